From an optimization exercise on the open Yosys and OpenROAD flow, aimed at small area; shortcuts taken in it are not production practice. At most, simulation tests tie the RTL to the original design; equivalence was not proved. Runs are listed by start time; runs that overlapped did not see each other's results, and the first one shown may already differ from the original design. Not every run is shown, and edits may drop behaviour that the tests do not exercise. Function not checked in runs 1, 2 and 5: the RTL went through the layout flow alone. Power figures rest on the tool's default switching activity, not on a simulated workload.

==> flow/design.v <==
package reindeer_mm_timer_hub_pkg;
    localparam int XLEN       = 32;
    localparam int XLEN_BYTES = XLEN / 8;
    localparam int REG_MTIME_LO   = 0;
    localparam int REG_MTIME_HI   = 1;
    localparam int REG_PRESCALER  = 2;
    localparam int REG_IRQ_EN     = 3;
    localparam int REG_IRQ_STATUS = 4;
    localparam int CMP_BASE       = 8;
    localparam logic [0:0] ST_IDLE = 1'b0;
    localparam logic [0:0] ST_WAIT = 1'b1;
endpackage
import reindeer_mm_timer_hub_pkg::*;
module reindeer_mm_timer_hub
#(
    parameter int              NUM_CMP       = 8,
    parameter int              ADDR_BITS     = 16,
    parameter int              PRESCALE_BITS = 8,
    parameter int              WB_TIMEOUT    = 255,
    parameter logic [XLEN-1:0] ERR_WORD      = 32'hDEAD_BEEF
) (
    input  logic                  clk,
    input  logic                  reset_n,
    input  logic                  sync_reset,
    input  logic                  data_read_enable,
    input  logic [XLEN_BYTES-1:0] data_write_enable,
    input  logic [ADDR_BITS-1:0]  data_rw_addr,
    input  logic [XLEN-1:0]       data_write_word,
    output logic                  WB_RD_CYC_O,
    output logic                  WB_RD_STB_O,
    output logic [ADDR_BITS-1:0]  WB_RD_ADR_O,
    input  logic [XLEN-1:0]       WB_RD_DAT_I,
    input  logic                  WB_RD_ACK_I,
    output logic                  WB_WR_CYC_O,
    output logic                  WB_WR_STB_O,
    output logic                  WB_WR_WE_O,
    output logic [XLEN_BYTES-1:0] WB_WR_SEL_O,
    output logic [ADDR_BITS-1:0]  WB_WR_ADR_O,
    output logic [XLEN-1:0]       WB_WR_DAT_O,
    input  logic                  WB_WR_ACK_I,
    output logic                  enable_out,
    output logic [XLEN-1:0]       word_out,
    output logic                  write_busy,
    output logic                  bus_error,
    output logic [NUM_CMP-1:0]    timer_irq,
    output logic                  timer_triggered
);
    localparam logic [ADDR_BITS-1:0] LOCAL_TOP = ADDR_BITS'(7 + 2 * NUM_CMP);
    localparam int                   TMO_BITS  = $clog2(WB_TIMEOUT + 1);
    localparam logic [TMO_BITS-1:0]  TMO_LAST  = TMO_BITS'(WB_TIMEOUT - 1);
    localparam int                   NW        = 2 * NUM_CMP;
    logic                     clr;
    logic                     rd_busy, wr_busy;
    logic [TMO_BITS-1:0]      rd_timer, wr_timer;
    logic                     rd_done, wr_done, rd_start, rd_local;
    logic [PRESCALE_BITS-1:0] prescaler, count;
    logic                     tick;
    logic [NUM_CMP-1:0]       irq_en, cmp_hit;
    logic [XLEN-1:0]          cmpw [NW];
    logic [63:0]              mtime, mtime_inc;
    logic [XLEN-1:0]          local_rdata, wdat_clr;
    logic                     is_local, wr_accept, local_wr, ext_wr;
    logic                     lo_wr, hi_wr, presc_wr, irqen_wr;
    logic [4:0]               a;
    assign clr = !reset_n || sync_reset;
    assign a   = data_rw_addr[4:0];
    assign is_local  = (data_rw_addr <= LOCAL_TOP);
    assign wr_accept = (|data_write_enable) && !wr_busy && !sync_reset;
    assign local_wr  = wr_accept && is_local;
    assign ext_wr    = wr_accept && !is_local;
    assign lo_wr    = local_wr && a == 5'd0;
    assign hi_wr    = local_wr && a == 5'd1;
    assign presc_wr = local_wr && a == 5'd2;
    assign irqen_wr = local_wr && a == 5'd3;
    assign write_busy      = wr_busy || ext_wr;
    assign timer_irq       = cmp_hit & irq_en;
    assign timer_triggered = |timer_irq;
    assign WB_RD_CYC_O = rd_busy;
    assign WB_RD_STB_O = rd_busy;
    assign WB_WR_CYC_O = wr_busy;
    assign WB_WR_STB_O = wr_busy;
    assign WB_WR_WE_O  = wr_busy;
    assign tick = (count == prescaler);
    always_ff @(posedge clk) begin
        if (clr || presc_wr || tick) count <= '0;
        else                         count <= count + 1'b1;
    end
    always_ff @(posedge clk) begin
        if (clr) begin
            prescaler <= '0;
            irq_en    <= '0;
        end else begin
            if (presc_wr && data_write_enable[0]) prescaler <= data_write_word[PRESCALE_BITS-1:0];
            if (irqen_wr && data_write_enable[0]) irq_en    <= data_write_word[NUM_CMP-1:0];
        end
    end
    assign mtime_inc = mtime + {63'd0, tick && !lo_wr && !hi_wr};
    always_ff @(posedge clk) begin
        for (int b = 0; b < XLEN_BYTES; b++) begin
            if (clr)
                mtime[8*b +: 8] <= 8'd0;
            else if (lo_wr && data_write_enable[b])
                mtime[8*b +: 8] <= data_write_word[8*b +: 8];
            else
                mtime[8*b +: 8] <= mtime_inc[8*b +: 8];
            if (clr)
                mtime[32+8*b +: 8] <= 8'd0;
            else if (hi_wr && data_write_enable[b])
                mtime[32+8*b +: 8] <= data_write_word[8*b +: 8];
            else
                mtime[32+8*b +: 8] <= mtime_inc[32+8*b +: 8];
        end
    end
    function automatic logic ge64(input logic [63:0] x, input logic [63:0] y);
        logic c, g, p;
        c = 1'b1;
        for (int blk = 0; blk < 64 / 8; blk++) begin
            g = 1'b0;
            p = 1'b1;
            for (int i = 8 * blk; i < 8 * blk + 8; i++) begin
                g = (x[i] & ~y[i]) | ((x[i] | ~y[i]) & g);
                p = p & (x[i] | ~y[i]);
            end
            c = g | (p & c);
        end
        ge64 = c;
    endfunction
    assign wdat_clr = data_write_word | {XLEN{clr}};
    always_ff @(posedge clk) begin
        for (int j = 0; j < NW; j++) begin
            for (int b = 0; b < XLEN_BYTES; b++) begin
                if (clr || (local_wr && data_write_enable[b] && a == 5'(8 + j)))
                    cmpw[j][8*b +: 8] <= wdat_clr[8*b +: 8];
            end
        end
    end
    always_ff @(posedge clk or negedge reset_n) begin
        if (!reset_n) begin
            cmp_hit <= '0;
        end else begin
            for (int k = 0; k < NUM_CMP; k++)
                cmp_hit[k] <= !sync_reset && ge64(mtime, {cmpw[2*k+1], cmpw[2*k]});
        end
    end
    always_comb begin
        if (a[4] || a[3]) begin
            local_rdata = cmpw[{a[4], a[2:0]}];
        end else begin
            local_rdata = '0;
            case (a[2:0])
                3'd0: local_rdata = mtime[31:0];
                3'd1: local_rdata = mtime[63:32];
                3'd2: local_rdata[PRESCALE_BITS-1:0] = prescaler;
                3'd3: local_rdata[NUM_CMP-1:0] = irq_en;
                3'd4: local_rdata[NUM_CMP-1:0] = cmp_hit;
                default: local_rdata = '0;
            endcase
        end
    end
    assign rd_done  = rd_busy && (WB_RD_ACK_I || rd_timer == TMO_LAST);
    assign rd_start = !rd_busy && data_read_enable;
    assign rd_local = rd_start && is_local;
    always_ff @(posedge clk) begin
        if (rd_busy) rd_timer <= rd_timer + 1'b1;
        else         rd_timer <= '0;
    end
    always_ff @(posedge clk or negedge reset_n) begin
        if (!reset_n) begin
            rd_busy     <= 1'b0;
            enable_out  <= 1'b0;
            word_out    <= '0;
            WB_RD_ADR_O <= '0;
        end else if (sync_reset) begin
            rd_busy     <= 1'b0;
            enable_out  <= 1'b0;
            word_out    <= '0;
            WB_RD_ADR_O <= '0;
        end else begin
            enable_out <= rd_local || rd_done;
            if (rd_busy) rd_busy <= !rd_done;
            else         rd_busy <= data_read_enable && !is_local;
            if (rd_local)
                word_out <= local_rdata;
            else if (rd_done)
                word_out <= WB_RD_ACK_I ? WB_RD_DAT_I : ERR_WORD;
            if (rd_start && !is_local)
                WB_RD_ADR_O <= data_rw_addr;
        end
    end
    assign wr_done = wr_busy && (WB_WR_ACK_I || wr_timer == TMO_LAST);
    always_ff @(posedge clk) begin
        if (wr_busy) wr_timer <= wr_timer + 1'b1;
        else         wr_timer <= '0;
    end
    always_ff @(posedge clk or negedge reset_n) begin
        if (!reset_n) begin
            wr_busy     <= 1'b0;
            bus_error   <= 1'b0;
            WB_WR_SEL_O <= '0;
            WB_WR_ADR_O <= '0;
            WB_WR_DAT_O <= '0;
        end else if (sync_reset) begin
            wr_busy     <= 1'b0;
            bus_error   <= 1'b0;
            WB_WR_SEL_O <= '0;
            WB_WR_ADR_O <= '0;
            WB_WR_DAT_O <= '0;
        end else begin
            bus_error <= (rd_done && !WB_RD_ACK_I) || (wr_done && !WB_WR_ACK_I);
            if (wr_busy) wr_busy <= !wr_done;
            else         wr_busy <= ext_wr;
            if (ext_wr) begin
                WB_WR_SEL_O <= data_write_enable;
                WB_WR_ADR_O <= data_rw_addr;
                WB_WR_DAT_O <= data_write_word;
            end
        end
    end
endmodule
==> flow/run.sh <==
#!/bin/bash
# synth_recipe.tcl (not shown) runs the flow's synth.tcl, then flattens the netlist and writes it again
# the make line also repeats each setting of config.mk as NAME=value (left out here)
make -C /OpenROAD-flow-scripts/flow DESIGN_CONFIG=/design/flow/config.mk WORK_HOME=/design/flow/orfs CLKGATE_MAP_FILE= SYNTH_SCRIPT=/design/flow/synth_recipe.tcl finish
==> flow/config.mk <==
export PLATFORM = sky130hd
export DESIGN_NAME = reindeer_mm_timer_hub
export DESIGN_NICKNAME = reindeer_mm_timer_hub
export VERILOG_FILES = /design/flow/design.v
export SDC_FILE = /design/flow/constraint.sdc
export NUM_CORES = 4
export LEC_CHECK = 0
export ABC_AREA = 1
export CAP_MARGIN = 20
export CORE_MARGIN = 2
export CORE_UTILIZATION = 40
export SLEW_MARGIN = 20
==> flow/constraint.sdc <==
create_clock -name core_clock -period 5.0 [get_ports {clk}]
set_input_delay 1.0000 -clock core_clock [delete_from_list [all_inputs] [get_ports {clk}]]
set_output_delay 1.0000 -clock core_clock [all_outputs]
set_load 0.01 [all_outputs]
==> results.txt, run 1 <==
number of global-route vias before repair=34400; clk sink count=728; grt total ovfl=0; PortBufs=206; Root Driver=clkbuf_16; Initial Util=40.4%; GRT Overall Usage=37.9%; num rows=113; Simple-Gate Fraction of Synth Area=20.9%; top cell type's share of synthesized area=40.1%; clock buffer count from CTS=84; Post-DP HPWL=143000 microns; Syn Nets=4502; CTS tree=built; die area=98400 sq um; maximum clock frequency=229 MHz; CP endpoint kind=flop; Netlist Area Pre-Place=38300 sq um; # hold bufs at CTS=0; initial drt markers=6079; post-synth top area cell=edfxtp_1; CP required=5.54 ns; first-pass GRT wire length=264000 microns; crit-path max FO=17; Top FF cell, synth=edfxtp_1; CP Class=reg2reg; PwrDens=333 nW/um^2; routability cong.=1.07; Layout area overhead=20.0%; core area=95000 sq um; Layout Nets=4832; total negative slack=0 ns; final setup vio count=0; part of the cycle the worst path needs=87.2%; Worst slew margin=17.1%; post-synthesis sequential area ratio=52.8%; Synth Instances=4405; most common cell in the netlist=nand2_1; worst r2r path cells=20; clk_skew=0.0365 ns; CP Launch Type=flop; IO Pins=207; XOR/XNOR Fraction of Synth Area=0.868%; DRT Pass-1 Iters=8; Lkg Pwr=18.9 nW; initial antenna violation count=16; total number of H-tree levels=3; status=no timing/DRC/antenna violations; Hold Path Class=in2async; Post-synth EDFFs=512; post-route minimum period=4.36 ns; Max Slew Vio Count=0; DRC Markers=0; RSZ-0062 raised after global routing=false; worst slew pin tran=1.24 ns; worst hold slack=0.425 ns; Syn Area/Cell=8.70 sq um; layout cell share with drive strength beyond 1=10.8%; setup repair bufs after CTS=0; register bit total from synthesis=728; Longest Clk Path Bufs=3; largest cells by area after synthesis=edfxtp_1, nand2_1, dfrtp_1; Arrival @ worst endpoint=4.90 ns; Filler cells=9124; post-synthesis cell type count=64; largest family of logic cells by synthesized area=simple AND/OR/NAND/NOR gates; Synth top cells by count=nand2_1, edfxtp_1, inv_1; Compound-Gate Fraction of Synth Area=16.8%; DRT antenna net count=0; max-cap violations=0; post-synthesis mux area share=0.940%; Yosys warnings=2; largest net degree at the start of global routing=86; routed len/inst=31.6 microns; adder-cell share of the synthesized area=0.228%; worst skew pair latency=0.69 ns; worst vdd ir=0.320 mV; total wire length=192000 microns; die height=314 microns; final number of hold-violating endpoints=0; Die W=314 microns; post_cts resized=0; utilization after layout=48.4%; vias per cell=6.25; ys async rst share=15.4%; routed vias=38000; clock-pin slew on the worst setup and hold paths=0.07 ns; Reg2Reg Setup Slack=0.64 ns
per-stage QoR:
step	instance area, sq um	setup WS, ns	instances	power (mW)
2_1_floorplan	38300	1.30	4405	7.93
3_3_place_gp	43100	0.0847	5914	8.85
3_5_place_dp	43100	0.219	5914	8.85
4_1_cts	46000	0.894	6071	15.3
5_1_grt	46000	0.554	6073	15.7
6_report	46000	0.642	6079	15.3
sequential cells by signal (all words and copies together) (netlist names):
signal,cells
irq_en,8
count,8
enable_out,1
mtime,64
WB_WR_SEL_O,4
WB_WR_ADR_O,16
prescaler,8
bus_error,1
cmpw,512
rd_busy,1
WB_WR_DAT_O,32
word_out,32
wr_busy,1
cmp_hit,8
rd_timer,8
wr_timer,8
WB_RD_ADR_O,16
layout by cell type, fill, tap and decap left out, types with 21 or more instances in the layout:
cell type / synthesis / final
dfxtp_1: 104 / 104
dfrtp_1: 112 / 112
nor3_1: 81 / 81
nand2_1: 1188 / 1187
a21oi_1: 114 / 113
edfxtp_1: 512 / 512
a31oi_1: 35 / 35
or2_2: 21 / 21
xor2_1: 37 / 37
o221ai_1: 92 / 92
clkdlybuf4s50_1: 0 / 205
a211oi_1: 23 / 23
inv_2: 21 / 21
inv_1: 470 / 469
nor4_1: 43 / 43
nor2_1: 201 / 197
a221oi_1: 70 / 70
o22ai_1: 173 / 173
nand4_1: 80 / 80
clkbuf_16: 0 / 89
nand3_1: 201 / 201
mux2_2: 32 / 32
o21ai_0: 340 / 340
buf_4: 8 / 242
o2111ai_1: 21 / 21
clkinv_1: 32 / 37
o211ai_1: 37 / 37
path summary, 6_finish.rpt:
check | from | end
max in group asynchronous | reset_n | WB_WR_DAT_O[13]$_DFFE_PN0P_
min in group core_clock | rd_timer[0]$_SDFF_PN0_ | rd_timer[0]$_SDFF_PN0_
hold reg to reg | rd_timer[0]$_SDFF_PN0_ | rd_timer[0]$_SDFF_PN0_
hold / removal | reset_n | bus_error$_DFF_PN0_
setup / recovery | mtime[13]$_SDFF_PP0_ | cmp_hit[3]$_DFF_PN0_
setup reg to reg | mtime[13]$_SDFF_PP0_ | cmp_hit[3]$_DFF_PN0_
power by group:
| group | total, mW | switching, mW | internal, mW |
|---|---|---|---|
| clock network | 6.54 | 2.71 | 3.84 |
| registers | 7.30 | 0.377 | 6.92 |
| logic | 1.50 | 1.01 | 0.495 |
| total | 15.3 | 4.09 | 11.3 |
routing by layer:
| metal | vias up | track usage, % | routed length [microns] |
|---|---|---|---|
| met5 | - | 0 | 63 |
| met4 | 10 | 23.7 | 14100 |
| met3 | 617 | 10.3 | 23800 |
| met2 | 2826 | 55.5 | 80900 |
| met1 | 18300 | 49.9 | 72900 |
| li1 | 16300 | - | - |
cell type report:
| type | count | area [sq um] | share of cell area, % |
|---|---|---|---|
| clock buffers | 114 | 2420 | 5.26 |
| flip-flops and latches | 728 | 20300 | 44.0 |
| repair buffers | 453 | 3990 | 8.67 |
| inverters | 523 | 1970 | 4.27 |
| well taps | 1265 | 1580 | 3.44 |
| diodes | 8 | 20.0 | 0.0435 |
| clock inverters | 43 | 485 | 1.05 |
| multi-input cells | 2945 | 15300 | 33.2 |
kinds of logic after synthesis:
family                   count (synthesis)
AND/OR/NAND/NOR                       1863
AO/OA/AOI/OAI                         1005
buffers and inverters                  732
flip-flops                             728
XOR/XNOR                                38
multiplexers                            32
adder cells (fa/ha/maj)                  7
critical path, stage by stage (launching register included):
cell     delay (ns)
dfxtp_1        0.71
inv_2          0.39
nand2_1        0.14
nand2_1        0.05
inv_1          0.07
nand3_1        0.07
nor3_1         0.15
nand2_1        0.07
nand2_1        0.26
nand2_1        0.08
nand2_1        0.24
nand2_1        0.09
nand2_1        0.23
nand2_1        0.08
nand2_1        0.28
nand2_1        0.10
nand2_1        0.24
nand2_1        0.09
nand2_1        0.34
nand2_1        0.10
a21oi_1        0.39
==> run 2: changes to the inputs <==
--- a/flow/config.mk
+++ b/flow/config.mk
@@ -6,7 +6,9 @@
 export NUM_CORES = 4
 export LEC_CHECK = 0
 export ABC_AREA = 1
-export CAP_MARGIN = 20
+export CAP_MARGIN = 5
 export CORE_MARGIN = 2
 export CORE_UTILIZATION = 40
-export SLEW_MARGIN = 20
+export CTS_BUF_LIST = sky130_fd_sc_hd__clkbuf_4
+export GPL_TIMING_DRIVEN = 0
+export SLEW_MARGIN = 5
==> results.txt, run 2 <==
largest cells by area after synthesis=edfxtp_1, nand2_1, dfrtp_1; Net Switching=4.32 mW; WL met3=32700 microns; Syn Area/Cell=8.70 sq um; utilization after layout=47.5%; Reg2Reg Setup Slack=0.01 ns; DRT antenna net count=0; Combinational Power Share=10.8%; Hold Path Class=in2async; Worst slew margin=-7.87%; clock share of power=39.0%; clock buffer count from CTS=198; routed vias=40500; initial antenna violation count=30; Synth top cells by count=nand2_1, edfxtp_1, inv_1; Root Driver=clkbuf_4; switching portion of total power=29.5%; Die W=314 microns; routability cong.=1.11; routed len/inst=35.6 microns; die height=314 microns; status=failed layout checks; worst skew pair latency=1.21 ns; Yosys warnings=2; CP required=6.06 ns; Netlist Area Pre-Place=38300 sq um; clk_skew=0.0998 ns; register bit total from synthesis=728; Layout Nets=4950; most frequent cells in the layout=nand2_1, edfxtp_1, inv_1; PortBufs=205; Synth Instances=4405; Reg-to-Reg Start=wr_busy$_DFF_PN0_; post-route setup slack=-0.468 ns; number of global-route vias before repair=36300; Int Power=10.3 mW; SO Faults=capacitance limit, slew limit, setup timing; worst vdd ir=0.230 mV; Regs by FF count=cmpw: 512 flops, mtime: 64 flops; worst slack, placed=-1.62 ns; Sequential Power Share=50.2%; post-synth top area cell=edfxtp_1; Arrival @ worst endpoint=6.52 ns; total chip power=14.6 mW; PwrDens=324 nW/um^2; num rows=113; Initial Util=40.4%; clk sink count=728; worst slew pin tran=1.62 ns; wl on met1=83000 microns; clock-pin slew on the worst setup and hold paths=0.07 ns; first-pass GRT wire length=297000 microns; Post-DP HPWL=167000 microns; post-synthesis cell type count=64; worst r2r path cells=19; GRT Overall Usage=44.4%; core area=95000 sq um; layout cell share with drive strength beyond 1=10.9%; post-synthesis sequential area ratio=52.8%; Layout area overhead=17.7%; RSZ-0062 raised after global routing=true; Post-synth EDFFs=512; Top Metal Used=met5; Met2 Wirelength=89300 microns; die area=98400 sq um; part of the cycle the worst path needs=109%; Max Slew Vio Count=45; IO Pins=207; CP Class=in2reg; DRC Markers=0; post-route minimum period=5.47 ns; max-cap violations=5; CP Launch Type=input pin; most common cell after layout, fill and taps aside=nand2_1; reg-to-reg endpoint=mtime[52]$_SDFF_PP0_; Largest Register=cmpw; CTS tree=built; total number of H-tree levels=4; grt total ovfl=0; final setup vio count=181; maximum clock frequency=183 MHz; final number of hold-violating endpoints=0; CP endpoint kind=flop; Syn Nets=4502; initial drt markers=7342; Longest Clk Path Bufs=3; largest net degree at the start of global routing=86; top cell type's share of synthesized area=40.1%; ys async rst share=15.4%; crit-path max FO=11; Lkg Pwr=18.5 nW; total wire length=224000 microns; Top FF cell, synth=edfxtp_1; most common cell in the netlist=nand2_1; Largest register FFs=512; DRT Pass-1 Iters=10; vias per cell=6.43
-- run 2: changes by cell type in the layout (fill, tap and decap cells not counted), sizes merged --
cell and change:
diode +12, dlygate4sd3 +1, clkinvlp +4, clkbuf +348
dlymetal6s2s +1, bufinv -4, clkdlybuf4s50 -2, buf -160
clkinv +31, inv -6, clkdlybuf4s15 +1
-- run 2: cell type report --
cell class | count | area (sq um)
fillers | 9508 | 49900
clock buffers | 299 | 2240
flip-flops and latches | 728 | 20300
well taps | 1265 | 1580
diodes | 20 | 50.0
repair buffers | 249 | 2460
clock inverters | 68 | 395
inverters | 523 | 1970
plain buffers | 208 | 872
multi-input cells | 2945 | 15300
-- run 2: through the flow --
step | TNS [ns] | hold WS (ns) | std cells | area, sq um
2_1_floorplan | 0 | 0.430 | 4405 | 38300
6_report | -23.11 | 0.316 | 6305 | 45100
3_5_place_dp | -476.12 | 0.452 | 5910 | 42300
4_1_cts | 0 | 0.243 | 6278 | 45000
5_1_grt | -0.0346 | 0.289 | 6292 | 45100
3_3_place_gp | -4689.03 | 0.446 | 5875 | 42000
-- run 2: worst max-delay path by stage --
| stage | endpoint | cells past startpoint | slack (ns) | start |
|---|---|---|---|---|
| after floorplan | mtime[58]$_SDFF_PP0_ | 22 | 1.30 | data_rw_addr[2] |
| after global placement | cmpw[15][0]$_DFFE_PP_ | 6 | -4.40 | reset_n |
| after detailed placement | cmpw[2][29]$_DFFE_PP_ | 8 | -1.62 | data_rw_addr[1] |
| after CTS | word_out[23]$_DFFE_PN0P_ | 14 | 0.02 | data_rw_addr[4] |
| after global routing | word_out[11]$_DFFE_PN0P_ | 12 | -0.03 | data_rw_addr[1] |
| final | word_out[11]$_DFFE_PN0P_ | 12 | -0.47 | data_rw_addr[1] |
-- run 2: cell families (layout without fill, tap and decap cells) --
group	count (synthesis)	after routing	share of synthesized area, %
flops	728	728	52.8
fa+ha+maj	7	7	0.228
xor+xnor	38	38	0.868
other cells	0	20	0
mux	32	32	0.940
simple gates	1863	1863	20.9
buf+inv	732	1347	7.35
compound gates	1005	1005	16.8
-- run 2: per-layer routing --
layer	global-route usage [%]	vias to the layer above
li1	-	16600
met1	57.0	19500
met2	61.0	3557
met3	16.6	779
met4	32.3	18
met5	0	-
-- run 2: power by group through the flow --
stage / clock, mW / sequential, mW / combinational (mW)
detailed placement: 0 / 7.44 / 1.48
CTS: 5.75 / 7.31 / 1.49
global placement: 0 / 7.44 / 1.45
global route: 6.06 / 7.36 / 1.61
floorplan: 0 / 7.27 / 0.657
finish: 5.72 / 7.35 / 1.58
-- run 2: critical path, cell delays in order --
cell and delay, ns:
clkdlybuf4s50_1 0.52, inv_1 0.08, nor2_1 0.87, nand2_2 0.74
inv_1 0.75, buf_2 0.66, a221oi_1 0.21, o2111ai_1 0.13
nor2_1 0.15, o211ai_1 0.91, o311ai_0 0.29, o21ai_0 0.14
-- run 2: repair_timing --
item                       in CTS  in global routing
hold buffers                    1                  0
setup endpoints to repair     101                 51
setup buffers                   0                  5
hold endpoints to repair       28                  0
gates resized for setup        18                  7
pin swaps                       0                  3
==> run 3: changes to the inputs <==
--- a/flow/design.v
+++ b/flow/design.v
@@ -142,20 +142,16 @@
                 cmp_hit[k] <= !sync_reset && ge64(mtime, {cmpw[2*k+1], cmpw[2*k]});
         end
     end
+    logic [NW-1:0] rsel_c;
+    logic [4:0]    rsel_l;
     always_comb begin
-        if (a[4] || a[3]) begin
-            local_rdata = cmpw[{a[4], a[2:0]}];
-        end else begin
-            local_rdata = '0;
-            case (a[2:0])
-                3'd0: local_rdata = mtime[31:0];
-                3'd1: local_rdata = mtime[63:32];
-                3'd2: local_rdata[PRESCALE_BITS-1:0] = prescaler;
-                3'd3: local_rdata[NUM_CMP-1:0] = irq_en;
-                3'd4: local_rdata[NUM_CMP-1:0] = cmp_hit;
-                default: local_rdata = '0;
-            endcase
-        end
+        for (int j = 0; j < NW; j++) rsel_c[j] = (a == 5'(8 + j));
+        for (int r = 0; r < 5; r++)  rsel_l[r] = (a == 5'(r));
+        local_rdata = '0;
+        for (int j = 0; j < NW; j++) local_rdata = local_rdata | (cmpw[j] & {XLEN{rsel_c[j]}});
+        local_rdata = local_rdata | (mtime[31:0] & {XLEN{rsel_l[0]}}) | (mtime[63:32] & {XLEN{rsel_l[1]}});
+        local_rdata[PRESCALE_BITS-1:0] = local_rdata[PRESCALE_BITS-1:0] | (prescaler & {PRESCALE_BITS{rsel_l[2]}});
+        local_rdata[NUM_CMP-1:0] = local_rdata[NUM_CMP-1:0] | (irq_en & {NUM_CMP{rsel_l[3]}}) | (cmp_hit & {NUM_CMP{rsel_l[4]}});
     end
     assign rd_done  = rd_busy && (WB_RD_ACK_I || rd_timer == TMO_LAST);
     assign rd_start = !rd_busy && data_read_enable;
--- a/flow/config.mk
+++ b/flow/config.mk
@@ -6,9 +6,7 @@
 export NUM_CORES = 4
 export LEC_CHECK = 0
 export ABC_AREA = 1
-export CAP_MARGIN = 5
+export CAP_MARGIN = 20
 export CORE_MARGIN = 2
 export CORE_UTILIZATION = 40
-export CTS_BUF_LIST = sky130_fd_sc_hd__clkbuf_4
-export GPL_TIMING_DRIVEN = 0
-export SLEW_MARGIN = 5
+export SLEW_MARGIN = 20
==> results.txt, run 3 <==
status=no timing/DRC/antenna violations; routed len/inst=29.4 microns; initial drt markers=5765; DRT Pass-1 Iters=14; Layout area overhead=19.0%; CP bufs+invs=2; routed vias=36200; cell total after placement=5675; GRT Overall Usage=34.9%; layout cell share with drive strength beyond 1=9.08%; Root Driver=clkbuf_16; wl on met1=64700 microns; Post-Layout Cell Count=5827; Lkg Pwr=18.1 nW; Slowest-stage cell, CP=a21oi_1; post-route minimum period=4.50 ns; Reg-to-Reg Start=mtime[2]$_SDFF_PP0_; post_cts resized=0; core area=93200 sq um; routability cong.=1.05; number of global-route vias before repair=32800; Syn Area/Cell=8.88 sq um; PwrDens=332 nW/um^2; Top Family by Delay on Critical Path=simple AND/OR/NAND/NOR gates; clock-pin slew on the worst setup and hold paths=0.07 ns; vias per cell=6.21; Top FF cell, synth=edfxtp_1; RSZ-0062 raised after global routing=false; largest net degree at the start of global routing=91; Netlist Area Pre-Place=37500 sq um; Hold Path Class=in2async; Post-synth EDFFs=512; Yosys warnings=2; final setup vio count=0; CP endpoint kind=flop; most frequent cells in the layout=nand2_1, edfxtp_1, inv_1; most used cell, CP=nand2_1; first-pass GRT wire length=239000 microns; Initial Util=40.3%; Post-DP HPWL=123000 microns; worst slack, placed=0.243 ns; CTS tree=built; Max Slew Vio Count=0; Layout Nets=4601; die area=96300 sq um; Met2 Wirelength=69900 microns; top cell type's share of synthesized area=41.0%; initial antenna violation count=14; register bit total from synthesis=728; clk_skew=0.0398 ns; Arrival @ worst endpoint=4.96 ns; # hold bufs at CTS=0; grt total ovfl=0; CP required=5.46 ns; num rows=112; Largest Register=cmpw; post-route setup slack=0.503 ns; die height=310 microns; post-synth top area cell=edfxtp_1; max-cap violations=0; maximum clock frequency=222 MHz; post-synthesis cell type count=63; IO Pins=207; utilization after layout=47.9%; post-synthesis sequential area ratio=54.0%; CP Class=reg2reg; Largest register FFs=512; crit-path max cell delay=0.53 ns; PortBufs=206; Top Metal Used=met5; Syn Nets=4324; Synth top cells by count=nand2_1, edfxtp_1, inv_1; total number of H-tree levels=3; part of the cycle the worst path needs=89.9%; worst skew pair latency=0.67 ns; Worst slew margin=22.6%; CP Launch Type=flop; worst slew pin tran=1.15 ns; Critical Path Start=mtime[2]$_SDFF_PP0_; DRC Markers=0; most common cell in the netlist=nand2_1; final number of hold-violating endpoints=0; total negative slack=0 ns; clk sink count=728; worst vdd ir=0.222 mV; total wire length=171000 microns; critical-path cell list=inv_1 > o21ai_0 > inv_1 > nand2_1 > nand2_1 > nand2_1 > nand2_1 > nand2_1 > nand2_1 > nand2_1 > nand2_1 > nand2_1 > nand2_1 > nand2_1 > nand2_1 > nand2_1 > nand2_1 > nand2_1 > nand2_1 > nand2_1 > nand2_1 > nand2_1 > nand2_1 > a21oi_1; DRT antenna net count=0; setup repair bufs after CTS=0; Die W=310 microns; Longest Clk Path Bufs=3; largest cells by area after synthesis=edfxtp_1, nand2_1, dfrtp_1; Synth Instances=4227; clock buffer count from CTS=81; Regs by FF count=cmpw: 512 flops, mtime: 64 flops; ys async rst share=15.4%; most common cell after layout, fill and taps aside=nand2_1; WL met3=24200 microns; crit-path max FO=16; Filler cells=8848
[run 3: cell count changes in the layout (fill, tap and decap cells not counted), sizes merged, moves of 21 or more]
cell / before / now
buf: 88 / 182
nand2: 1196 / 1140
clkbuf: 462 / 104
nand3: 204 / 183
o21ai: 354 / 325
inv: 492 / 448
[run 3: where the power goes]
part | switching [mW] | total, mW | internal [mW]
Clock | 2.63 | 6.30 | 3.68
Combinational | 0.815 | 1.24 | 0.429
Sequential | 0.371 | 7.29 | 6.92
Total | 3.81 | 14.8 | 11.0
[run 3: cell type report]
| cell class | instances | area (sq um) | area share, % |
|---|---|---|---|
| sequential | 728 | 20300 | 45.4 |
| multi-input combinational | 2824 | 14800 | 33.0 |
| timing repair buffer | 387 | 3500 | 7.83 |
| clock buffer | 104 | 2260 | 5.05 |
| inverter | 482 | 1810 | 4.06 |
| tap | 1254 | 1570 | 3.51 |
| clock inverter | 46 | 515 | 1.15 |
| antenna | 2 | 5.00 | 0.0112 |
[run 3: per-stage QoR]
stage | hold WS [ns] | total power, mW | cell area, sq um
after global routing | 0.290 | 15.2 | 44700
final | 0.266 | 14.8 | 44700
after CTS | 0.256 | 14.8 | 44700
after detailed placement | 0.456 | 8.60 | 41900
after floorplan | 0.430 | 7.83 | 37500
after global placement | 0.449 | 8.60 | 41900
[run 3: final timing paths]
kind / endpoint / slack (ns) / cells after the start
setup / recovery: cmp_hit[2]$_DFF_PN0_ / 0.50 / 24
hold / removal: WB_RD_ADR_O[0]$_DFFE_PN0P_ / 0.27 / 1
setup reg to reg: cmp_hit[2]$_DFF_PN0_ / 0.50 / 24
hold reg to reg: wr_timer[0]$_SDFF_PN0_ / 0.48 / 1
max in group asynchronous: WB_WR_DAT_O[9]$_DFFE_PN0P_ / 3.63 / 2
min in group core_clock: wr_timer[0]$_SDFF_PN0_ / 0.48 / 1
[run 3: metal layers]
layer,track usage [%],up-vias
met5,0,-
li1,-,15600
met1,46.9,17200
met4,22.1,8
met2,49.8,2816
met3,9.54,548
[run 3: logic make-up after synthesis]
group	share of synthesized area (%)
and+or+nand+nor	19.9
AOI/OAI and AO/OA	16.8
muxes	0.960
xor gates and xnor gates	1.24
buffers and inverters	6.87
adders and majority gates	0.233
DFF	54.0
[run 3: worst register-to-register path: cells and delay by family (launching register included)]
kind / cells / cell delay (ns)
buffers and inverters: 2 / 0.48
AOI/OAI and AO/OA: 2 / 0.84
and+or+nand+nor: 20 / 2.48
DFF: 1 / 0.52
==> run 4: changes to the inputs <==
==> flow/flow/run.sh (new file) <==
#!/bin/bash
# Own layout flow: the standard ORFS flow (standard.sh, unchanged synthesis)
# with smaller port buffers, a clock tree without dummy loads built from
# clkbuf_8 sink clusters.
# Each tool's full output goes to a log file in this folder; ORFS also keeps
# its per-step logs under orfs/logs/.
set -euo pipefail
export BUFFER_PORTS_ARGS="-buffer_cell sky130_fd_sc_hd__buf_1"
export CTS_ARGS="-sink_clustering_enable -repair_clock_nets -dont_use_dummy_load -buf_list sky130_fd_sc_hd__clkbuf_8 -sink_clustering_size 20 -sink_clustering_max_diameter 50"

bash standard.sh finish > standard_flow.log 2>&1
==> flow/standard.sh (new file) <==
#!/bin/bash
# synth_recipe.tcl (not shown) runs the flow's synth.tcl, then flattens the netlist and writes it again
# the make line also repeats each setting of config.mk as NAME=value (left out here)
make -C /OpenROAD-flow-scripts/flow DESIGN_CONFIG=/design/flow/config.mk WORK_HOME=/design/flow/orfs CLKGATE_MAP_FILE= SYNTH_SCRIPT=/design/flow/synth_recipe.tcl "${@:-finish}"
removed: flow/run.sh
==> results.txt, run 4 <==
clock share of power=31.1%; clk sink count=728; PwrDens=291 nW/um^2; Top Family by Delay on Critical Path=simple AND/OR/NAND/NOR gates; DRT antenna net count=0; GRT Overall Usage=35.7%; Combinational Power Share=9.2%; CTS tree=built; Reg-to-Reg Start=mtime[13]$_SDFF_PP0_; utilization after layout=45.2%; post_cts resized=0; Sequential Power Share=59.6%; crit-path max FO=10; die area=96300 sq um; CP Depth=20; initial antenna violation count=13; most frequent cells in the layout=nand2_1, edfxtp_1, inv_1; post-route minimum period=4.22 ns; placed cell areas=40800 sq um; initial drt markers=6198; vias per cell=6.23; Die W=310 microns; # hold bufs at CTS=0; DRC Markers=0; total chip power=12.2 mW; PortBufs=206; number of global-route vias before repair=32800; worst slew pin tran=1.10 ns; final number of hold-violating endpoints=0; Layout Nets=4642; layout cell share with drive strength beyond 1=8.96%; most common cell in the netlist=nand2_1; Syn Nets=4324; largest net degree at the start of global routing=113; part of the cycle the worst path needs=84.4%; Largest Register=cmpw; worst hold slack=0.445 ns; total number of H-tree levels=3; routed vias=36200; post-synthesis sequential area ratio=54.0%; final setup vio count=0; setup repair bufs after CTS=0; Synth Instances=4227; num rows=112; Critical Path Start=mtime[13]$_SDFF_PP0_; worst vdd ir=0.160 mV; Filler cells=9064; Post-DP HPWL=126000 microns; IO Pins=207; Post-synth EDFFs=512; critical-path cell list=inv_1 > nand2_1 > o21ai_0 > inv_1 > nand3_1 > o21ai_0 > a21oi_1 > nand2_1 > nand2_1 > nand2_1 > nand2_1 > nand2_1 > nand2_1 > nand2_1 > nand2_1 > nand2_1 > nand2_1 > nand2_1 > nand2_1 > a21oi_1; Final Cell Area=42100 sq um; maximum clock frequency=237 MHz; RSZ-0062 raised after global routing=false; status=no timing/DRC/antenna violations; most used cell, CP=nand2_1; switching portion of total power=27.5%; Slowest-stage cell, CP=dfxtp_1; Syn Area/Cell=8.88 sq um; most common cell after layout, fill and taps aside=nand2_1; Synth top cells by count=nand2_1, edfxtp_1, inv_1; CP bufs+invs=2; Hold Path Class=in2async; core area=93200 sq um; die height=310 microns; Max Slew Vio Count=0; Top FF cell, synth=edfxtp_1; ys async rst share=15.4%; crit-path max cell delay=0.50 ns; Int Power=8.88 mW; Regs by FF count=cmpw: 512 flops, mtime: 64 flops; clk_skew=0.117 ns; Layout area overhead=12.2%; Longest Clk Path Bufs=3; Yosys warnings=2; grt total ovfl=0; Initial Util=40.3%; Lkg Pwr=17.0 nW; Largest register FFs=512; CP Class=reg2reg; clock buffer count from CTS=94; Netlist Area Pre-Place=37500 sq um; CP endpoint kind=flop; routability cong.=1.04; DRT Pass-1 Iters=6; register bit total from synthesis=728; Root Driver=clkbuf_8; first-pass GRT wire length=242000 microns; worst skew pair latency=0.81 ns; total negative slack=0 ns; post-synth top area cell=edfxtp_1; total wire length=175000 microns; top cell type's share of synthesized area=41.0%; Net Switching=3.36 mW; Worst slew margin=24.5%; worst r2r path cells=20; clock-pin slew on the worst setup and hold paths=0.09 ns; CP Launch Type=flop; Arrival @ worst endpoint=4.82 ns; max-cap violations=0; largest cells by area after synthesis=edfxtp_1, nand2_1, dfrtp_1; routed len/inst=30.1 microns; CP required=5.60 ns; post-synthesis cell type count=63
[run 4: final cells by class]
type                    instances  area [sq um]  share of cell area, %
inverters                     482          1810                   4.30
diodes                          9          22.5                 0.0535
repair buffers                415          2380                   5.66
clock buffers                  94          1290                   3.07
well taps                    1254          1570                   3.73
multi-input cells            2824         14800                   35.1
flip-flops and latches        728         20300                   48.1
[run 4: cell families after synthesis]
family / after synthesis / share of synthesized area, %
AOI/OAI and AO/OA: 976 / 16.8
xor gates and xnor gates: 53 / 1.24
adders and majority gates: 7 / 0.233
buffers and inverters: 675 / 6.87
DFF: 728 / 54.0
muxes: 32 / 0.960
and+or+nand+nor: 1756 / 19.9
[run 4: through the flow]
step,setup WS (ns),std cells
after global routing,0.801,5800
after detailed placement,0.461,5703
after floorplan,1.34,4227
after global placement,0.516,5703
final,0.779,5806
after CTS,1.04,5797
[run 4: final timing paths]
check                                             end  slack, ns
min in group core_clock        rd_timer[0]$_SDFF_PN0_       0.47
setup reg to reg                 cmp_hit[4]$_DFF_PN0_       0.78
hold / removal             WB_RD_ADR_O[0]$_DFFE_PN0P_       0.45
max in group asynchronous    word_out[10]$_DFFE_PN0P_       3.87
setup / recovery                 cmp_hit[4]$_DFF_PN0_       0.78
hold reg to reg                rd_timer[0]$_SDFF_PN0_       0.47
[run 4: metal layers]
metal	share of wire (%)	GRT usage (%)	routed length (microns)	vias up
met5	0.037	0	65	-
met4	7.3	23.1	12800	10
met3	14	9.58	23700	576
met2	40	50.2	70400	2791
met1	39	48.3	67900	17200
li1	-	-	-	15600
[run 4: power by group through the flow]
stage	logic [mW]	registers (mW)	clock network (mW)
finish	1.13	7.30	3.81
global placement	1.09	7.40	0
CTS	1.10	7.28	3.85
floorplan	0.554	7.28	0
global route	1.21	7.33	4.06
detailed placement	1.09	7.40	0
==> run 5: changes to the inputs <==
--- a/flow/design.v
+++ b/flow/design.v
@@ -56,8 +56,11 @@
     logic [PRESCALE_BITS-1:0] prescaler, count;
     logic                     tick;
     logic [NUM_CMP-1:0]       irq_en, cmp_hit;
-    logic [XLEN-1:0]          cmpw [NW];
-    logic [63:0]              mtime, mtime_inc;
+    logic [XLEN-1:0]          ncmpw [NW];   
+    logic [63:0]              mtime, mtime_inc, mtime_d;
+    logic [6:0]               ones;
+    logic [7:0]               bcin;
+    logic                     mtime_up;
     logic [XLEN-1:0]          local_rdata, wdat_clr;
     logic                     is_local, wr_accept, local_wr, ext_wr;
     logic                     lo_wr, hi_wr, presc_wr, irqen_wr;
@@ -94,43 +97,50 @@
             if (irqen_wr && data_write_enable[0]) irq_en    <= data_write_word[NUM_CMP-1:0];
         end
     end
-    assign mtime_inc = mtime + {63'd0, tick && !lo_wr && !hi_wr};
-    always_ff @(posedge clk) begin
+    assign mtime_up = tick && !lo_wr && !hi_wr;
+    always_comb begin
+        bcin[0] = mtime_up;
+        for (int b = 1; b < 8; b++) bcin[b] = bcin[b-1] && ones[b-1];
+        for (int b = 0; b < 8; b++) mtime_inc[8*b +: 8] = mtime[8*b +: 8] + {7'd0, bcin[b]};
         for (int b = 0; b < XLEN_BYTES; b++) begin
             if (clr)
-                mtime[8*b +: 8] <= 8'd0;
+                mtime_d[8*b +: 8] = 8'd0;
             else if (lo_wr && data_write_enable[b])
-                mtime[8*b +: 8] <= data_write_word[8*b +: 8];
+                mtime_d[8*b +: 8] = data_write_word[8*b +: 8];
             else
-                mtime[8*b +: 8] <= mtime_inc[8*b +: 8];
+                mtime_d[8*b +: 8] = mtime_inc[8*b +: 8];
             if (clr)
-                mtime[32+8*b +: 8] <= 8'd0;
+                mtime_d[32+8*b +: 8] = 8'd0;
             else if (hi_wr && data_write_enable[b])
-                mtime[32+8*b +: 8] <= data_write_word[8*b +: 8];
+                mtime_d[32+8*b +: 8] = data_write_word[8*b +: 8];
             else
-                mtime[32+8*b +: 8] <= mtime_inc[32+8*b +: 8];
-        end
-    end
-    function automatic logic ge64(input logic [63:0] x, input logic [63:0] y);
+                mtime_d[32+8*b +: 8] = mtime_inc[32+8*b +: 8];
+        end
+    end
+    always_ff @(posedge clk) begin
+        mtime <= mtime_d;
+        for (int b = 0; b < 7; b++) ones[b] <= &mtime_d[8*b +: 8];
+    end
+    function automatic logic ge64(input logic [63:0] x, input logic [63:0] ny);
         logic c, g, p;
         c = 1'b1;
         for (int blk = 0; blk < 64 / 8; blk++) begin
             g = 1'b0;
             p = 1'b1;
             for (int i = 8 * blk; i < 8 * blk + 8; i++) begin
-                g = (x[i] & ~y[i]) | ((x[i] | ~y[i]) & g);
-                p = p & (x[i] | ~y[i]);
+                g = (x[i] & ny[i]) | ((x[i] | ny[i]) & g);
+                p = p & (x[i] | ny[i]);
             end
             c = g | (p & c);
         end
         ge64 = c;
     endfunction
-    assign wdat_clr = data_write_word | {XLEN{clr}};
+    assign wdat_clr = ~data_write_word & ~{XLEN{clr}};
     always_ff @(posedge clk) begin
         for (int j = 0; j < NW; j++) begin
             for (int b = 0; b < XLEN_BYTES; b++) begin
                 if (clr || (local_wr && data_write_enable[b] && a == 5'(8 + j)))
-                    cmpw[j][8*b +: 8] <= wdat_clr[8*b +: 8];
+                    ncmpw[j][8*b +: 8] <= wdat_clr[8*b +: 8];
             end
         end
     end
@@ -139,7 +149,7 @@
             cmp_hit <= '0;
         end else begin
             for (int k = 0; k < NUM_CMP; k++)
-                cmp_hit[k] <= !sync_reset && ge64(mtime, {cmpw[2*k+1], cmpw[2*k]});
+                cmp_hit[k] <= !sync_reset && ge64(mtime, {ncmpw[2*k+1], ncmpw[2*k]});
         end
     end
     logic [NW-1:0] rsel_c;
@@ -148,7 +158,7 @@
         for (int j = 0; j < NW; j++) rsel_c[j] = (a == 5'(8 + j));
         for (int r = 0; r < 5; r++)  rsel_l[r] = (a == 5'(r));
         local_rdata = '0;
-        for (int j = 0; j < NW; j++) local_rdata = local_rdata | (cmpw[j] & {XLEN{rsel_c[j]}});
+        for (int j = 0; j < NW; j++) local_rdata = local_rdata | (~ncmpw[j] & {XLEN{rsel_c[j]}});
         local_rdata = local_rdata | (mtime[31:0] & {XLEN{rsel_l[0]}}) | (mtime[63:32] & {XLEN{rsel_l[1]}});
         local_rdata[PRESCALE_BITS-1:0] = local_rdata[PRESCALE_BITS-1:0] | (prescaler & {PRESCALE_BITS{rsel_l[2]}});
         local_rdata[NUM_CMP-1:0] = local_rdata[NUM_CMP-1:0] | (irq_en & {NUM_CMP{rsel_l[3]}}) | (cmp_hit & {NUM_CMP{rsel_l[4]}});
==> flow/flow/run.sh (replaced) <==
#!/bin/bash
# Own layout flow: the standard ORFS flow (standard.sh, unchanged synthesis)
# with the combinational logic re-mapped for area after floorplan
# (flow/restructure.tcl), smaller port buffers, and a clock tree without
# dummy loads built from clkbuf_8 sink clusters.
# Each tool's full output goes to a log file in this folder; ORFS also keeps
# its per-step logs under orfs/logs/.
set -euo pipefail
here=$(pwd)
export RMP_DIR="$here/rmp"
export POST_FLOORPLAN_TCL="$here/flow/restructure.tcl"
export BUFFER_PORTS_ARGS="-buffer_cell sky130_fd_sc_hd__buf_1"
export CTS_ARGS="-sink_clustering_enable -repair_clock_nets -dont_use_dummy_load -buf_list sky130_fd_sc_hd__clkbuf_8 -sink_clustering_size 20 -sink_clustering_max_diameter 50"
bash standard.sh finish > standard_flow.log 2>&1
==> flow/flow/restructure.tcl (new file) <==
# POST_FLOORPLAN hook: re-map the combinational logic of the standard
# synthesis for area with OpenROAD's restructure (ABC). Registers are not
# touched; placement and the later repair steps fix slew and timing.
# restructure maps to every cell of the liberty file it is given, so it gets
# a copy without the cells the platform marks don't-use.
set src [lindex $::env(LIB_FILES) 0]
file mkdir $::env(RMP_DIR)
set lib $::env(RMP_DIR)/restructure_cells.lib
set dont_use {}
foreach pat $::env(DONT_USE_CELLS) { lappend dont_use $pat }
set in [open $src r]
set out [open $lib w]
set skip 0
set depth 0
while {[gets $in line] >= 0} {
  if {!$skip && [regexp {^\s*cell\s*\(\s*"?([A-Za-z0-9_]+)"?\s*\)} $line -> name]} {
    foreach pat $dont_use {
      if {[string match $pat $name]} { set skip 1; set depth 0; break }
    }
  }
  if {$skip} {
    incr depth [expr {[string length $line] - [string length [string map {"\{" ""} $line]]}]
    incr depth [expr {[string length [string map {"\}" ""} $line]] - [string length $line]}]
    if {$depth <= 0 && [string first "\}" $line] >= 0} { set skip 0 }
    continue
  }
  puts $out $line
}
close $in
close $out
puts "Area before restructure: [sta::format_area [rsz::design_area] 0]"
restructure -target area -liberty_file $lib \
  -tielo_port sky130_fd_sc_hd__conb_1/LO -tiehi_port sky130_fd_sc_hd__conb_1/HI \
  -work_dir $::env(RMP_DIR) -abc_logfile $::env(RMP_DIR)/abc.log
puts "Area after restructure: [sta::format_area [rsz::design_area] 0]"
foreach inst [get_cells *] {
  set m [get_property [get_lib_cells -of_objects $inst] name]
  foreach pat $dont_use {
    if {[string match $pat $m]} { error "restructure placed don't-use cell $m" }
  }
}
==> results.txt, run 5 <==
GRT Overall Usage=28.9%; Lkg Pwr=12.8 nW; Syn Area/Cell=8.86 sq um; register bit total from synthesis=735; total wire length=147000 microns; Combinational Power Share=7.4%; post-route setup slack=-0.0155 ns; Worst slew margin=16.4%; Largest Register=ncmpw; Top FF cell, synth=edfxtp_1; post-route minimum period=5.02 ns; clock buffer count from CTS=92; routed vias=32500; initial drt markers=6390; crit-path max FO=15; CTS tree=built; Net Switching=3.18 mW; Layout Nets=3614; worst slack, placed=-0.487 ns; clock share of power=30.9%; vias per cell=6.80; top cell type's share of synthesized area=40.7%; PwrDens=306 nW/um^2; most common cell in the netlist=nand2_1; CP bufs+invs=6; largest cells by area after synthesis=edfxtp_1, nand2_1, dfrtp_1; routed len/inst=30.7 microns; DRT antenna net count=0; die height=311 microns; largest net degree at the start of global routing=75; total number of H-tree levels=3; Hold Path Class=in2async; number of global-route vias before repair=29500; status=failed layout checks; CP endpoint kind=flop; DRT Pass-1 Iters=13; crit-path max cell delay=0.52 ns; Netlist Area Pre-Place=37800 sq um; Max Slew Vio Count=0; Post-synth EDFFs=512; critical-path cell list=buf_4 > buf_4 > a222oi_1 > a2bb2oi_1 > o21ai_0 > a222oi_1 > o221a_2 > o221a_1 > o221a_1 > nor2_1 > a211oi_1 > buf_4 > nor2_1 > a211oi_1 > buf_4 > nor2_1 > a211oi_2 > buf_4 > nor4_1 > a211oi_1 > buf_4 > nor2_1; maximum clock frequency=199 MHz; max-cap violations=0; final setup vio count=1; most used cell, CP=buf_4; CP Launch Type=flop; Yosys warnings=2; Post-DP HPWL=102000 microns; CP required=5.59 ns; worst skew pair latency=0.78 ns; Longest Clk Path Bufs=3; most common cell after layout, fill and taps aside=o22ai_1; clk sink count=735; IO Pins=207; Largest register FFs=512; Initial Util=40.4%; Layout area overhead=4.17%; post-synthesis cell type count=70; Regs by FF count=ncmpw: 512 flops, mtime: 64 flops; DRC Markers=0; RSZ-0062 raised after global routing=true; grt total ovfl=0; most frequent cells in the layout=o22ai_1, edfxtp_1, clkinv_1; initial antenna violation count=6; routability cong.=1.01; Synth Instances=4263; Final Cell Area=39400 sq um; switching portion of total power=26.4%; num rows=112; worst slew pin tran=1.25 ns; total chip power=12.1 mW; Root Driver=clkbuf_8; SO Faults=setup timing; part of the cycle the worst path needs=100%; Syn Nets=4374; post-synthesis sequential area ratio=54.0%; post-synth top area cell=edfxtp_1; worst vdd ir=0.203 mV; layout cell share with drive strength beyond 1=11.1%; Synth top cells by count=nand2_1, edfxtp_1, nor2_1; clock-pin slew on the worst setup and hold paths=0.11 ns; ys async rst share=15.2%; Die W=311 microns; Sequential Power Share=61.7%; CP Class=reg2reg; final number of hold-violating endpoints=0; first-pass GRT wire length=207000 microns; placed cell areas=38000 sq um; PortBufs=206; Top Family by Delay on Critical Path=compound AO/OA/AOI/OAI gates; die area=96900 sq um; Arrival @ worst endpoint=5.61 ns; core area=93500 sq um; Int Power=8.87 mW; clk_skew=0.112 ns; Slowest-stage cell, CP=a222oi_1
-- run 5: cell count changes in the layout (fill, tap and decap cells not counted), moves of 72 or more --
cell      delta
a222oi_1    +72
a22oi_1     +93
clkinv_1   +302
inv_1      -432
nand2_1   -1048
nand3_1    -170
o21ai_0    -126
o22ai_1    +385
or4_1       +92
-- run 5: path summary, 6_finish.rpt --
path	slack (ns)	to	cells after the start	startpoint
min reg2reg	0.46	irq_en[6]$_SDFFE_PN0P_	2	irq_en[6]$_SDFFE_PN0P_
min in group core_clock	0.46	irq_en[6]$_SDFFE_PN0P_	2	irq_en[6]$_SDFFE_PN0P_
min	0.41	WB_WR_DAT_O[24]$_DFFE_PN0P_	2	reset_n
max reg2reg	-0.02	cmp_hit[3]$_DFF_PN0_	22	mtime[3]$_DFF_P_
max	-0.02	cmp_hit[3]$_DFF_PN0_	22	mtime[3]$_DFF_P_
max in group asynchronous	3.28	word_out[8]$_DFFE_PN0P_	3	reset_n
-- run 5: timing repair --
item / CTS / global route
setup buffers: 0 / 2
resized for setup: 0 / 12
endpoints found under the setup margin: 0 / 13
hold buffers: 0 / 0
-- run 5: power by group through the flow --
| stage | clock network [mW] | logic [mW] | registers (mW) |
|---|---|---|---|
| final | 3.73 | 0.887 | 7.44 |
| after global placement | 0 | 0.851 | 7.53 |
| after global routing | 3.99 | 0.937 | 7.45 |
| after detailed placement | 0 | 0.857 | 7.53 |
| after floorplan | 0 | 0.559 | 7.32 |
| after CTS | 3.77 | 0.860 | 7.40 |
-- run 5: per-layer routing --
layer	track usage, %	share of wire (%)
met5	0	0.025
met2	41.9	41
met1	39.0	38
met4	14.1	5.5
met3	9.20	15
-- run 5: cell type report --
class,instances,area [sq um]
clock buffer,92,1270
timing repair buffer,450,2640
tap,1254,1570
sequential,735,20400
multi-input combinational,1901,12200
inverter,344,1290
antenna,3,7.51
fill,8954,54100
-- run 5: cells by family (layout without fill, tap and decap cells) --
group / count (synthesis) / in the layout / synth area share [%]
flops: 735 / 735 / 54.0
xor+xnor: 52 / 0 / 1.21
compound gates: 1023 / 1314 / 17.0
simple gates: 1682 / 587 / 18.5
mux: 32 / 0 / 0.954
buf+inv: 718 / 886 / 7.60
fa+ha+maj: 21 / 0 / 0.695
other cells: 0 / 3 / 0
-- run 5: worst reg2reg max path, cell delays in order (launching register included) --
cell and delay, ns:
dfxtp_1 0.33, buf_4 0.16, buf_4 0.20, a222oi_1 0.33
a2bb2oi_1 0.21, o21ai_0 0.25, a222oi_1 0.52, o221a_2 0.42
o221a_1 0.35, o221a_1 0.31, nor2_1 0.07, a211oi_1 0.19
buf_4 0.19, nor2_1 0.06, a211oi_1 0.19, buf_4 0.19
nor2_1 0.06, a211oi_2 0.25, buf_4 0.19, nor4_1 0.05
a211oi_1 0.20, buf_4 0.18, nor2_1 0.05
-- run 5: through the flow --
step	setup TNS [ns]	instances	hold slack (ns)	utilization (%)
2_1_floorplan	0	4263	0.430	-
3_5_place_dp	-3.67	4682	0.456	40.7
3_3_place_gp	-3.12	4682	0.448	40.7
4_1_cts	0	4774	0.465	42.0
6_report	-0.0155	4779	0.412	42.1
5_1_grt	-0.00914	4778	0.449	42.1
==> run 6: changes to the inputs <==
--- a/flow/design.v
+++ b/flow/design.v
@@ -122,18 +122,27 @@
         for (int b = 0; b < 7; b++) ones[b] <= &mtime_d[8*b +: 8];
     end
     function automatic logic ge64(input logic [63:0] x, input logic [63:0] ny);
-        logic c, g, p;
-        c = 1'b1;
-        for (int blk = 0; blk < 64 / 8; blk++) begin
-            g = 1'b0;
-            p = 1'b1;
+        logic [7:0] g, p;
+        logic [3:0] g1, p1;
+        logic [1:0] g2, p2;
+        for (int blk = 0; blk < 8; blk++) begin
+            g[blk] = 1'b0;
+            p[blk] = 1'b1;
             for (int i = 8 * blk; i < 8 * blk + 8; i++) begin
-                g = (x[i] & ny[i]) | ((x[i] | ny[i]) & g);
-                p = p & (x[i] | ny[i]);
+                g[blk] = (x[i] & ny[i]) | ((x[i] | ny[i]) & g[blk]);
+                p[blk] = p[blk] & (x[i] | ny[i]);
             end
-            c = g | (p & c);
-        end
-        ge64 = c;
+        end
+        g[0] = g[0] | p[0];   
+        for (int i = 0; i < 4; i++) begin
+            g1[i] = g[2*i+1] | (p[2*i+1] & g[2*i]);
+            p1[i] = p[2*i+1] & p[2*i];
+        end
+        for (int i = 0; i < 2; i++) begin
+            g2[i] = g1[2*i+1] | (p1[2*i+1] & g1[2*i]);
+            p2[i] = p1[2*i+1] & p1[2*i];
+        end
+        ge64 = g2[1] | (p2[1] & g2[0]);
     endfunction
     assign wdat_clr = ~data_write_word & ~{XLEN{clr}};
     always_ff @(posedge clk) begin
--- a/flow/config.mk
+++ b/flow/config.mk
@@ -8,5 +8,7 @@
 export ABC_AREA = 1
 export CAP_MARGIN = 20
 export CORE_MARGIN = 2
-export CORE_UTILIZATION = 40
+export CORE_UTILIZATION = 55
+export PLACE_DENSITY = 0.7
+export SETUP_SLACK_MARGIN = 0.2
 export SLEW_MARGIN = 20
==> results.txt, run 6 <==
Regs by FF count=ncmpw: 512 flops, mtime: 64 flops; grt total ovfl=0; top cell type's share of synthesized area=40.9%; maximum clock frequency=219 MHz; Syn Area/Cell=8.79 sq um; Post-DP HPWL=109000 microns; PortBufs=206; Layout area overhead=2.21%; Arrival @ worst endpoint=5.14 ns; DRT antenna net count=0; Worst slew margin=18.4%; Post-synth EDFFs=512; core area=67400 sq um; area of the multi-input gates=12200 sq um; Post-Layout Cell Count=4283; worst skew pair latency=0.74 ns; Net Switching=3.17 mW; IO Pins=207; Largest Register=ncmpw; CP endpoint kind=flop; Lkg Pwr=12.9 nW; crit-path max FO=4; Synth top cells by count=nand2_1, nor2_1, edfxtp_1; layout cell share with drive strength beyond 1=9.48%; initial drt markers=5898; routed vias=32500; most common cell in the netlist=nand2_1; GRT Overall Usage=42.5%; RSZ-0062 raised after global routing=true; part of the cycle the worst path needs=91.3%; largest net degree at the start of global routing=64; total chip power=11.9 mW; most common cell after layout, fill and taps aside=edfxtp_1; max-cap violations=0; total wire length=154000 microns; largest cells by area after synthesis=edfxtp_1, nand2_1, dfrtp_1; Layout Nets=3499; worst slack, placed=-0.135 ns; post_cts resized=0; Combinational Power Share=7.5%; PwrDens=309 nW/um^2; num rows=95; Sequential Power Share=62.7%; clk_skew=0.0845 ns; die height=265 microns; die area=70400 sq um; post-route minimum period=4.57 ns; Int Power=8.70 mW; post-route setup slack=0.435 ns; Yosys warnings=2; Die W=265 microns; Top FF cell, synth=edfxtp_1; DRT Pass-1 Iters=10; clock share of power=29.8%; post-synthesis sequential area ratio=54.3%; FF+latch area=20400 sq um; CP required=5.58 ns; CTS tree=built; Synth Instances=4273; total number of H-tree levels=3; worst hold slack=0.468 ns; number of global-route vias before repair=30400; Max Slew Vio Count=0; routability cong.=1.03; # hold bufs at CTS=0; ys async rst share=15.2%; first-pass GRT wire length=216000 microns; routed len/inst=35.8 microns; Root Driver=clkbuf_8; initial antenna violation count=7; register bit total from synthesis=735; worst vdd ir=0.214 mV; final setup vio count=0; Netlist Area Pre-Place=37600 sq um; cell total after placement=4198; CP Class=reg2reg; setup repair bufs after CTS=0; status=no timing/DRC/antenna violations; most frequent cells in the layout=edfxtp_1, o22ai_1, clkinv_1; Initial Util=55.7%; Filler cells=5752; switching portion of total power=26.7%; Largest register FFs=512; Syn Nets=4384; DRC Markers=0; vias per cell=7.59; CP Launch Type=flop; clock-pin slew on the worst setup and hold paths=0.10 ns; clock buffer count from CTS=82; post-synthesis cell type count=57; Longest Clk Path Bufs=3; post-synth top area cell=edfxtp_1; worst slew pin tran=1.22 ns; final number of hold-violating endpoints=0; clk sink count=735; Hold Path Class=reg2reg
-- run 6: through the flow --
stage / setup TNS, ns / instance area (sq um) / utilization, %
after CTS: 0 / 38400 / 56.9
final: 0 / 38400 / 57.0
after global routing: 0 / 38400 / 57.0
after global placement: -0.359 / 37200 / 55.2
after floorplan: 0 / 37600 / -
after detailed placement: -0.372 / 37200 / 55.2
-- run 6: final timing paths --
check | from | end | slack (ns) | cells past startpoint
max in group asynchronous | reset_n | WB_WR_ADR_O[12]$_DFFE_PN0P_ | 3.05 | 3
min in group asynchronous | reset_n | WB_WR_DAT_O[2]$_DFFE_PN0P_ | 0.48 | 2
worst max register to register | prescaler[3]$_SDFFE_PN0P_ | ones[5]$_DFF_P_ | 0.43 | 26
worst min-delay path | rd_timer[7]$_SDFF_PN0_ | rd_timer[7]$_SDFF_PN0_ | 0.47 | 2
worst min register to register | rd_timer[7]$_SDFF_PN0_ | rd_timer[7]$_SDFF_PN0_ | 0.47 | 2
worst max-delay path | prescaler[3]$_SDFFE_PN0P_ | ones[5]$_DFF_P_ | 0.43 | 26
-- run 6: routing by layer --
| metal | wire (microns) | track usage (%) | vias up |
|---|---|---|---|
| li1 | - | - | 13200 |
| met1 | 54700 | 54.7 | 15900 |
| met2 | 67700 | 64.9 | 2863 |
| met3 | 20900 | 11.7 | 579 |
| met4 | 10200 | 24.6 | 6 |
| met5 | 36 | 0 | - |
-- run 6: worst max-delay path: stages (launching register included) --
cell and delay, ns:
dfxtp_1 0.33, clkinv_1 0.11, o2bb2ai_1 0.15, nor4_1 0.34, nand3_1 0.21, o21bai_1 0.23
nor3b_1 0.21, buf_4 0.18, nand3_1 0.11, nor2_2 0.19, clkinv_1 0.14, nor2_2 0.12
clkinv_1 0.10, nor2_1 0.14, clkinv_1 0.14, nor2_2 0.12, clkinv_1 0.09, nor2_1 0.13
clkinv_1 0.12, nor2_2 0.13, clkinv_1 0.09, nor2_1 0.13, clkinv_1 0.11, nor2_1 0.14
a2bb2oi_1 0.19, o221ai_1 0.16, nor4_1 0.31
-- run 6: cell type report --
cell class                      instances  share of cell area [%]
Sequential cell                       735                    53.1
Tap cell                              873                    2.84
Clock buffer                           82                    2.94
Multi-Input combinational cell       1857                    31.7
Inverter                              325                    3.18
Antenna cell                            3                  0.0195
Timing Repair Buffer                  408                    6.23
-- run 6: cell families after synthesis --
| logic type | after synthesis | synth area share (%) |
|---|---|---|
| and+or+nand+nor | 1880 | 21.2 |
| buffers and inverters | 601 | 6.19 |
| adders and majority gates | 21 | 0.699 |
| muxes | 32 | 0.959 |
| DFF | 735 | 54.3 |
| xor gates and xnor gates | 50 | 1.17 |
| AOI/OAI and AO/OA | 954 | 15.5 |
-- run 6: power by group through the flow --
stage	Combinational [mW]	Clock [mW]	Sequential, mW
after floorplan	0.538	0	7.33
after global placement	0.842	0	7.53
after detailed placement	0.857	0	7.54
after CTS	0.860	3.56	7.41
after global routing	0.929	3.77	7.46
final	0.889	3.54	7.44
==> run 7: changes to the inputs <==
--- a/flow/config.mk
+++ b/flow/config.mk
@@ -10,5 +10,4 @@
 export CORE_MARGIN = 2
 export CORE_UTILIZATION = 55
 export PLACE_DENSITY = 0.7
-export SETUP_SLACK_MARGIN = 0.2
 export SLEW_MARGIN = 20
==> results.txt, run 7 <==
Syn Area/Cell=8.79 sq um; ys async rst share=15.2%; most frequent cells in the layout=edfxtp_1, o22ai_1, clkinv_1; Compound-Gate Fraction of Synth Area=15.5%; clock buffer count from CTS=82; Combinational Power Share=7.5%; largest family of logic cells by synthesized area=simple AND/OR/NAND/NOR gates; DRC Markers=0; critical-path cell list=a22oi_1 > a21oi_1 > o22ai_1 > o21ai_0 > a222oi_1 > o21a_1 > a2bb2oi_1 > o31a_1 > nor4_1 > a2111oi_1 > buf_4 > or4_1 > o2111ai_1 > nor2b_1; Max Slew Vio Count=0; top cell type's share of synthesized area=40.9%; Synth top cells by count=nand2_1, nor2_1, edfxtp_1; worst hold slack=0.467 ns; final setup vio count=0; Largest Register=ncmpw; Arrival @ worst endpoint=5.31 ns; crit-path max cell delay=0.69 ns; post-synth top area cell=edfxtp_1; final number of hold-violating endpoints=0; grt total ovfl=0; worst r2r path cells=14; Yosys warnings=2; Initial Util=55.7%; Netlist Area Pre-Place=37600 sq um; WHS Endpoint=rd_timer[7]$_SDFF_PN0_; Post-DP HPWL=109000 microns; post_cts resized=0; PortBufs=206; post-synthesis sequential area ratio=54.3%; most common cell after layout, fill and taps aside=edfxtp_1; Syn Nets=4384; Post-synth EDFFs=512; Filler cells=5755; Root Driver=clkbuf_8; PwrDens=309 nW/um^2; GRT Overall Usage=42.5%; Layout Nets=3499; routed len/inst=35.9 microns; Slowest-stage cell, CP=a2bb2oi_1; layout cell share with drive strength beyond 1=9.22%; switching portion of total power=26.7%; DRT antenna net count=0; DRT Pass-1 Iters=10; worst vdd ir=0.215 mV; initial antenna violation count=7; status=no timing/DRC/antenna violations; total number of H-tree levels=3; die area=70400 sq um; die height=265 microns; met3 usage=11.7%; CP endpoint kind=flop; vias per cell=7.59; number of global-route vias before repair=30400; first-pass GRT wire length=216000 microns; Hold Path Class=reg2reg; RSZ-0062 raised after global routing=false; Reg-to-Reg Start=mtime[2]$_DFF_P_; total chip power=11.9 mW; Global Route met1 Usage=54.7%; routed vias=32500; clk sink count=735; Sequential Power Share=62.7%; core area=67400 sq um; clock share of power=29.8%; largest cells by area after synthesis=edfxtp_1, nand2_1, dfrtp_1; clk_skew=0.0857 ns; XOR/XNOR Fraction of Synth Area=1.17%; CP Class=reg2reg; Net Switching=3.17 mW; post-route minimum period=4.74 ns; busiest metal layer after global routing=met2; met2 GRT Util=64.9%; IO Pins=207; Die W=265 microns; max-cap violations=0; part of the cycle the worst path needs=94.8%; Longest Clk Path Bufs=3; Largest register FFs=512; Layout area overhead=2.14%; worst skew pair latency=0.74 ns; Reg2Reg Setup Slack=0.26 ns; Final Cell Area=38400 sq um; clock-pin slew on the worst setup and hold paths=0.10 ns; placed cell areas=37200 sq um; register bit total from synthesis=735; Int Power=8.70 mW; post-synthesis cell type count=57; min-delay src=rd_timer[7]$_SDFF_PN0_; total wire length=154000 microns; worst slew pin tran=1.17 ns; CP required=5.57 ns; total negative slack=0 ns; most common cell in the netlist=nand2_1; largest net degree at the start of global routing=64; post-synthesis mux area share=0.959%; crit-path max FO=20; Simple-Gate Fraction of Synth Area=21.2%; setup repair bufs after CTS=0; adder-cell share of the synthesized area=0.699%; initial drt markers=5780; Worst slew margin=22.0%; Regs by FF count=ncmpw: 512 flops, mtime: 64 flops; CTS tree=built; Synth Instances=4273; num rows=95; # hold bufs at CTS=0; Top FF cell, synth=edfxtp_1; reg-to-reg endpoint=cmp_hit[4]$_DFF_PN0_; Lkg Pwr=12.9 nW; CP Launch Type=flop; routability cong.=1.03; Hold Path Depth=2; maximum clock frequency=211 MHz
-- run 7: changes by cell type in the layout (fill, tap and decap cells not counted), sizes merged --
cell | before | now
diode | 3 | 4
-- run 7: worst max-delay path by stage --
stage	startpoint	to	slack (ns)	depth (start not counted)
final	mtime[2]$_DFF_P_	cmp_hit[4]$_DFF_PN0_	0.26	14
after global routing	data_write_enable[0]	ones[2]$_DFF_P_	0.02	25
after floorplan	data_rw_addr[4]	ones[6]$_DFF_P_	1.52	22
after detailed placement	data_write_enable[0]	ones[5]$_DFF_P_	-0.13	26
after CTS	data_write_enable[0]	ones[5]$_DFF_P_	0.54	26
after global placement	data_write_enable[0]	mtime[47]$_DFF_P_	-0.15	27
-- run 7: through the flow --
step                      utilization, %  setup slack [ns]  std cells
after floorplan                        -              1.52       4273
after global placement              55.2            -0.148       4198
after detailed placement            55.2            -0.135       4198
after CTS                           56.9             0.541       4280
after global routing                56.9            0.0193       4281
final                               56.9             0.260       4284
-- run 7: power by group through the flow --
stage,clock [mW],sequential [mW],combinational [mW]
final,3.54,7.44,0.889
after global routing,3.77,7.46,0.929
after detailed placement,0,7.54,0.857
after global placement,0,7.53,0.842
after floorplan,0,7.33,0.538
after CTS,3.56,7.41,0.860
-- run 7: area by class of cell --
| cell class | instances | area [sq um] | area share (%) |
|---|---|---|---|
| antenna | 4 | 10.0 | 0.0261 |
| inverter | 325 | 1220 | 3.18 |
| sequential | 735 | 20400 | 53.2 |
| tap | 873 | 1090 | 2.85 |
| multi-input combinational | 1857 | 12100 | 31.6 |
| timing repair buffer | 408 | 2390 | 6.24 |
| clock buffer | 82 | 1130 | 2.94 |
-- run 7: routing by layer --
| layer | up-vias | wire length (microns) |
|---|---|---|
| li1 | 13200 | - |
| met1 | 15900 | 54700 |
| met2 | 2859 | 67600 |
| met3 | 609 | 20800 |
| met4 | 6 | 10400 |
| met5 | - | 36 |
-- run 7: cells by family (layout without fill, tap and decap cells) --
kind of cell	count (synthesis)	count (layout)
adder cells (fa/ha/maj)	21	0
flip-flops	735	735
buffers and inverters	601	815
AO/OA/AOI/OAI	954	1313
XOR/XNOR	50	1
AND/OR/NAND/NOR	1880	543
multiplexers	32	0
other	0	4
-- run 7: critical path, delay by kind of cell (launching register included) --
| kind | cells | cell delay (ns) |
|---|---|---|
| flip-flops | 1 | 0.58 |
| buffers and inverters | 1 | 0.23 |
| AND/OR/NAND/NOR | 3 | 0.44 |
| AO/OA/AOI/OAI | 10 | 3.33 |
==> run 8: changes to the inputs <==
==> flow/flow/run.sh (replaced) <==
#!/bin/bash
# Own layout flow: the standard ORFS flow (standard.sh, unchanged synthesis)
# with the combinational logic re-mapped for area after floorplan
# (flow/restructure.tcl), smaller port buffers, and a clock tree without
# dummy loads built from clkbuf_4 and clkbuf_8 sink clusters.
# Each tool's full output goes to a log file in this folder; ORFS also keeps
# its per-step logs under orfs/logs/.
set -euo pipefail
here=$(pwd)
export RMP_DIR="$here/rmp"
export POST_FLOORPLAN_TCL="$here/flow/restructure.tcl"
export BUFFER_PORTS_ARGS="-buffer_cell sky130_fd_sc_hd__buf_1"
export CTS_ARGS="-sink_clustering_enable -repair_clock_nets -dont_use_dummy_load -buf_list \"sky130_fd_sc_hd__clkbuf_4 sky130_fd_sc_hd__clkbuf_8\" -sink_clustering_size 12 -sink_clustering_max_diameter 40"
bash standard.sh finish > standard_flow.log 2>&1
--- a/flow/config.mk
+++ b/flow/config.mk
@@ -8,6 +8,6 @@
 export ABC_AREA = 1
 export CAP_MARGIN = 20
 export CORE_MARGIN = 2
-export CORE_UTILIZATION = 55
-export PLACE_DENSITY = 0.7
+export CORE_UTILIZATION = 65
+export PLACE_DENSITY = 0.78
 export SLEW_MARGIN = 20
==> results.txt, run 8 <==
grt total ovfl=0; total number of H-tree levels=3; Largest Register=ncmpw; Largest register FFs=512; Top FF cell, synth=edfxtp_1; Synth Instances=4273; critical-path cell list=a22oi_1 > a21oi_1 > o22ai_1 > o21ai_0 > a222oi_1 > o21a_1 > o22ai_1 > a31oi_1 > nor2_1 > a211oi_1 > buf_4 > nor3_1 > nor3_1 > or4_1 > o2111ai_1 > nor2b_1; routed len/inst=35.9 microns; setup repair bufs after CTS=0; die height=244 microns; initial antenna violation count=8; met3 usage=16.3%; Synth top cells by count=nand2_1, nor2_1, edfxtp_1; post-synth top area cell=edfxtp_1; Longest Clk Path Bufs=3; post-synthesis cell type count=57; IO Pins=207; routability cong.=1.09; RSZ-0062 raised after global routing=false; PortBufs=206; part of the cycle the worst path needs=96.6%; Die W=244 microns; num rows=88; Worst slew margin=14.1%; Yosys warnings=2; busiest metal layer after global routing=met2; worst slew pin tran=1.29 ns; initial drt markers=7457; Syn Area/Cell=8.79 sq um; CP Launch Type=flop; total chip power=12.3 mW; worst skew pair latency=0.73 ns; Hold Path Class=reg2reg; clk sink count=735; largest net degree at the start of global routing=81; Lkg Pwr=13.2 nW; clock share of power=32.2%; most frequent cells in the layout=edfxtp_1, o22ai_1, clkinv_1; Post-DP HPWL=106000 microns; CP bufs+invs=1; first-pass GRT wire length=213000 microns; total negative slack=0 ns; final setup vio count=0; switching portion of total power=26.0%; post-synthesis sequential area ratio=54.3%; Slowest-stage cell, CP=nor3_1; Max Slew Vio Count=0; CP endpoint kind=flop; Global Route met1 Usage=64.2%; # hold bufs at CTS=0; largest cells by area after synthesis=edfxtp_1, nand2_1, dfrtp_1; Combinational Power Share=7.3%; post_cts resized=0; layout cell share with drive strength beyond 1=10.4%; status=no timing/DRC/antenna violations; post-route minimum period=4.83 ns; Arrival @ worst endpoint=5.40 ns; max-cap violations=0; Layout area overhead=3.05%; Reg2Reg Setup Slack=0.17 ns; Netlist Area Pre-Place=37600 sq um; top cell type's share of synthesized area=40.9%; CP required=5.57 ns; ys async rst share=15.2%; DRC Markers=0; routed vias=33700; maximum clock frequency=207 MHz; crit-path max cell delay=0.61 ns; worst hold slack=0.456 ns; GRT Overall Usage=49.4%; DRT antenna net count=0; CP Class=reg2reg; clock buffer count from CTS=107; Top Family by Delay on Critical Path=compound AO/OA/AOI/OAI gates; most common cell in the netlist=nand2_1; worst vdd ir=0.235 mV; most common cell after layout, fill and taps aside=edfxtp_1; number of global-route vias before repair=30900; clk_skew=0.0562 ns; crit-path max FO=20; Net Switching=3.20 mW; die area=59700 sq um; Post-synth EDFFs=512; register bit total from synthesis=735; clock-pin slew on the worst setup and hold paths=0.06 ns; Initial Util=65.4%; Layout Nets=3541; Int Power=9.13 mW; final number of hold-violating endpoints=0; Regs by FF count=ncmpw: 512 flops, mtime: 64 flops; total wire length=151000 microns; CTS tree=built; DRT Pass-1 Iters=16; core area=57500 sq um; PwrDens=319 nW/um^2; Root Driver=clkbuf_8; met2 GRT Util=71.7%; vias per cell=7.99; Syn Nets=4384; Sequential Power Share=60.4%
==> run 8: path summary, 6_finish.rpt <==
| path | end | cells past startpoint | start |
|---|---|---|---|
| max in group asynchronous | WB_WR_DAT_O[15]$_DFFE_PN0P_ | 3 | reset_n |
| min reg2reg | wr_timer[7]$_SDFF_PN0_ | 1 | wr_timer[7]$_SDFF_PN0_ |
| max | cmp_hit[6]$_DFF_PN0_ | 16 | mtime[2]$_DFF_P_ |
| min in group asynchronous | WB_WR_ADR_O[6]$_DFFE_PN0P_ | 2 | reset_n |
| max reg2reg | cmp_hit[6]$_DFF_PN0_ | 16 | mtime[2]$_DFF_P_ |
| min | wr_timer[7]$_SDFF_PN0_ | 1 | wr_timer[7]$_SDFF_PN0_ |
==> run 8: kinds of logic after synthesis <==
kind of cell | after synthesis | share of synthesized area (%)
and+or+nand+nor | 1880 | 21.2
adders and majority gates | 21 | 0.699
AOI/OAI and AO/OA | 954 | 15.5
buffers and inverters | 601 | 6.19
DFF | 735 | 54.3
xor gates and xnor gates | 50 | 1.17
muxes | 32 | 0.959
==> run 8: power groups by stage <==
stage / registers [mW] / clock network (mW) / logic [mW]
finish: 7.45 / 3.98 / 0.906
global route: 7.46 / 4.20 / 0.935
CTS: 7.41 / 3.96 / 0.866
detailed placement: 7.53 / 0 / 0.863
global placement: 7.52 / 0 / 0.843
floorplan: 7.33 / 0 / 0.538
==> run 8: routing by layer <==
| layer | up-vias | part of all wire (%) |
|---|---|---|
| met5 | - | 0.039 |
| met4 | 8 | 8.3 |
| met3 | 840 | 17 |
| met2 | 3672 | 41 |
| met1 | 16000 | 33 |
| li1 | 13200 | - |
==> run 8: layout make-up <==
class,count,area (sq um)
Inverter,325,1220
Timing Repair Buffer,425,2510
Clock buffer,107,1470
Antenna cell,5,12.5
Multi-Input combinational cell,1857,12100
Tap cell,765,957
Fill cell,4362,18800
Sequential cell,735,20400
==> run 8: stage by stage <==
stage / utilization, % / cell area (sq um) / setup WS (ns) / instances
after floorplan: - / 37600 / 1.52 / 4273
after global placement: 64.7 / 37200 / -0.260 / 4107
after detailed placement: 64.7 / 37200 / -0.504 / 4107
after CTS: 67.3 / 38700 / 0.240 / 4214
after global routing: 67.3 / 38700 / 0.0240 / 4214
final: 67.4 / 38700 / 0.170 / 4219
==> run 9: changes to the inputs <==
==> flow/flow/run.sh (replaced) <==
#!/bin/bash
# Own layout flow: the standard ORFS flow (standard.sh, unchanged synthesis)
# with the combinational logic re-mapped for area after floorplan
# (flow/restructure.tcl), smaller port buffers, and a clock tree without
# dummy loads built from clkbuf_8 sink clusters.
# Each tool's full output goes to a log file in this folder; ORFS also keeps
# its per-step logs under orfs/logs/.
set -euo pipefail
here=$(pwd)
export RMP_DIR="$here/rmp"
export POST_FLOORPLAN_TCL="$here/flow/restructure.tcl"
export BUFFER_PORTS_ARGS="-buffer_cell sky130_fd_sc_hd__buf_1"
export CTS_ARGS="-sink_clustering_enable -repair_clock_nets -dont_use_dummy_load -buf_list sky130_fd_sc_hd__clkbuf_8 -sink_clustering_size 20 -sink_clustering_max_diameter 50"
bash standard.sh finish > standard_flow.log 2>&1
--- a/flow/config.mk
+++ b/flow/config.mk
@@ -8,6 +8,7 @@
 export ABC_AREA = 1
 export CAP_MARGIN = 20
 export CORE_MARGIN = 2
-export CORE_UTILIZATION = 65
-export PLACE_DENSITY = 0.78
+export CORE_UTILIZATION = 55
+export GPL_TIMING_DRIVEN = 0
+export PLACE_DENSITY = 0.7
 export SLEW_MARGIN = 20
==> results.txt, run 9 <==
total wire length=145000 microns; max-cap violations=0; Largest register FFs=512; register bit total from synthesis=735; Post-synth EDFFs=512; routed len/inst=35.0 microns; Worst slew margin=19.8%; initial drt markers=5539; PortBufs=206; Netlist Area Pre-Place=37600 sq um; Filler cells=5690; IO Pins=207; Layout area overhead=0.779%; DRC Markers=0; part of the cycle the worst path needs=104%; CP endpoint kind=flop; FF+latch area=20400 sq um; CTS tree=built; routability cong.=1.01; crit-path max cell delay=0.75 ns; Initial Util=55.7%; Synth top cells by count=nand2_1, nor2_1, edfxtp_1; Post-DP HPWL=103000 microns; die height=265 microns; area of the multi-input gates=12400 sq um; final setup vio count=1; final number of hold-violating endpoints=0; clock-pin slew on the worst setup and hold paths=0.09 ns; GRT Overall Usage=39.9%; most common cell in the netlist=nand2_1; maximum clock frequency=192 MHz; post-route setup slack=-0.206 ns; utilization after layout=56.2%; DRT antenna net count=0; total number of H-tree levels=3; Max Slew Vio Count=0; DRT Pass-1 Iters=10; critical-path cell list=o22ai_1 > clkinv_1 > a222oi_1 > nor2_1 > a221oi_1 > o21ai_0 > o21ai_0 > o21ai_0 > a31oi_2 > nor2_1 > a211oi_2 > nor3_1 > nor3_1 > or4_1 > o2111ai_1 > nor2b_1; placed cell areas=36400 sq um; Final Cell Area=37900 sq um; grt total ovfl=0; clk_skew=0.0811 ns; total negative slack=-0.206 ns; Longest Clk Path Bufs=3; vias per cell=7.64; post-route minimum period=5.21 ns; crit-path max FO=17; Layout Nets=3353; worst skew pair latency=0.76 ns; Lkg Pwr=12.4 nW; Syn Area/Cell=8.79 sq um; Arrival @ worst endpoint=5.81 ns; Largest Register=ncmpw; top cell type's share of synthesized area=40.9%; CP Class=reg2reg; most frequent cells in the layout=edfxtp_1, o22ai_1, clkinv_1; PwrDens=316 nW/um^2; CP Launch Type=flop; num rows=95; first-pass GRT wire length=203000 microns; # hold bufs at CTS=0; largest net degree at the start of global routing=74; Die W=265 microns; largest cells by area after synthesis=edfxtp_1, nand2_1, dfrtp_1; SO Faults=setup timing; core area=67400 sq um; Top FF cell, synth=edfxtp_1; Root Driver=clkbuf_8; post-synth top area cell=edfxtp_1; worst slack, placed=-2.65 ns; most used cell, CP=o21ai_0; post-synthesis cell type count=57; routed vias=31600; Regs by FF count=ncmpw: 512 flops, mtime: 64 flops; worst slew pin tran=1.20 ns; status=failed layout checks; initial antenna violation count=3; most common cell after layout, fill and taps aside=edfxtp_1; clk sink count=735; Syn Nets=4384; CP required=5.60 ns; number of global-route vias before repair=29500; clock buffer count from CTS=88; Slowest-stage cell, CP=nor3_1; ys async rst share=15.2%; Synth Instances=4273; post-synthesis sequential area ratio=54.3%; layout cell share with drive strength beyond 1=7.08%; worst vdd ir=0.217 mV; Hold Path Class=in2async; die area=70400 sq um; Yosys warnings=2
-- run 9: where the power goes --
group / total (mW) / switching (mW) / internal, mW
Combinational: 0.859 / 0.606 / 0.253
Sequential: 7.42 / 0.445 / 6.98
Clock: 3.69 / 2.13 / 1.56
Total: 12.0 / 3.18 / 8.78
-- run 9: layout make-up --
cell class                      instances  share of cell area [%]
Sequential cell                       735                    53.9
Multi-Input combinational cell       1857                    32.6
Timing Repair Buffer                  253                    4.02
Inverter                              325                    3.30
Clock buffer                           88                    3.20
Tap cell                              873                    2.88
Antenna cell                            6                  0.0397
Buffer                                  3                  0.0297
-- run 9: cells by family after synthesis --
family	after synthesis	share of synthesized area, %
buf+inv	601	6.19
fa+ha+maj	21	0.699
xor+xnor	50	1.17
compound gates	954	15.5
flops	735	54.3
simple gates	1880	21.2
mux	32	0.959
-- run 9: per-layer routing --
metal  vias to the layer above  routed length, microns  global-route usage (%)
met2                      2637                   66000                    63.0
met3                       475                   18900                    9.23
met1                     15600                   52000                    52.0
li1                      12900                       -                       -
met4                         2                    7910                    19.3
met5                         -                      11                       0
-- run 9: final timing paths --
kind,start,to,slack [ns],cells past startpoint
min in group core_clock,wr_timer[7]$_SDFF_PN0_,wr_timer[7]$_SDFF_PN0_,0.46,1
max,mtime[18]$_DFF_P_,cmp_hit[6]$_DFF_PN0_,-0.21,16
max reg2reg,mtime[18]$_DFF_P_,cmp_hit[6]$_DFF_PN0_,-0.21,16
min reg2reg,wr_timer[7]$_SDFF_PN0_,wr_timer[7]$_SDFF_PN0_,0.46,1
min,reset_n,WB_WR_DAT_O[6]$_DFFE_PN0P_,0.35,1
max in group asynchronous,reset_n,cmp_hit[0]$_DFF_PN0_,3.72,3
-- run 9: through the flow --
stage                     power (mW)  instances  hold WS [ns]
after CTS                       11.9       4127         0.330
after global routing            12.3       4138         0.388
after floorplan                 7.87       4273         0.430
after global placement          8.27       3999         0.435
final                           12.0       4140         0.345
after detailed placement        8.34       4036         0.443
-- run 9: critical path: cells and delay by family, from the launching register on --
| kind | cells | cell delay [ns] |
|---|---|---|
| AO/OA/AOI/OAI | 9 | 2.93 |
| AND/OR/NAND/NOR | 6 | 1.49 |
| flip-flops | 1 | 0.54 |
| buffers and inverters | 1 | 0.12 |
-- run 9: timing repair --
action                                  in CTS  in global routing
resized for setup                           19                 29
endpoints found under the setup margin      45                 19
pin swaps                                    3                  7
setup buffers                                3                  5
==> run 10: changes to the inputs <==
--- a/flow/flow/run.sh
+++ b/flow/flow/run.sh
@@ -10,5 +10,5 @@
 export RMP_DIR="$here/rmp"
 export POST_FLOORPLAN_TCL="$here/flow/restructure.tcl"
 export BUFFER_PORTS_ARGS="-buffer_cell sky130_fd_sc_hd__buf_1"
-export CTS_ARGS="-sink_clustering_enable -repair_clock_nets -dont_use_dummy_load -buf_list sky130_fd_sc_hd__clkbuf_8 -sink_clustering_size 20 -sink_clustering_max_diameter 50"
+export CTS_ARGS="-sink_clustering_enable -repair_clock_nets -dont_use_dummy_load -buf_list sky130_fd_sc_hd__clkbuf_8 -sink_clustering_size 26 -sink_clustering_max_diameter 50"
 bash standard.sh finish > standard_flow.log 2>&1
--- a/flow/config.mk
+++ b/flow/config.mk
@@ -9,6 +9,5 @@
 export CAP_MARGIN = 20
 export CORE_MARGIN = 2
 export CORE_UTILIZATION = 55
-export GPL_TIMING_DRIVEN = 0
 export PLACE_DENSITY = 0.7
 export SLEW_MARGIN = 20
==> results.txt, run 10 <==
total number of H-tree levels=3; cell total after placement=4198; die area=70400 sq um; initial drt markers=5780; Longest Clk Path Bufs=3; routed len/inst=35.9 microns; DRT Pass-1 Iters=10; Synth top cells by count=nand2_1, nor2_1, edfxtp_1; part of the cycle the worst path needs=94.8%; post_cts resized=0; Met2 Wirelength=67600 microns; wl on met1=54700 microns; num rows=95; post-route minimum period=4.74 ns; CP endpoint kind=flop; Regs by FF count=ncmpw: 512 flops, mtime: 64 flops; routability cong.=1.03; Netlist Area Pre-Place=37600 sq um; top cell type's share of synthesized area=40.9%; post-synthesis sequential area ratio=54.3%; ys async rst share=15.2%; routed vias=32500; Syn Area/Cell=8.79 sq um; PwrDens=309 nW/um^2; CP Class=reg2reg; critical-path cell list=a22oi_1 > a21oi_1 > o22ai_1 > o21ai_0 > a222oi_1 > o21a_1 > a2bb2oi_1 > o31a_1 > nor4_1 > a2111oi_1 > buf_4 > or4_1 > o2111ai_1 > nor2b_1; worst skew pair latency=0.74 ns; Largest Register=ncmpw; Largest register FFs=512; Root Driver=clkbuf_8; initial antenna violation count=7; clk_skew=0.0857 ns; final setup vio count=0; utilization after layout=56.9%; Post-DP HPWL=109000 microns; Layout Nets=3499; IO Pins=207; Initial Util=55.7%; Top Metal Used=met5; number of global-route vias before repair=30400; total wire length=154000 microns; worst slew pin tran=1.17 ns; register bit total from synthesis=735; grt total ovfl=0; GRT Overall Usage=42.5%; Top FF cell, synth=edfxtp_1; post-synth top area cell=edfxtp_1; clock buffer count from CTS=82; Hold Path Class=reg2reg; clk sink count=735; Die W=265 microns; worst vdd ir=0.215 mV; # hold bufs at CTS=0; most common cell in the netlist=nand2_1; max-cap violations=0; setup repair bufs after CTS=0; Synth Instances=4273; status=no timing/DRC/antenna violations; first-pass GRT wire length=216000 microns; Yosys warnings=2; CP Launch Type=flop; vias per cell=7.59; post-synthesis cell type count=57; worst slack, placed=-0.135 ns; RSZ-0062 raised after global routing=false; Post-Layout Cell Count=4284; final number of hold-violating endpoints=0; layout cell share with drive strength beyond 1=9.22%; Arrival @ worst endpoint=5.31 ns; Max Slew Vio Count=0; most frequent cells in the layout=edfxtp_1, o22ai_1, clkinv_1; DRC Markers=0; crit-path max FO=20; maximum clock frequency=211 MHz; Syn Nets=4384; WL met3=20800 microns; Layout area overhead=2.14%; DRT antenna net count=0; Post-synth EDFFs=512; Slowest-stage cell, CP=a2bb2oi_1; crit-path max cell delay=0.69 ns; die height=265 microns; largest cells by area after synthesis=edfxtp_1, nand2_1, dfrtp_1; core area=67400 sq um; Worst slew margin=22.0%; CP required=5.57 ns; worst hold slack=0.467 ns; CTS tree=built; most common cell after layout, fill and taps aside=edfxtp_1; total negative slack=0 ns; post-route setup slack=0.260 ns; Lkg Pwr=12.9 nW; clock-pin slew on the worst setup and hold paths=0.10 ns; largest net degree at the start of global routing=64; PortBufs=206
## run 10: metrics by stage
step	instance area, sq um	power, mW
finish	38400	11.9
global route	38400	12.2
CTS	38400	11.8
detailed placement	37200	8.39
global placement	37200	8.37
floorplan	37600	7.87
## run 10: kinds of logic (layout without fill, tap and decap cells)
kind of cell             after synthesis  in the layout  share of synthesized area, %
XOR/XNOR                              50              1                          1.17
buffers and inverters                601            815                          6.19
other                                  0              4                             0
multiplexers                          32              0                         0.959
flip-flops                           735            735                          54.3
AO/OA/AOI/OAI                        954           1313                          15.5
AND/OR/NAND/NOR                     1880            543                          21.2
adder cells (fa/ha/maj)               21              0                         0.699
## run 10: final timing paths
kind                                         from                          end  slack (ns)  cells past startpoint
max reg2reg                      mtime[2]$_DFF_P_         cmp_hit[4]$_DFF_PN0_        0.26                     14
max                              mtime[2]$_DFF_P_         cmp_hit[4]$_DFF_PN0_        0.26                     14
max in group asynchronous                 reset_n  WB_RD_ADR_O[15]$_DFFE_PN0P_        3.05                      3
min                        rd_timer[7]$_SDFF_PN0_       rd_timer[7]$_SDFF_PN0_        0.47                      2
min in group asynchronous                 reset_n   WB_WR_DAT_O[2]$_DFFE_PN0P_        0.49                      2
min reg2reg                rd_timer[7]$_SDFF_PN0_       rd_timer[7]$_SDFF_PN0_        0.47                      2
## run 10: layout make-up
| class | count | area, sq um |
|---|---|---|
| Timing Repair Buffer | 408 | 2390 |
| Multi-Input combinational cell | 1857 | 12100 |
| Antenna cell | 4 | 10.0 |
| Inverter | 325 | 1220 |
| Fill cell | 5755 | 29000 |
| Sequential cell | 735 | 20400 |
| Tap cell | 873 | 1090 |
| Clock buffer | 82 | 1130 |
## run 10: power breakdown
group / switching, mW / leakage, nW / total (mW) / internal (mW)
Clock: 2.08 / 0.590 / 3.54 / 1.45
Sequential: 0.470 / 7.90 / 7.44 / 6.97
Combinational: 0.613 / 4.42 / 0.889 / 0.277
## run 10: layer usage
layer | global-route usage, % | vias up
met5 | 0 | -
li1 | - | 13200
met2 | 64.9 | 2859
met1 | 54.7 | 15900
met4 | 24.6 | 6
met3 | 11.7 | 609
## run 10: critical path: cells and delay by family, from the launching register on
family	cells	cell delay (ns)
flops	1	0.58
compound gates	10	3.33
simple gates	3	0.44
buf+inv	1	0.23
==> run 11: changes to the inputs <==
--- a/flow/flow/run.sh
+++ b/flow/flow/run.sh
@@ -10,5 +10,5 @@
 export RMP_DIR="$here/rmp"
 export POST_FLOORPLAN_TCL="$here/flow/restructure.tcl"
 export BUFFER_PORTS_ARGS="-buffer_cell sky130_fd_sc_hd__buf_1"
-export CTS_ARGS="-sink_clustering_enable -repair_clock_nets -dont_use_dummy_load -buf_list sky130_fd_sc_hd__clkbuf_8 -sink_clustering_size 26 -sink_clustering_max_diameter 50"
+export CTS_ARGS="-sink_clustering_enable -repair_clock_nets -dont_use_dummy_load -buf_list sky130_fd_sc_hd__clkbuf_8 -sink_clustering_size 20 -sink_clustering_max_diameter 50"
 bash standard.sh finish > standard_flow.log 2>&1
--- a/flow/config.mk
+++ b/flow/config.mk
@@ -9,5 +9,7 @@
 export CAP_MARGIN = 20
 export CORE_MARGIN = 2
 export CORE_UTILIZATION = 55
+export GPL_TIMING_DRIVEN = 0
 export PLACE_DENSITY = 0.7
+export SETUP_SLACK_MARGIN = 0.4
 export SLEW_MARGIN = 20
==> results.txt, run 11 <==
worst skew pair latency=0.75 ns; Post-DP HPWL=103000 microns; post-synth top area cell=edfxtp_1; DRC Markers=0; die area=70400 sq um; routed vias=31600; final number of hold-violating endpoints=0; layout cell share with drive strength beyond 1=7.88%; crit-path max FO=20; CP Class=in2reg; die height=265 microns; CP bufs+invs=3; total chip power=12.0 mW; GRT Overall Usage=40.0%; Layout Nets=3355; Largest register FFs=512; worst hold slack=0.345 ns; ys async rst share=15.2%; maximum clock frequency=212 MHz; clk sink count=735; PwrDens=315 nW/um^2; Top FF cell, synth=edfxtp_1; routability cong.=1.01; core area=67400 sq um; Worst slew margin=19.0%; Layout area overhead=1.15%; most common cell in the netlist=nand2_1; vias per cell=7.62; worst vdd ir=0.229 mV; top cell type's share of synthesized area=40.9%; DRT antenna net count=0; worst slack, placed=-2.65 ns; num rows=95; Syn Area/Cell=8.79 sq um; Largest Register=ncmpw; CP endpoint kind=flop; Syn Nets=4384; PortBufs=206; utilization after layout=56.4%; routed len/inst=35.1 microns; first-pass GRT wire length=204000 microns; worst slew pin tran=1.21 ns; final setup vio count=0; placed cell areas=36400 sq um; post-route minimum period=4.72 ns; Slowest-stage cell, CP=nor2_1; post-synthesis sequential area ratio=54.3%; Initial Util=55.7%; crit-path max cell delay=0.79 ns; most common cell after layout, fill and taps aside=edfxtp_1; initial antenna violation count=3; Yosys warnings=2; Netlist Area Pre-Place=37600 sq um; Arrival @ worst endpoint=5.32 ns; Filler cells=5673; max-cap violations=0; Root Driver=clkbuf_8; CTS tree=built; post-route setup slack=0.276 ns; RSZ-0062 raised after global routing=true; Synth Instances=4273; total wire length=145000 microns; critical-path cell list=buf_1 > nor4_1 > o2111ai_4 > or2_4 > buf_4 > nand2b_1 > nor2_1 > clkinv_1 > o221ai_1 > nor2_1 > nand4_1 > nor4_1; largest cells by area after synthesis=edfxtp_1, nand2_1, dfrtp_1; DRT Pass-1 Iters=9; IO Pins=207; clk_skew=0.0739 ns; clock-pin slew on the worst setup and hold paths=0.09 ns; Max Slew Vio Count=0; CP required=5.60 ns; Longest Clk Path Bufs=3; Die W=265 microns; Post-Layout Cell Count=4141; Lkg Pwr=12.4 nW; status=no timing/DRC/antenna violations; total negative slack=0 ns; initial drt markers=5442; post-synthesis cell type count=57; Synth top cells by count=nand2_1, nor2_1, edfxtp_1; number of global-route vias before repair=29600; Post-synth EDFFs=512; cell total after placement=4036; Hold Path Class=in2async; clock buffer count from CTS=88; register bit total from synthesis=735; part of the cycle the worst path needs=94.5%; CP Launch Type=input pin; largest net degree at the start of global routing=74; most frequent cells in the layout=edfxtp_1, o22ai_1, clkinv_1; Top Family by Delay on Critical Path=simple AND/OR/NAND/NOR gates; grt total ovfl=0; total number of H-tree levels=3; Final Cell Area=38000 sq um; Regs by FF count=ncmpw: 512 flops, mtime: 64 flops
==> run 11: changes by cell type in the layout (fill, tap and decap cells not counted), sizes merged <==
cell    change
inv         +2
diode       +1
buf       -150
clkinv      -2
clkbuf      +6
==> run 11: logic make-up after synthesis <==
family / count (synthesis) / share of synthesized area, %
multiplexers: 32 / 0.959
XOR/XNOR: 50 / 1.17
buffers and inverters: 601 / 6.19
adder cells (fa/ha/maj): 21 / 0.699
flip-flops: 735 / 54.3
AND/OR/NAND/NOR: 1880 / 21.2
AO/OA/AOI/OAI: 954 / 15.5
==> run 11: cell type report <==
cell class              instances  area [sq um]  area share, %
inverters                     325          1260           3.31
well taps                     873          1090           2.87
diodes                          5          12.5         0.0329
plain buffers                   3          11.3         0.0296
repair buffers                255          1540           4.04
clock buffers                  88          1210           3.19
multi-input cells            1857         12500           32.8
flip-flops and latches        735         20400           53.7
==> run 11: timing repair <==
item,CTS,global route
hold buffers,0,0
setup buffers,7,3
endpoints found under the setup margin,57,22
pin swaps,8,5
gates resized for setup,39,37
==> run 11: final timing paths <==
path | slack (ns) | start | to | depth (start not counted)
max | 0.28 | data_rw_addr[14] | ones[4]$_DFF_P_ | 12
min | 0.35 | reset_n | WB_WR_DAT_O[6]$_DFFE_PN0P_ | 1
max reg2reg | 0.42 | mtime[10]$_DFF_P_ | cmp_hit[4]$_DFF_PN0_ | 13
min reg2reg | 0.46 | wr_timer[7]$_SDFF_PN0_ | wr_timer[7]$_SDFF_PN0_ | 1
max in group asynchronous | 3.73 | reset_n | cmp_hit[0]$_DFF_PN0_ | 3
min in group core_clock | 0.46 | wr_timer[7]$_SDFF_PN0_ | wr_timer[7]$_SDFF_PN0_ | 1
==> run 11: power by group <==
part	switching (mW)	internal, mW	total, mW	leakage [nW]
logic	0.608	0.253	0.861	3.92
registers	0.445	6.98	7.42	7.90
clock network	2.13	1.55	3.69	0.633
total	3.19	8.78	12.0	12.4
==> run 11: routing by layer <==
layer	vias to the layer above	part of all wire (%)	global-route usage (%)
li1	12900	-	-
met1	15600	36	52.0
met5	-	0.0069	0
met4	2	5.5	19.2
met3	468	13	9.38
met2	2653	45	63.3
==> run 12: changes to the inputs <==
--- a/flow/config.mk
+++ b/flow/config.mk
@@ -6,10 +6,10 @@
 export NUM_CORES = 4
 export LEC_CHECK = 0
 export ABC_AREA = 1
-export CAP_MARGIN = 20
+export CAP_MARGIN = 10
 export CORE_MARGIN = 2
 export CORE_UTILIZATION = 55
 export GPL_TIMING_DRIVEN = 0
 export PLACE_DENSITY = 0.7
 export SETUP_SLACK_MARGIN = 0.4
-export SLEW_MARGIN = 20
+export SLEW_MARGIN = 10
==> results.txt, run 12 <==
status=no timing/DRC/antenna violations; critical-path cell list=buf_1 > nor4_1 > o2111ai_4 > nor3_2 > buf_6 > clkinv_2 > or4_1 > nor4_1 > o32ai_1; Yosys warnings=2; switching portion of total power=26.4%; Syn Area/Cell=8.79 sq um; Die W=265 microns; grt total ovfl=0; routability cong.=1.01; number of global-route vias before repair=29700; die area=70400 sq um; clock-pin slew on the worst setup and hold paths=0.10 ns; worst slew pin tran=1.35 ns; Post-Layout Cell Count=4146; ys async rst share=15.2%; Layout Nets=3363; Worst setup endpoint=word_out[10]$_DFFE_PN0P_; CP required=5.56 ns; total negative slack=0 ns; clk_skew=0.0583 ns; worst skew pair latency=0.73 ns; PortBufs=206; post-route setup slack=0.202 ns; final number of hold-violating endpoints=0; part of the cycle the worst path needs=96.0%; Reg2Reg Setup Slack=0.37 ns; IO Pins=207; DRT antenna net count=0; Root Driver=clkbuf_8; worst slack, placed=-2.67 ns; vias per cell=7.57; Largest register FFs=512; most used cell, CP=nor4_1; total number of H-tree levels=3; CTS tree=built; CP Depth=9; maximum clock frequency=208 MHz; post-synthesis mux area share=0.959%; # hold bufs at CTS=0; cell total after placement=4036; Largest Register=ncmpw; DRT Pass-1 Iters=9; Synth Instances=4273; Hold Path Class=in2async; clock share of power=31.0%; Top FF cell, synth=edfxtp_1; post-synth top area cell=edfxtp_1; clk sink count=735; worst vdd ir=0.197 mV; Int Power=8.82 mW; Lkg Pwr=12.5 nW; CP bufs+invs=3; Sequential Power Share=61.9%; routed vias=31400; Post-DP HPWL=104000 microns; largest net degree at the start of global routing=109; DRC Markers=0; post-synthesis cell type count=57; die height=265 microns; most common cell in the netlist=nand2_1; most common cell after layout, fill and taps aside=edfxtp_1; register bit total from synthesis=735; Post-synth EDFFs=512; initial antenna violation count=4; Arrival @ worst endpoint=5.36 ns; Longest Clk Path Bufs=3; Net Switching=3.17 mW; GRT Overall Usage=40.0%; largest cells by area after synthesis=edfxtp_1, nand2_1, dfrtp_1; clock buffer count from CTS=90; num rows=95; Critical Path Start=data_rw_addr[14]; Layout area overhead=1.50%; initial drt markers=5559; first-pass GRT wire length=204000 microns; post-route minimum period=4.80 ns; worst r2r path cells=13; crit-path max cell delay=0.79 ns; Combinational Power Share=7.1%; Max Slew Vio Count=0; Regs by FF count=ncmpw: 512 flops, mtime: 64 flops; total wire length=145000 microns; Netlist Area Pre-Place=37600 sq um; top cell type's share of synthesized area=40.9%; final setup vio count=0; largest family of logic cells by synthesized area=simple AND/OR/NAND/NOR gates; layout cell share with drive strength beyond 1=8.13%; CP Class=in2reg; crit-path max FO=32; XOR/XNOR Fraction of Synth Area=1.17%; Simple-Gate Fraction of Synth Area=21.2%; post-synthesis sequential area ratio=54.3%; Syn Nets=4384; PwrDens=314 nW/um^2; RSZ-0062 raised after global routing=true; max-cap violations=0; CP endpoint kind=flop; Initial Util=55.7%; Top Family by Delay on Critical Path=simple AND/OR/NAND/NOR gates; reg-to-reg endpoint=cmp_hit[4]$_DFF_PN0_; total chip power=12.0 mW; CP Launch Type=input pin; routed len/inst=34.9 microns; Synth top cells by count=nand2_1, nor2_1, edfxtp_1; core area=67400 sq um; adder-cell share of the synthesized area=0.699%; Reg-to-Reg Start=mtime[10]$_DFF_P_; Slowest-stage cell, CP=nor4_1; most frequent cells in the layout=edfxtp_1, o22ai_1, clkinv_1; Worst slew margin=9.13%; Compound-Gate Fraction of Synth Area=15.5%
==> run 12: layout make-up <==
type,instances,area [sq um]
antenna,2,5.00
buffer,3,11.3
clock buffer,90,1240
fill,5652,29300
inverter,325,1260
multi-input combinational,1857,12500
sequential,735,20400
tap,873,1090
timing repair buffer,261,1640
==> run 12: how the worst min path moves through the flow <==
| stage | start | endpoint | slack [ns] | cells past startpoint |
|---|---|---|---|---|
| 6_report | reset_n | WB_WR_DAT_O[6]$_DFFE_PN0P_ | 0.23 | 1 |
| 5_1_grt | reset_n | WB_WR_DAT_O[6]$_DFFE_PN0P_ | 0.26 | 1 |
| 4_1_cts | reset_n | WB_WR_DAT_O[6]$_DFFE_PN0P_ | 0.21 | 1 |
| 3_5_place_dp | wr_timer[7]$_SDFF_PN0_ | wr_timer[7]$_SDFF_PN0_ | 0.45 | 1 |
| 3_3_place_gp | wr_timer[7]$_SDFF_PN0_ | wr_timer[7]$_SDFF_PN0_ | 0.43 | 1 |
| 2_1_floorplan | rd_timer[0]$_SDFF_PN0_ | rd_timer[0]$_SDFF_PN0_ | 0.43 | 1 |
==> run 12: power groups by stage <==
stage / Combinational, mW / Clock (mW) / Sequential (mW)
2_1_floorplan: 0.538 / 0 / 7.33
3_3_place_gp: 0.756 / 0 / 7.51
3_5_place_dp: 0.817 / 0 / 7.52
4_1_cts: 0.825 / 3.73 / 7.39
5_1_grt: 0.897 / 3.95 / 7.44
6_report: 0.856 / 3.71 / 7.42
==> run 12: cell families after synthesis <==
logic type / after synthesis
xor+xnor: 50
mux: 32
simple gates: 1880
fa+ha+maj: 21
buf+inv: 601
flops: 735
compound gates: 954
==> run 12: timing repair <==
| action | 4_1_cts | 5_1_grt |
|---|---|---|
| setup buffers | 5 | 7 |
| endpoints found under the setup margin | 56 | 23 |
| pin swaps | 8 | 9 |
| gates resized for setup | 41 | 51 |
==> run 12: stage by stage <==
| step | hold WS [ns] | instance area (sq um) | utilization, % |
|---|---|---|---|
| 6_report | 0.226 | 38100 | 56.6 |
| 5_1_grt | 0.256 | 38100 | 56.6 |
| 4_1_cts | 0.215 | 37800 | 56.1 |
| 3_5_place_dp | 0.449 | 36400 | 54.0 |
| 3_3_place_gp | 0.435 | 35600 | 52.8 |
| 2_1_floorplan | 0.430 | 37600 | - |
==> run 12: routing by layer <==
layer  vias to the layer above  track usage, %  wire length (microns)
met3                       512            8.98                  18700
li1                      12900               -                      -
met5                         -               0                     45
met4                         6            20.3                   8630
met1                     15400            52.3                  52000
met2                      2638            62.8                  65100

what the ideal ports hide:
The flow's constraints put no driver on any port. The routed layouts listed below were extracted and timed again, unchanged, in two steps.
Step 1 sets driving cells, clkbuf_16 on the clock port and buf_2 on the other inputs (assumed; they add their load-dependent delay and slew).
Step 2 times the ports against the registers' clock, not the clock port: input delays grow and output delays shrink by t, the midpoint of the rising clock arrivals with the driver on.
Three values: ideal ports, drivers, drivers and shift; two values: the first two.
run | t (ns) | slack for setup (ns) | worst setup path at the end | slew at the worst register clock pin (ns) | pins driven straight from the clock port
run 1 | 0.752 | 0.642 / 0.642 / -0.060 | input to register | 0.07 / 0.07 | 1
run 2 | 1.229 | -0.468 / -0.458 / -1.687 | input to register | 0.09 / 0.09 | 1
run 3 | 0.732 | 0.503 / 0.503 / -0.029 | input to register | 0.07 / 0.07 | 1
run 4 | 0.814 | 0.779 / 0.779 / 0.277 | input to register | 0.10 / 0.10 | 1
run 5 | 0.789 | -0.015 / -0.015 / -0.325 | input to register | 0.11 / 0.11 | 1
run 6 | 0.760 | 0.435 / 0.435 / -0.202 | input to register | 0.11 / 0.11 | 1
run 7 | 0.756 | 0.260 / 0.260 / -0.316 | input to register | 0.11 / 0.11 | 1
run 8 | 0.762 | 0.170 / 0.170 / -0.463 | input to register | 0.08 / 0.08 | 1
run 9 | 0.768 | -0.206 / -0.206 / -0.539 | input to register | 0.12 / 0.12 | 1
run 10 | 0.756 | 0.260 / 0.260 / -0.316 | input to register | 0.11 / 0.11 | 1
run 11 | 0.770 | 0.276 / 0.312 / -0.458 | input to register | 0.12 / 0.12 | 1
run 12 | 0.771 | 0.202 / 0.240 / -0.531 | input to register | 0.11 / 0.11 | 1
With both steps, setup timing fails in 8 of these runs, where it was met with ideal ports. The setup slack of run 2, which loses most, moves by +0.010 ns with the drivers and by -1.219 ns with both steps.
